This design comes from an exercise in tuning for small area, a short achievable clock period and few clock cycles per item on the open sky130 flow, not from production work.
Only simulation tests tie the RTL to the original design; equivalence was not proved.
Order is by start time. A run may have started before the one above it ended, and the first run may already hold edits.
The series may have gaps, and a smaller design here may also do less where the tests do not look.
Power is estimated from default activity; no workload was simulated.

## flow/design.v

```verilog
package dqsa_pkg;
  localparam int unsigned DqsaDepth = 128;
  localparam int unsigned DataW = 32;
  typedef enum logic {
    REQ_ENQ = 1'b0,
    REQ_DEQ = 1'b1
  } req_type_e;
  typedef enum logic [1:0] {
    ST_OK        = 2'd0,
    ST_OVERFLOW  = 2'd1,
    ST_UNDERFLOW = 2'd2
  } status_e;
  typedef enum logic {
    S_IDLE = 1'b0,
    S_READ = 1'b1
  } ctrl_state_e;
  typedef struct packed {
    logic accept;     
    logic load_now;   
    logic load_ram;   
  } dqsa_cmd_t;
  typedef struct packed {
    logic deq_hit;    
    logic out_busy;   
  } dqsa_sts_t;
endpackage
module dual_queue_shared_array #(
  parameter int unsigned DEPTH = 128
) (
  input  logic        clk_i,
  input  logic        rst_ni,
  input  logic        s_axis_tvalid,
  output logic        s_axis_tready,
  input  logic [31:0] s_axis_tdata,    
  input  logic [1:0]  s_axis_tuser,    
  output logic        m_axis_tvalid,
  input  logic        m_axis_tready,
  output logic [31:0] m_axis_tdata,    
  output logic [1:0]  m_axis_tuser     
);
  localparam int unsigned D  = 128;
  localparam int unsigned AW = 7;
  logic          rdy_q;
  logic [AW:0]   ext_a_q, ext_b_q;      
  logic [AW-1:0] hd_a_q, hd_b_q;        
  logic          empty_a_q, empty_b_q;  
  logic          last_a_q, last_b_q;    
  logic          full_q;                
  logic [AW:0]   free_q;                
  logic [D-1:0][31:0] mem_q;
  logic take;
  logic enq_ok, enq_a, enq_b, deq_a, deq_b, deq_ok, sel_b, sel_empty;
  logic [1:0] status;
  always_comb begin
    take      = s_axis_tvalid && rdy_q;
    sel_b     = s_axis_tuser[1];
    sel_empty = sel_b ? empty_b_q : empty_a_q;
    enq_ok    = take && !s_axis_tuser[0] && !full_q;
    enq_a     = enq_ok && !sel_b;
    enq_b     = enq_ok &&  sel_b;
    deq_ok    = s_axis_tuser[0] && !sel_empty;
    deq_a     = take && deq_ok && !sel_b;
    deq_b     = take && deq_ok &&  sel_b;
    if (s_axis_tuser[0]) status = sel_empty ? 2'd2 : 2'd0;
    else                 status = full_q    ? 2'd1 : 2'd0;
  end
  logic [AW:0]   ext_a_d, ext_b_d, free_d;
  logic [AW-1:0] hd_a_d, hd_b_d;
  logic          empty_a_d, empty_b_d, last_a_d, last_b_d, full_d;
  always_comb begin
    ext_a_d   = ext_a_q;
    hd_a_d    = hd_a_q;
    empty_a_d = empty_a_q;
    last_a_d  = last_a_q;
    ext_b_d   = ext_b_q;
    hd_b_d    = hd_b_q;
    empty_b_d = empty_b_q;
    last_b_d  = last_b_q;
    free_d    = free_q;
    full_d    = full_q;
    if (enq_a) begin
      ext_a_d   = ext_a_q + 1'b1;
      empty_a_d = 1'b0;
      last_a_d  = empty_a_q;
      free_d    = free_q - 1'b1;
      full_d    = (free_q == (AW+1)'(1));
    end
    if (enq_b) begin
      ext_b_d   = ext_b_q + 1'b1;
      empty_b_d = 1'b0;
      last_b_d  = empty_b_q;
      free_d    = free_q - 1'b1;
      full_d    = (free_q == (AW+1)'(1));
    end
    if (deq_a) begin
      if (last_a_q) begin
        ext_a_d   = '0;
        hd_a_d    = '0;
        empty_a_d = 1'b1;
        last_a_d  = 1'b0;
        free_d    = free_q + ext_a_q;
        full_d    = 1'b0;
      end else begin
        hd_a_d    = hd_a_q + 1'b1;
        last_a_d  = ({1'b0, hd_a_q} + (AW+1)'(2) == ext_a_q);
      end
    end
    if (deq_b) begin
      if (last_b_q) begin
        ext_b_d   = '0;
        hd_b_d    = '0;
        empty_b_d = 1'b1;
        last_b_d  = 1'b0;
        free_d    = free_q + ext_b_q;
        full_d    = 1'b0;
      end else begin
        hd_b_d    = hd_b_q + 1'b1;
        last_b_d  = ({1'b0, hd_b_q} + (AW+1)'(2) == ext_b_q);
      end
    end
  end
  always_ff @(posedge clk_i or negedge rst_ni) begin
    if (!rst_ni) begin
      ext_a_q   <= '0;
      hd_a_q    <= '0;
      empty_a_q <= 1'b1;
      last_a_q  <= 1'b0;
      ext_b_q   <= '0;
      hd_b_q    <= '0;
      empty_b_q <= 1'b1;
      last_b_q  <= 1'b0;
      free_q    <= (AW+1)'(D);
      full_q    <= 1'b0;
    end else begin
      ext_a_q   <= ext_a_d;
      hd_a_q    <= hd_a_d;
      empty_a_q <= empty_a_d;
      last_a_q  <= last_a_d;
      ext_b_q   <= ext_b_d;
      hd_b_q    <= hd_b_d;
      empty_b_q <= empty_b_d;
      last_b_q  <= last_b_d;
      free_q    <= free_d;
      full_q    <= full_d;
    end
  end
  logic [D-1:0] dec_ta, dec_tb, ha_ok, hb_ok;
  logic [D-1:0] wen, rsel_d;
  always_comb begin
    for (int i = 0; i < D; i++) begin
      dec_ta[i] = (ext_a_q[AW-1:0] == AW'(i));
      dec_tb[i] = (~ext_b_q[AW-1:0] == AW'(i));
      ha_ok[i]  = (hd_a_q == AW'(i)) && !empty_a_q;
      hb_ok[i]  = (~hd_b_q == AW'(i)) && !empty_b_q;
    end
    wen    = ({D{enq_a}} & dec_ta) | ({D{enq_b}} & dec_tb);
    rsel_d = {D{s_axis_tuser[0]}} & (sel_b ? hb_ok : ha_ok);
  end
  always_ff @(posedge clk_i) begin
    for (int i = 0; i < D; i++) begin
      if (wen[i]) mem_q[i] <= s_axis_tdata;
    end
  end
  localparam int unsigned G  = 4;         
  localparam int unsigned GW = D / G;     
  logic         v1_q;
  logic [1:0]   st1_q;
  logic [D-1:0] rsel_q;
  always_ff @(posedge clk_i) begin
    rsel_q <= rsel_d;
    st1_q  <= status;
  end
  logic [G-1:0][31:0] part;
  always_comb begin
    for (int g = 0; g < G; g++) begin
      part[g] = '0;
      for (int k = 0; k < GW; k++) begin
        part[g] = part[g] | (mem_q[g*GW+k] & {32{rsel_q[g*GW+k]}});
      end
    end
  end
  logic               v2_q;
  logic [1:0]         st2_q;
  logic [G-1:0][31:0] part_q;
  always_ff @(posedge clk_i) begin
    part_q <= part;
    st2_q  <= st1_q;
  end
  logic [31:0] rdata;
  always_comb begin
    rdata = '0;
    for (int g = 0; g < G; g++) rdata = rdata | part_q[g];
  end
  logic [33:0] res;
  assign res = {st2_q, rdata};
  localparam int unsigned K = 4;
  logic [33:0]  e0_q;
  logic [33:0]  e_q [1:K-1];
  logic [2:0]   cnt_q;
  logic         ov_q;               
  logic         pop;
  logic [2:0]   cnt_d;
  logic [2:0]   need;
  assign pop   = ov_q && m_axis_tready;
  assign cnt_d = cnt_q - {2'b0, pop} + {2'b0, v2_q};
  assign need  = cnt_d + {2'b0, v1_q} + {2'b0, take};
  always_ff @(posedge clk_i or negedge rst_ni) begin
    if (!rst_ni) begin
      v1_q  <= 1'b0;
      v2_q  <= 1'b0;
      cnt_q <= '0;
      ov_q  <= 1'b0;
      rdy_q <= 1'b0;
    end else begin
      v1_q  <= take;
      v2_q  <= v1_q;
      cnt_q <= cnt_d;
      ov_q  <= cnt_d != '0;
      rdy_q <= (need <= 3'(K - 1));
    end
  end
  always_ff @(posedge clk_i or negedge rst_ni) begin
    if (!rst_ni) begin
      e0_q <= '0;
    end else if (!ov_q || m_axis_tready) begin
      e0_q <= (cnt_q >= 3'd2) ? e_q[1] : res;
    end
  end
  always_ff @(posedge clk_i) begin
    for (int j = 1; j < K; j++) begin
      if (pop && cnt_q >= 3'(j + 2)) begin
        e_q[j] <= e_q[j+1 < K ? j+1 : j];
      end else if ((pop && cnt_q == 3'(j + 1)) || (!pop && cnt_q <= 3'(j))) begin
        e_q[j] <= res;
      end
    end
  end
  assign s_axis_tready = rdy_q;
  assign m_axis_tvalid = ov_q;
  assign m_axis_tuser  = e0_q[33:32];
  assign m_axis_tdata  = e0_q[31:0];
endmodule
```

## flow/run.sh

```bash
#!/bin/bash
# synth_recipe.tcl (not shown) runs the flow's synth.tcl, then flattens the netlist and writes it again
# the make line also repeats each setting of config.mk as NAME=value (left out here)
make -C /OpenROAD-flow-scripts/flow DESIGN_CONFIG=/design/flow/config.mk WORK_HOME=/design/flow/orfs CLKGATE_MAP_FILE= SYNTH_SCRIPT=/design/flow/synth_recipe.tcl finish
```

## flow/config.mk

```make
export PLATFORM = sky130hd
export DESIGN_NAME = dual_queue_shared_array
export DESIGN_NICKNAME = dual_queue_shared_array
export VERILOG_FILES = /design/flow/design.v
export SDC_FILE = /design/flow/constraint.sdc
export NUM_CORES = 4
export LEC_CHECK = 0
export ABC_CLOCK_PERIOD_IN_PS = 2700
export CAP_MARGIN = 20
export CORE_MARGIN = 2
export CORE_UTILIZATION = 60
export CTS_CLUSTER_DIAMETER = 100
export CTS_CLUSTER_SIZE = 30
export PLACE_DENSITY = 0.68
export SETUP_SLACK_MARGIN = 3.3
export SLEW_MARGIN = 20
export TNS_END_PERCENT = 10
```

## flow/constraint.sdc

```tcl
create_clock -name core_clock -period 6.0 [get_ports {clk_i}]
set_input_delay 1.2000 -clock core_clock [delete_from_list [all_inputs] [get_ports {clk_i}]]
set_output_delay 1.2000 -clock core_clock [all_outputs]
set_load 0.01 [all_outputs]
```

==> results by group, run 1 <==
Power
  – Total power draw: 56.4 mW
  – Leak: 53.9 nW
  – Worst VDD drop: 350 uV
  – Pwr dens: 318 nW/um2

STA
  – Worst Clk Skew: roughly 0.047 ns
  – Hold Fails Final Rpt: 0
  – RSZ-0062 raised after global routing: yes
  – Period utilization: between 40% and 50%
  – Worst-Margin Slew: approximately 1.2 ns
  – Fmax achieved: 0.350 GHz
  – Final setup fails: 0
  – Max-slew headroom: between 15 and 20%
  – Max Transition Viols Final: 0
  – Final setup TNS: 0 ns
  – Final min period: 2.86 ns

Yosys
  – FFs w/ async S/R, synth: 1.85%
  – Post-synth EDFFs: 4198
  – Syn_nets: 9069
  – Post-synthesis register bit count: 4542
  – Post-synth cell types: 65
  – Post-synthesis cell area: 162000 um2
  – Syn avg cell area: 18.0 um2
  – Cells after Synth: 8986
  – Top_reg_cell synth: edfxtp_1
  – Syn. warnings: 2
  – Register area share after synthesis: 82.2%

Clock tree
  – Clk slew on worst S/H paths: 0.12 ns
  – Maximum buffer depth of the clock tree: 3
  – TritonCTS Sinks: 4542
  – CTS Buf Count: 172
  – CTS tree: done
  – Clk latency of the worst-skew pair: 0.96 ns
  – Clock root buffer: clkbuf_16
  – Htree depth: 4

Drt
  – Wire per inst: approximately 42 um
  – # DRC: 0
  – DR pass1 iterations: 8
  – Met1 Wirelength: 191000 um
  – Starting DRT DRC Count: 18400
  – Routed Antenna Nets: 0
  – Vias after detailed routing: 97200
  – Post-Route WL: 542000 um
  – Met2 WL: 240000 um
  – DR WL met3: 81600 um
  – Top sig layer: met5
  – Via/cell ratio: 7.58

GRT
  – First-pass GRT wire length: about 730000 um
  – Antenna violations before repair: 64
  – Largest net degree at the start of global routing: 131
  – Vias in the first global route: around 90000
  – Total gr overflow: 0
  – Gr usage total: around two fifths

Worst setup path
  – Worst Path Class, Setup: flip-flop to flip-flop
  – R2R Path End: mem_q[3637]
  – Arr. time, crit path: around 3.5 ns
  – Reg-to-reg setup timing slack: 3.14 ns
  – Critical path fanouts, max: 32
  – CP startpoint kind: flip-flop
  – Reg2reg start: ext_a_q[1]
  – R2R cell count: 5
  – CP Capture Type: flip-flop
  – Critical Path RT: 6.59 ns

Place
  – Port Buffer Count: 73
  – HPWL Detailed: 291000 um
  – Final Wtd Congestion: 1.04

Die
  – Die height: 524 um
  – Die W: between 500 and 600 um
  – Row Count: 190
  – Total core area: 268000 um2
  – Die ar.: 274000 um2
  – Io pins: 74
  – Initial core utilization: between 60 and 70%

Worst hold path
  – Worst Hold Class: input port to async pin

Finish
  – Nets: between 9000 and 10000
  – Commonest non-fill, non-tap cell in the layout: edfxtp_1
  – Post-layout util: about two thirds
  – Most frequent cells in the layout: 4198 x edfxtp_1, 2051 x a22oi_1, 521 x nand4_1, 300 x buf_4, 175 x clkbuf_16
  – Post-synthesis to final-layout area growth: 9.26%
  – Share of layout cells above drive strength 1: between 10% and 20%

Flow run
  – MaxCap Viol Count: 0

Status
  – Status: no timing/DRC/antenna violations
==> synth_stat cells (4+ instances only) <==
cell         n  share of area [%]
buf_2       21              0.065
fa_1         4              0.049
a21oi_1    118               0.36
nor4_1      36               0.14
and2_1     121               0.47
nand3_1     42               0.13
xnor2_1     27               0.15
inv_1       59               0.14
dfrtp_1     81                1.2
nand4_1    521                2.0
nor2b_1     42               0.16
o22ai_1    242               0.93
mux2_2       4              0.028
nand2_1    131               0.30
or4_1      129               0.60
clkbuf_1   476                1.1
edfxtp_1  4198                 78
xor2_1      23               0.12
o21ai_0     76               0.23
buf_1        9              0.021
or2_2       18              0.069
nor3_1      13              0.040
mux2i_1      7              0.043
dfxtp_1    260                3.2
nor2_1     142               0.33
nand3b_1     6              0.028
a32oi_1     16              0.086
ha_1        41               0.32
buf_4        9              0.042
nand2_2      4              0.015
a22oi_1   2051                9.5
==> sequential cells by signal, summed over array words and instances (netlist names), 2 cells and up <==
register	count
cnt_q	3
e0_q	34
e_q	102
ext_a_q	8
ext_b_q	8
free_q	8
hd_a_q	7
hd_b_q	7
mem_q	4096
part_q	128
rsel_q	128
st1_q	2
st2_q	2
==> power by group <==
part           internal (mW)  switching [mW]
clock                   5.58            9.22
sequential              35.6           0.892
combinational           1.41            3.66
total                   42.6            13.8
==> worst max path at each step <==
stage,startpoint,to
after global placement,s_axis_tvalid,mem_q[393]
final,ext_a_q[1],mem_q[3637]
after floorplan,s_axis_tuser[0],mem_q[2624]
after global routing,e0_q[12],m_axis_tdata[12]
after detailed placement,s_axis_tvalid,mem_q[393]
after CTS,ext_b_q[4],mem_q[469]
==> through the flow <==
step,cell area (um2),hold slack (ns),worst slack [ns],instances
5_1_grt,177000,0.0499,3.11,12800
6_report,177000,0.0758,3.14,12800
3_5_place_dp,170000,0.314,0.887,12500
3_3_place_gp,170000,0.312,0.955,12500
2_1_floorplan,164000,0.310,2.35,8986
4_1_cts,177000,0.0596,3.14,12800
==> area by class of cell <==
class | count | area [um2]
repair buffers | 487 | 5220
clock inverters | 20 | 294
clock buffers | 259 | 4690
flip-flops and latches | 4542 | 134000
inverters | 60 | 225
multi-input cells | 3869 | 28700
well taps | 3552 | 4440
fillers | 17700 | 91200
diodes | 47 | 118
==> repair_timing <==
| action | in CTS | in global routing |
|---|---|---|
| setup buffers | 39 | 9 |
| hold buffers | 0 | 0 |
| gates resized for setup | 275 | 25 |
| setup endpoints to repair | 4175 | 3329 |
| cloned | 3 | 1 |
| pin swaps | 13 | 1 |
| hold endpoints to repair | 0 | 0 |
==> cell families after synthesis <==
| kind of cell | synth area share, % |
|---|---|
| flops | 82.2 |
| compound gates | 11.3 |
| simple gates | 4.43 |
| buf+inv | 1.37 |
| xor+xnor | 0.270 |
| fa+ha+maj | 0.366 |
| mux | 0.0710 |
==> per-layer routing <==
layer	up-vias	global-route usage, %
met5	-	0.277
li1	37600	-
met1	49600	55.3
met3	1428	10.8
met4	50	16.8
met2	8569	58.1
==> worst max-delay path, stage by stage, from the launching register on <==
cell and delay, ns:
dfrtp_1 0.55, inv_1 0.27, ha_1 0.42, nand2_2 0.50, o22ai_4 0.34, buf_8 0.38
Testbench counts, summed over its fixed seeds: cycles 24,024, items 24,000.
==> run 2, diff against run 1 <==
==> flow/flow/run.sh (new file) <==
#!/bin/bash
set -euo pipefail
bash standard.sh finish "BUFFER_PORTS_ARGS=-buffer_cell sky130_fd_sc_hd__buf_2" > flow_make.log 2>&1
==> flow/standard.sh (new file) <==
#!/bin/bash
# synth_recipe.tcl (not shown) runs the flow's synth.tcl, then flattens the netlist and writes it again
# the make line also repeats each setting of config.mk as NAME=value (left out here)
make -C /OpenROAD-flow-scripts/flow DESIGN_CONFIG=/design/flow/config.mk WORK_HOME=/design/flow/orfs CLKGATE_MAP_FILE= SYNTH_SCRIPT=/design/flow/synth_recipe.tcl "${@:-finish}"
--- a/flow/config.mk
+++ b/flow/config.mk
@@ -10,7 +10,7 @@
 export CORE_MARGIN = 2
-export CORE_UTILIZATION = 60
+export CORE_UTILIZATION = 50
 export CTS_CLUSTER_DIAMETER = 100
 export CTS_CLUSTER_SIZE = 30
-export PLACE_DENSITY = 0.68
-export SETUP_SLACK_MARGIN = 3.3
+export PLACE_DENSITY = 0.6
+export SETUP_SLACK_MARGIN = 3.4
 export SLEW_MARGIN = 20
removed: flow/run.sh
==> results by group, run 2 <==
Status
  – Status: no timing/DRC/antenna violations

Yosys
  – Post-synthesis mux area share: less than 1%
  – Syn. warnings: 2
  – Area share of the largest cell type after synthesis: 77.7%
  – XOR/XNOR Fraction of Synth Area: 0.270%
  – Cells after Synth: 8986
  – Simple-gate portion of the synthesized area: 4.43%
  – Biggest area consumer among synthesized cells: edfxtp_1
  – Top_reg_cell synth: edfxtp_1
  – Area share of fa/ha/maj cells after synthesis: less than 1%
  – FFs w/ async S/R, synth: 1.85%
  – Post-synth cell types: 65
  – Post-synthesis cell area: 162000 um2
  – Syn_nets: just over 9000
  – Syn avg cell area: 18.0 um2
  – Most numerous cell in the Yosys netlist: edfxtp_1
  – Compound-Gate Fraction of Synth Area: 11.3%
  – Largest family of logic cells by synthesized area: compound AO/OA/AOI/OAI gates
  – Post-synth EDFFs: between 4000 and 5000
  – Post-synthesis register bit count: between 4000 and 5000
  – Most frequent cells after synthesis: 4198 x edfxtp_1, 2051 x a22oi_1, 521 x nand4_1, 476 x clkbuf_1, 260 x dfxtp_1
  – Register area share after synthesis: 82.2%
  – Top cells by area, synth: edfxtp_1 78%, a22oi_1 9.5%, dfxtp_1 3.2%

Clock tree
  – Clk slew on worst S/H paths: 0.11 ns
  – Hold_buf cts: 0
  – Clock root buffer: clkbuf_16
  – Maximum buffer depth of the clock tree: 4
  – Clk latency of the worst-skew pair: 0.96 ns
  – CTS tree: done
  – TritonCTS Sinks: 4542
  – CTS Buf Count: 177
  – Htree depth: 4

Drt
  – Routed Antenna Nets: 0
  – Vias after detailed routing: around 100000
  – Starting DRT DRC Count: about 17000
  – Wire per inst: 42.1 um
  – Via/cell ratio: approximately 7
  – Post-Route WL: 576000 um
  – # DRC: 0
  – DR pass1 iterations: 5

Die
  – Row Count: 209
  – Die ar.: between 300000 and 400000 um2
  – Die height: 574 um
  – Total core area: approximately 320000 um2
  – Die W: 574 um
  – Io pins: 74
  – Initial core utilization: 50.1%

STA
  – Period utilization: roughly 48%
  – Final min period: 2.91 ns
  – Final setup TNS: 0 ns
  – Max Transition Viols Final: 0
  – Fmax achieved: 0.344 GHz
  – Final setup fails: 0
  – Hold slack: 0.240 ns
  – Max-slew headroom: 19.5%
  – Worst Clk Skew: 0.0488 ns
  – RSZ-0062 raised after global routing: yes
  – Worst-Margin Slew: roughly 1.2 ns
  – Hold Fails Final Rpt: 0

Worst setup path
  – Critical Path RT: 6.71 ns
  – Worst path slowest cell: or4_1
  – Critical path fanouts, max: 21
  – Reg-to-reg setup timing slack: a little over 3 ns
  – Arr. time, crit path: 3.62 ns
  – CP Capture Type: flip-flop
  – Crit-path cells: buf_4, a22oi_1, nand4_1, or4_1
  – Crit path largest cell delay: 0.94 ns
  – R2R Path End: part_q[28]
  – R2R cell count: 4
  – Reg2reg start: rsel_q[14]
  – Worst Path Class, Setup: flip-flop to flip-flop
  – CP startpoint kind: flip-flop

Power
  – Register share of total power: between 60 and 70%
  – Internal: 42.8 mW
  – Leak: about 55 nW
  – Clock power share: 26.7%
  – Pwr dens: roughly 320 nW/um2
  – Worst VDD drop: 304 uV
  – Switching pwr: 14.1 mW
  – Switch share: 24.7%
  – Comb pwr share: 9.1%

Finish
  – Number of fill cells in the layout: 24700
  – Share of layout cells above drive strength 1: 12.1%
  – Most frequent cells in the layout: 4198 x edfxtp_1, 2051 x a22oi_1, 521 x nand4_1, 334 x buf_4, 194 x clkbuf_16
  – Largest register FFs: 4096
  – Nets: 9307
  – Post-synthesis to final-layout area growth: 10.7%
  – Commonest non-fill, non-tap cell in the layout: edfxtp_1
  – Most flops, register: mem_q
  – Largest regs: mem_q x4096, part_q x128, rsel_q x128

Place
  – HPWL Detailed: 312000 um
  – Port Buffer Count: 73
  – Final Wtd Congestion: 1.01

Flow run
  – MaxCap Viol Count: 0

GRT
  – Largest net degree at the start of global routing: 83
  – Gr usage total: 34.0%
  – Antenna violations before repair: 59
  – Vias in the first global route: 90600
  – First-pass GRT wire length: 769000 um
  – Total gr overflow: 0

Worst hold path
  – Worst Hold Class: input port to async pin
[run 2: metrics by stage]
stage	instances	setup WS, ns	area (um2)	utilization, %	total power [mW]
after global placement	13200	1.20	171000	52.9	42.0
after floorplan	8986	2.35	164000	-	39.1
final	13700	3.09	179000	55.5	56.8
after CTS	13600	3.01	178000	55.0	56.6
after detailed placement	13200	1.16	171000	52.9	42.0
after global routing	13700	3.15	179000	55.5	58.2
[run 2: repair_timing]
action / CTS / global route
setup buffers: 63 / 27
resized for setup: 221 / 186
endpoints found under the setup margin: 4183 / 4171
cloned: 13 / 22
pin swaps: 20 / 13
[run 2: routing by layer]
layer / vias to the layer above / routed length (um) / global-route usage [%]
li1: 37800 / - / -
met1: 51000 / 215000 / 48.0
met2: 7336 / 262000 / 52.4
met3: 1172 / 70700 / 6.79
met4: 46 / 28400 / 13.4
met5: - / 292 / 0
[run 2: logic make-up (layout without fill, tap and decap cells)]
kind of cell / after synthesis / after routing
and+or+nand+nor: 1230 / 1232
adders and majority gates: 45 / 45
buffers and inverters: 576 / 907
DFF: 4542 / 4542
xor gates and xnor gates: 50 / 50
other: 0 / 40
AOI/OAI and AO/OA: 2532 / 2533
muxes: 11 / 11
[run 2: area by class of cell]
class	count	area (um2)	share of cell area, %
flip-flops and latches	4542	134000	74.4
inverters	60	225	0.125
well taps	4325	5410	3.01
clock inverters	17	262	0.146
diodes	40	100	0.0558
multi-input cells	3871	28800	16.0
repair buffers	572	6400	3.56
clock buffers	258	4780	2.66
[run 2: worst max path at each step]
stage / start / to / slack, ns / cells after the start
after floorplan: s_axis_tuser[0] / mem_q[2624] / 2.35 / 6
after global placement: s_axis_tvalid / mem_q[3111] / 1.20 / 6
after detailed placement: s_axis_tvalid / mem_q[3111] / 1.16 / 6
after CTS: ext_b_q[1] / mem_q[1655] / 3.01 / 6
after global routing: rdy_q / s_axis_tready / 3.15 / 1
final: rsel_q[14] / part_q[28] / 3.09 / 4
[run 2: critical path: cells and delay by family (launching register included)]
| kind | cells | cell delay [ns] |
|---|---|---|
| buffers and inverters | 1 | 0.38 |
| AO/OA/AOI/OAI | 1 | 0.26 |
| AND/OR/NAND/NOR | 2 | 1.39 |
| flip-flops | 1 | 0.61 |
[run 2: power groups by stage]
stage	Clock [mW]	Sequential (mW)	Combinational (mW)
final	15.2	36.5	5.15
after global routing	16.2	36.6	5.42
after CTS	15.2	36.5	4.94
after detailed placement	0	37.2	4.86
after global placement	0	37.2	4.80
after floorplan	0	36.7	2.42
==> run 3, diff against run 2 <==
--- a/flow/design.v
+++ b/flow/design.v
@@ -42,3 +42,3 @@
   localparam int unsigned AW = 7;
-  logic          rdy_q;
+  logic          rdy;                   
   logic [AW:0]   ext_a_q, ext_b_q;      
@@ -54,3 +54,3 @@
   always_comb begin
-    take      = s_axis_tvalid && rdy_q;
+    take      = s_axis_tvalid && rdy;
     sel_b     = s_axis_tuser[1];
@@ -146,8 +146,5 @@
   end
-  logic [D-1:0] dec_ta, dec_tb, ha_ok, hb_ok;
-  logic [D-1:0] wen, rsel_d;
+  logic [D-1:0] ha_ok, hb_ok, rsel_d;
   always_comb begin
     for (int i = 0; i < D; i++) begin
-      dec_ta[i] = (ext_a_q[AW-1:0] == AW'(i));
-      dec_tb[i] = (~ext_b_q[AW-1:0] == AW'(i));
       ha_ok[i]  = (hd_a_q == AW'(i)) && !empty_a_q;
@@ -155,8 +152,21 @@
     end
-    wen    = ({D{enq_a}} & dec_ta) | ({D{enq_b}} & dec_tb);
     rsel_d = {D{s_axis_tuser[0]}} & (sel_b ? hb_ok : ha_ok);
   end
+  logic [AW-1:0] waddr;
+  logic [7:0]    wlo_q;
+  logic [15:0]   whi_q;
+  logic [31:0]   wdata_q;
+  logic [D-1:0]  wen;
+  assign waddr = sel_b ? ~ext_b_q[AW-1:0] : ext_a_q[AW-1:0];
+  always_ff @(posedge clk_i) begin
+    for (int j = 0; j < 8; j++)  wlo_q[j] <= enq_ok && (waddr[2:0] == 3'(j));
+    for (int j = 0; j < 16; j++) whi_q[j] <= (waddr[6:3] == 4'(j));
+    wdata_q <= s_axis_tdata;
+  end
+  always_comb begin
+    for (int i = 0; i < D; i++) wen[i] = wlo_q[i % 8] && whi_q[i / 8];
+  end
   always_ff @(posedge clk_i) begin
     for (int i = 0; i < D; i++) begin
-      if (wen[i]) mem_q[i] <= s_axis_tdata;
+      if (wen[i]) mem_q[i] <= wdata_q;
     end
@@ -199,11 +209,13 @@
   logic [2:0]   cnt_q;
-  logic         ov_q;               
+  logic         ov;                 
   logic         pop;
   logic [2:0]   cnt_d;
-  logic [2:0]   need;
-  assign pop   = ov_q && m_axis_tready;
+  logic alive_q;
+  assign rdy   = alive_q && ({1'b0, cnt_q} + {3'b0, v1_q} + {3'b0, v2_q}) <= 4'(K - 1);
+  assign ov    = cnt_q != '0;
+  assign pop   = ov && m_axis_tready;
   assign cnt_d = cnt_q - {2'b0, pop} + {2'b0, v2_q};
-  assign need  = cnt_d + {2'b0, v1_q} + {2'b0, take};
-  always_ff @(posedge clk_i or negedge rst_ni) begin
-    if (!rst_ni) begin
+  always_ff @(posedge clk_i or negedge rst_ni) begin
+    if (!rst_ni) begin
+      alive_q <= 1'b0;
       v1_q  <= 1'b0;
@@ -211,5 +223,4 @@
       cnt_q <= '0;
-      ov_q  <= 1'b0;
-      rdy_q <= 1'b0;
     end else begin
+      alive_q <= 1'b1;
       v1_q  <= take;
@@ -217,4 +228,2 @@
       cnt_q <= cnt_d;
-      ov_q  <= cnt_d != '0;
-      rdy_q <= (need <= 3'(K - 1));
     end
@@ -224,3 +233,3 @@
       e0_q <= '0;
-    end else if (!ov_q || m_axis_tready) begin
+    end else if (!ov || m_axis_tready) begin
       e0_q <= (cnt_q >= 3'd2) ? e_q[1] : res;
@@ -237,4 +246,14 @@
   end
-  assign s_axis_tready = rdy_q;
-  assign m_axis_tvalid = ov_q;
+  logic tready_q, tvalid_q;
+  always_ff @(posedge clk_i or negedge rst_ni) begin
+    if (!rst_ni) begin
+      tready_q <= 1'b0;
+      tvalid_q <= 1'b0;
+    end else begin
+      tready_q <= ({1'b0, cnt_d} + {3'b0, v1_q} + {3'b0, take}) <= 4'(K - 1);
+      tvalid_q <= cnt_d != '0;
+    end
+  end
+  assign s_axis_tready = tready_q;
+  assign m_axis_tvalid = tvalid_q;
   assign m_axis_tuser  = e0_q[33:32];
==> flow/flow/run.sh (replaced) <==
#!/bin/bash
set -euo pipefail
bash standard.sh finish \
  "BUFFER_PORTS_ARGS=-buffer_cell sky130_fd_sc_hd__buf_2" \
  "POST_GLOBAL_PLACE_TCL=$PWD/flow/move_out.tcl" > flow_make.log 2>&1
==> flow/flow/move_out.tcl (new file) <==
# Place the flip-flop that drives each output port's buffer on top of that
# buffer; detailed placement then legalizes it next to the buffer.
set block [ord::get_db_block]
set moved 0
foreach bterm [$block getBTerms] {
  if {[$bterm getIoType] != "OUTPUT"} { continue }
  set net [$bterm getNet]
  if {$net == "NULL"} { continue }
  set buf ""
  foreach it [$net getITerms] {
    if {[$it isOutputSignal]} { set buf [$it getInst] }
  }
  if {$buf == ""} { continue }
  set innet ""
  foreach it [$buf getITerms] {
    if {[$it isInputSignal]} { set innet [$it getNet] }
  }
  if {$innet == "" || $innet == "NULL"} { continue }
  set ff ""
  foreach it [$innet getITerms] {
    if {[$it isOutputSignal]} { set ff [$it getInst] }
  }
  if {$ff == ""} { continue }
  if {![[$ff getMaster] isSequential]} { continue }
  set loc [$buf getLocation]
  $ff setLocation [lindex $loc 0] [lindex $loc 1]
  incr moved
}
puts "move_out: placed $moved output flip-flops at their port buffers"
--- a/flow/config.mk
+++ b/flow/config.mk
@@ -10,7 +10,7 @@
 export CORE_MARGIN = 2
-export CORE_UTILIZATION = 50
-export CTS_CLUSTER_DIAMETER = 100
-export CTS_CLUSTER_SIZE = 30
-export PLACE_DENSITY = 0.6
-export SETUP_SLACK_MARGIN = 3.4
+export CORE_UTILIZATION = 56
+export CTS_CLUSTER_DIAMETER = 90
+export CTS_CLUSTER_SIZE = 24
+export PLACE_DENSITY = 0.64
+export SETUP_SLACK_MARGIN = 3.45
 export SLEW_MARGIN = 20
==> results by group, run 3 <==
Status
  – Status: no timing/DRC/antenna violations

GRT
  – Largest net degree at the start of global routing: 139
  – Vias in the first global route: approximately 90000
  – Antenna violations before repair: 45
  – Total gr overflow: 0
  – Gr usage total: 37.9%
  – First-pass GRT wire length: 757000 um

Finish
  – Share of layout cells above drive strength 1: 10.4%
  – Post-route cell area: around 180000 um2
  – Post-synthesis to final-layout area growth: 7.66%
  – Post-layout util: 60.5%
  – Largest regs: mem_q x4096, part_q x128, rsel_q x128
  – Commonest non-fill, non-tap cell in the layout: edfxtp_1
  – Most flops, register: mem_q
  – Largest register FFs: 4096
  – Most frequent cells in the layout: 4198 x edfxtp_1, 1526 x a22oi_1, 291 x buf_4, 273 x nand3_1, 267 x nand4_1
  – Fin cells: 13200
  – Nets: slightly above 9000

Yosys
  – Post-synthesis register bit count: between 4000 and 5000
  – Syn_nets: 9113
  – Syn avg cell area: 18.1 um2
  – Area share of the largest cell type after synthesis: 77.1%
  – Most numerous cell in the Yosys netlist: edfxtp_1
  – Most frequent cells after synthesis: 4198 x edfxtp_1, 1526 x a22oi_1, 452 x clkbuf_1, 316 x dfxtp_1, 273 x nand3_1
  – Top cells by area, synth: edfxtp_1 77%, a22oi_1 7.0%, dfxtp_1 3.9%
  – Post-synth cell types: 70
  – FFs w/ async S/R, synth: 1.85%
  – Syn. warnings: 2
  – Top_reg_cell synth: edfxtp_1
  – Register area share after synthesis: 82.3%
  – Cells after Synth: 9036
  – Biggest area consumer among synthesized cells: edfxtp_1
  – Post-synth EDFFs: 4198
  – Post-synthesis cell area: 164000 um2

Drt
  – Post-Route WL: approximately 570000 um
  – Starting DRT DRC Count: between 15000 and 20000
  – DR pass1 iterations: 8
  – # DRC: 0
  – Wire per inst: 43.0 um
  – Via/cell ratio: around 7.4
  – Vias after detailed routing: a little under 100k
  – Routed Antenna Nets: 0

Worst setup path
  – CP Capture Type: flip-flop
  – Critical path fanouts, max: 18
  – Worst Path Class, Setup: flip-flop to flip-flop
  – CP startpoint kind: flip-flop
  – Critical Path RT: 6.59 ns
  – Arr. time, crit path: 3.34 ns

STA
  – Worst Clk Skew: 0.0460 ns
  – Worst-Margin Slew: 1.06 ns
  – Final min period: roughly 2.8 ns
  – Fmax achieved: 0.363 GHz
  – Final setup fails: 0
  – Period utilization: between 40% and 50%
  – Max Transition Viols Final: 0
  – Hold Fails Final Rpt: 0
  – Hold slack: between 0.2 and 0.3 ns
  – Setup ws final: ~3.2 ns
  – Final setup TNS: 0 ns
  – RSZ-0062 raised after global routing: yes
  – Max-slew headroom: 29.2%

Die
  – Io pins: 74
  – Total core area: 291000 um2
  – Die W: 544 um
  – Die ar.: 296000 um2
  – Row Count: 198
  – Initial core utilization: 56.2%
  – Die height: 544 um

Clock tree
  – CTS tree: done
  – Maximum buffer depth of the clock tree: 4
  – Htree depth: 4
  – CTS Buf Count: between 200 and 250
  – Clk slew on worst S/H paths: 0.09 ns
  – Hold_buf cts: 0
  – Clk latency of the worst-skew pair: 0.97 ns
  – TritonCTS Sinks: 4599
  – Clock root buffer: clkbuf_16

Flow run
  – MaxCap Viol Count: 0

Power
  – Total power draw: 57.3 mW
  – Pwr dens: between 300 and 400 nW/um2
  – Leak: around 55 nW
  – Worst VDD drop: between 300 and 400 uV

Place
  – Setup WS pre-CTS: 2.28 ns
  – DP Area: 169000 um2
  – HPWL Detailed: 274000 um
  – Inst Count DP: approximately 13000
  – Port Buffer Count: 73

Worst hold path
  – Worst Hold Class: input port to async pin
## run 3: timing repair
action                                 CTS  global route
setup buffers                           29             0
cloned                                   0             0
setup endpoints to repair              176           238
endpoints found under the hold margin    0             0
resized for setup                       55             9
pin swaps                                3             0
## run 3: kinds of logic (layout without fill, tap and decap cells)
group                    after synthesis  count (layout)  share of synthesized area (%)
XOR/XNOR                              47              47                          0.252
adder cells (fa/ha/maj)               39              39                          0.312
flip-flops                          4599            4599                           82.3
buffers and inverters                570             818                           1.32
multiplexers                          13              13                         0.0826
other                                  1              30                        0.00229
AND/OR/NAND/NOR                     1353            1353                           4.63
AO/OA/AOI/OAI                       2414            2414                           11.1
## run 3: worst paths after layout
check | from | endpoint | slack (ns) | cells past startpoint
max in group asynchronous | rst_ni | e0_q[14] | 4.26 | 2
worst max register to register | wlo_q[3] | mem_q[3424] | 3.24 | 2
min in group core_clock | s_axis_tdata[28] | wdata_q[28] | 0.33 | 1
worst min-delay path | rst_ni | alive_q | 0.29 | 1
worst max-delay path | wlo_q[3] | mem_q[3424] | 3.24 | 2
worst min register to register | st1_q[1] | st2_q[1] | 0.34 | 0
## run 3: layout make-up
| class | count | area [um2] |
|---|---|---|
| fill | 21000 | 115000 |
| clock inverter | 7 | 113 |
| tap | 3900 | 4880 |
| sequential | 4599 | 135000 |
| antenna | 29 | 72.6 |
| clock buffer | 383 | 6140 |
| multi-input combinational | 3867 | 27200 |
| timing repair buffer | 366 | 2610 |
| inverter | 62 | 240 |
## run 3: metal layers
metal	track usage, %	vias to the layer above	share of wire [%]
li1	-	37400	-
met3	9.72	1565	15
met1	51.7	50200	34
met4	17.7	22	5.9
met5	0	-	0.033
met2	57.6	8425	45
## run 3: power by group
group	internal [mW]	total, mW	switching, mW	leakage [nW]
Combinational	1.09	3.80	2.70	10.7
Sequential	35.8	36.8	0.938	41.5
Clock	7.02	16.8	9.74	2.97
## run 3: worst max-delay path, cell delays in order, from the launching register on
cell	delay (ns)
dfxtp_1	1.00
and2_2	0.79
buf_4	0.58
Testbench counts for the RTL of run 3, summed over its fixed seeds: cycles 24,024, items 24,000.
==> run 4, diff against run 3 <==
--- a/flow/design.v
+++ b/flow/design.v
@@ -146,9 +146,7 @@
   end
-  logic [D-1:0] ha_ok, hb_ok, rsel_d;
-  always_comb begin
-    for (int i = 0; i < D; i++) begin
-      ha_ok[i]  = (hd_a_q == AW'(i)) && !empty_a_q;
-      hb_ok[i]  = (~hd_b_q == AW'(i)) && !empty_b_q;
-    end
-    rsel_d = {D{s_axis_tuser[0]}} & (sel_b ? hb_ok : ha_ok);
+  logic [AW-1:0] raddr;
+  logic [D-1:0]  rsel_d;
+  assign raddr = sel_b ? ~hd_b_q : hd_a_q;
+  always_comb begin
+    for (int i = 0; i < D; i++) rsel_d[i] = deq_ok && (raddr == AW'(i));
   end
@@ -230,2 +228,6 @@
   end
+  logic [33:0] e0s_q;
+  always_ff @(posedge clk_i) begin
+    if (!ov || m_axis_tready) e0s_q <= (cnt_q < 3'd2) ? res : e_q[1];
+  end
   always_ff @(posedge clk_i or negedge rst_ni) begin
@@ -233,4 +235,5 @@
       e0_q <= '0;
-    end else if (!ov || m_axis_tready) begin
-      e0_q <= (cnt_q >= 3'd2) ? e_q[1] : res;
+    end else begin
+      e0_q <= (ov && !m_axis_tready) ? e0s_q :
+              (cnt_q >= 3'd2)        ? e_q[1] : res;
     end
--- a/flow/config.mk
+++ b/flow/config.mk
@@ -14,4 +14,4 @@
 export PLACE_DENSITY = 0.64
-export SETUP_SLACK_MARGIN = 3.45
+export SETUP_SLACK_MARGIN = 3.6
 export SLEW_MARGIN = 20
-export TNS_END_PERCENT = 10
+export TNS_END_PERCENT = 20
==> results by group, run 4 <==
Status
  – Status: no timing/DRC/antenna violations

Yosys
  – Post-synth EDFFs: 4232
  – Area share of the largest cell type after synthesis: just under 80%
  – Largest family of logic cells by synthesized area: compound AO/OA/AOI/OAI gates
  – Register area share after synthesis: 83.1%
  – Post-synthesis register bit count: 4633
  – Syn avg cell area: 18.3 um2
  – Top cells by area, synth: edfxtp_1 78%, a22oi_1 7.1%, dfxtp_1 3.9%
  – FFs w/ async S/R, synth: under 10%
  – Post-synthesis mux area share: 0.104%
  – Post-synthesis cell area: 163000 um2
  – Syn_nets: 8961
  – Compound-Gate Fraction of Synth Area: 10.6%
  – Simple-gate portion of the synthesized area: 4.48%
  – Area share of fa/ha/maj cells after synthesis: 0.259%
  – Cells after Synth: between 8000 and 9000
  – Biggest area consumer among synthesized cells: edfxtp_1
  – Post-synth cell types: 74
  – XOR/XNOR Fraction of Synth Area: 0.252%
  – Top_reg_cell synth: edfxtp_1
  – Syn. warnings: 2
  – Most frequent cells after synthesis: 4232 x edfxtp_1, 1537 x a22oi_1, 396 x clkbuf_1, 316 x dfxtp_1, 304 x nor2_1
  – Most numerous cell in the Yosys netlist: edfxtp_1

Flow run
  – MaxCap Viol Count: 0

Worst setup path
  – Crit path largest cell delay: 1.00 ns
  – Worst Path Class, Setup: flip-flop to flip-flop
  – Reg2reg start: wlo_q[1]
  – CP Capture Type: flip-flop
  – CP startpoint kind: flip-flop
  – Worst path slowest cell: dfxtp_1
  – Top delay family on crit path: flip-flops
  – Arr. time, crit path: 3.32 ns
  – Critical path fanouts, max: 18
  – Start point of the critical path: wlo_q[1]
  – Crit path buffers/inverters: 1
  – Critical Path RT: 6.59 ns
  – Crit-path cells: and2_2, buf_4

Power
  – Switch share: 23.1%
  – Switching pwr: 13.4 mW
  – Register share of total power: about 64%
  – Total power draw: slightly below 60 mW
  – Pwr dens: 329 nW/um2
  – Worst VDD drop: about 290 uV
  – Comb pwr share: under 10%
  – Clock power share: just under 30%
  – Internal: around 44 mW
  – Leak: between 50 and 60 nW

Die
  – Die W: 544 um
  – Row Count: between 150 and 200
  – Die height: 544 um
  – Initial core utilization: 56.2%
  – Io pins: 74
  – Die ar.: 296000 um2
  – Total core area: between 200000 and 300000 um2

GRT
  – Total gr overflow: 0
  – Antenna violations before repair: 42
  – First-pass GRT wire length: 753000 um
  – Largest net degree at the start of global routing: 81
  – Gr usage total: 37.7%
  – Vias in the first global route: roughly 90000

Place
  – Setup WS pre-CTS: about 2.4 ns
  – DP Area: 169000 um2
  – Port Buffer Count: 73
  – HPWL Detailed: 270000 um
  – Inst Count DP: 12700

Clock tree
  – Clk slew on worst S/H paths: about 0.090 ns
  – Hold_buf cts: 0
  – Clock root buffer: clkbuf_16
  – Maximum buffer depth of the clock tree: 4
  – CTS Buf Count: 220
  – Clk latency of the worst-skew pair: 0.97 ns
  – CTS tree: done
  – Htree depth: 4
  – TritonCTS Sinks: 4633

Finish
  – Number of fill cells in the layout: 21000
  – Post-synthesis to final-layout area growth: 7.89%
  – Post-layout util: 60.6%
  – Fin cells: ~13000
  – Commonest non-fill, non-tap cell in the layout: edfxtp_1
  – Multi-input combinational cell area: 25900 um2
  – Most frequent cells in the layout: 4232 x edfxtp_1, 1537 x a22oi_1, 302 x nor2_1, 287 x buf_4, 276 x nand3_1
  – Most flops, register: mem_q
  – Nets: approximately 9000
  – Largest register FFs: between 4000 and 5000
  – Share of layout cells above drive strength 1: 10.4%
  – Flip-flop and latch area: 136000 um2
  – Post-route cell area: 176000 um2
  – Largest regs: mem_q x4096, part_q x128, rsel_q x128

STA
  – Final min period: 2.73 ns
  – Setup ws final: 3.27 ns
  – RSZ-0062 raised after global routing: yes
  – Hold slack: 0.148 ns
  – Worst-Margin Slew: approximately 1.1 ns
  – Final setup TNS: 0 ns
  – Fmax achieved: 0.367 GHz
  – Period utilization: 45.5%
  – Hold Fails Final Rpt: 0
  – Max Transition Viols Final: 0
  – Max-slew headroom: between 20% and 30%
  – Final setup fails: 0
  – Worst Clk Skew: around 0.056 ns

Drt
  – Starting DRT DRC Count: about 19000
  – Via/cell ratio: between 7 and 8
  – Wire per inst: about 43 um
  – # DRC: 0
  – Routed Antenna Nets: 0
  – Vias after detailed routing: ~97000
  – DR pass1 iterations: 8
  – Post-Route WL: approximately 560000 um

Worst hold path
  – Worst Hold Class: input port to async pin
run 4: final timing paths:
| path | endpoint | slack, ns | depth (start not counted) |
|---|---|---|---|
| worst max register to register | mem_q[2343] | 3.27 | 2 |
| max in group asynchronous | e0_q[15] | 4.54 | 2 |
| worst max-delay path | mem_q[2343] | 3.27 | 2 |
| worst min-delay path | tready_q | 0.15 | 1 |
| min in group core_clock | wdata_q[3] | 0.32 | 1 |
| worst min register to register | st2_q[0] | 0.38 | 0 |
run 4: cells by family after synthesis:
kind of cell               after synthesis
muxes                                   16
adders and majority gates               32
other                                    1
buffers and inverters                  520
AOI/OAI and AO/OA                     2259
and+or+nand+nor                       1383
DFF                                   4633
xor gates and xnor gates                47
run 4: cell type report:
class / instances / share of cell area, %
antenna: 31 / 0.0441
clock buffer: 388 / 3.54
clock inverter: 11 / 0.0583
inverter: 59 / 0.142
multi-input combinational: 3738 / 14.7
sequential: 4633 / 77.2
tap: 3900 / 2.77
timing repair buffer: 366 / 1.52
run 4: power groups by stage:
stage	logic, mW	registers [mW]	clock network [mW]
finish	3.76	37.2	16.9
global route	3.94	37.3	17.9
CTS	3.65	37.1	16.9
global placement	2.86	38.1	0
floorplan	1.82	37.5	0
detailed placement	3.40	37.9	0
run 4: repair_timing:
action,in CTS,in global routing
setup endpoints to repair,522,558
setup buffers,16,1
gates resized for setup,42,14
cloned,0,0
pin swaps,11,1
run 4: per-layer routing:
layer  wire length (um)  part of all wire [%]  global-route usage, %  up-vias
met5                156                 0.028                      0        -
met4              30600                   5.4                   16.0       22
met2             252000                    45                   57.1     8371
li1                   -                     -                      -    36900
met1             197000                    35                   53.0    50100
met3              83500                    15                   8.74     1395
run 4: worst register-to-register path: cells and delay by family, from the launching register on:
kind | cells | cell delay (ns)
simple gates | 1 | 0.83
buf+inv | 1 | 0.54
flops | 1 | 1.00
Testbench counts for the RTL of run 4, summed over its fixed seeds: cycles 24,024, items 24,000.
==> run 5, diff against run 4 <==
--- a/flow/design.v
+++ b/flow/design.v
@@ -153,18 +153,12 @@
   logic [AW-1:0] waddr;
-  logic [7:0]    wlo_q;
-  logic [15:0]   whi_q;
+  logic [D-1:0]  wen_q;
   logic [31:0]   wdata_q;
-  logic [D-1:0]  wen;
   assign waddr = sel_b ? ~ext_b_q[AW-1:0] : ext_a_q[AW-1:0];
   always_ff @(posedge clk_i) begin
-    for (int j = 0; j < 8; j++)  wlo_q[j] <= enq_ok && (waddr[2:0] == 3'(j));
-    for (int j = 0; j < 16; j++) whi_q[j] <= (waddr[6:3] == 4'(j));
+    for (int i = 0; i < D; i++) wen_q[i] <= enq_ok && (waddr == AW'(i));
     wdata_q <= s_axis_tdata;
   end
-  always_comb begin
-    for (int i = 0; i < D; i++) wen[i] = wlo_q[i % 8] && whi_q[i / 8];
-  end
   always_ff @(posedge clk_i) begin
     for (int i = 0; i < D; i++) begin
-      if (wen[i]) mem_q[i] <= wdata_q;
+      if (wen_q[i]) mem_q[i] <= wdata_q;
     end
==> results by group, run 5 <==
Worst setup path
  – CP startpoint kind: flip-flop
  – Arr. time, crit path: 1.44 ns
  – R2R Path End: part_q[34]
  – Crit path largest cell delay: 0.39 ns
  – Crit path buffers/inverters: 1
  – Reg2reg start: rsel_q[45]
  – Worst path slowest cell: dfrtp_1
  – R2R cell count: 5
  – Crit-path cells: buf_2
  – Reg-to-reg setup timing slack: 3.41 ns
  – Critical Path RT: 4.80 ns
  – Top delay family on crit path: flip-flops
  – CP Capture Type: primary output
  – Critical path fanouts, max: 1
  – Worst Path Class, Setup: flip-flop to primary output

Yosys
  – Most frequent cells after synthesis: 4232 x edfxtp_1, 1539 x a22oi_1, 420 x dfxtp_1, 401 x nor2_1, 380 x clkbuf_1
  – FFs w/ async S/R, synth: 1.79%
  – Syn_nets: 9073
  – Top_reg_cell synth: edfxtp_1
  – Cells after Synth: between 9000 and 10000
  – Register area share after synthesis: a little over four fifths
  – Syn avg cell area: 18.3 um2
  – Syn. warnings: 2
  – Top cells by area, synth: edfxtp_1 77%, a22oi_1 7.0%, dfxtp_1 5.1%
  – Post-synthesis register bit count: 4737
  – Post-synthesis cell area: between 150000 and 200000 um2
  – Biggest area consumer among synthesized cells: edfxtp_1
  – Post-synth EDFFs: 4232
  – Area share of the largest cell type after synthesis: between 70% and 80%
  – Most numerous cell in the Yosys netlist: edfxtp_1
  – Post-synth cell types: 74

STA
  – Worst Clk Skew: 0.0481 ns
  – RSZ-0062 raised after global routing: yes
  – Max-slew headroom: 19.8%
  – Final setup fails: 0
  – Period utilization: 44.1%
  – Max Transition Viols Final: 0
  – Final min period: 2.64 ns
  – Worst-Margin Slew: 1.20 ns
  – Fmax achieved: 0.378 GHz
  – Hold Fails Final Rpt: 0
  – Final setup TNS: 0 ns

Die
  – Die W: 547 um
  – Initial core utilization: 56.2%
  – Io pins: 74
  – Total core area: 294000 um2
  – Row Count: ~200
  – Die height: 547 um
  – Die ar.: 299000 um2

Finish
  – Most flops, register: mem_q
  – Commonest non-fill, non-tap cell in the layout: edfxtp_1
  – Largest register FFs: slightly above 4000
  – Nets: between 9000 and 10000
  – Most frequent cells in the layout: 4232 x edfxtp_1, 1539 x a22oi_1, 397 x nor2_1, 288 x buf_4, 277 x nand3_1
  – Post-synthesis to final-layout area growth: 7.79%
  – Post-layout util: 60.6%
  – Share of layout cells above drive strength 1: about a tenth

Drt
  – Routed Antenna Nets: 0
  – Wire per inst: 43.0 um
  – # DRC: 0
  – Via/cell ratio: around 7.4
  – Post-Route WL: between 500000 and 600000 um
  – Vias after detailed routing: between 90000 and 100k
  – Starting DRT DRC Count: roughly 19000
  – DR pass1 iterations: 6

Power
  – Register share of total power: about two thirds
  – Clock power share: 29.2%
  – Worst VDD drop: 308 uV
  – Comb pwr share: 6.1%
  – Switching pwr: 13.3 mW
  – Switch share: 22.8%
  – Internal: approximately 45 mW
  – Leak: 55.9 nW
  – Pwr dens: between 300 and 400 nW/um2

Clock tree
  – Clk slew on worst S/H paths: 0.10 ns
  – CTS Buf Count: 224
  – CTS tree: done
  – Maximum buffer depth of the clock tree: 4
  – Htree depth: 4
  – Clk latency of the worst-skew pair: 0.95 ns
  – Hold_buf cts: 0
  – TritonCTS Sinks: 4737
  – Clock root buffer: clkbuf_16

GRT
  – Antenna violations before repair: 40
  – Largest net degree at the start of global routing: 97
  – Total gr overflow: 0
  – Vias in the first global route: 90100
  – Gr usage total: 37.2%
  – First-pass GRT wire length: roughly 750000 um

Place
  – HPWL Detailed: 269000 um
  – Port Buffer Count: 73

Worst hold path
  – Worst Hold Class: input port to async pin

Flow run
  – MaxCap Viol Count: 0

Status
  – Status: no timing/DRC/antenna violations
-- run 5: cells by family after synthesis --
| family | after synthesis | share of synthesized area (%) |
|---|---|---|
| AO/OA/AOI/OAI | 2268 | 10.5 |
| XOR/XNOR | 43 | 0.228 |
| adder cells (fa/ha/maj) | 32 | 0.256 |
| buffers and inverters | 524 | 1.21 |
| flip-flops | 4737 | 83.4 |
| multiplexers | 15 | 0.0986 |
| other | 1 | 0.00227 |
| AND/OR/NAND/NOR | 1383 | 4.23 |
-- run 5: worst max-delay path by stage --
stage                         start               end  cells after the start
finish                     e0_q[10]  m_axis_tdata[10]                      1
global route               e0_q[29]  m_axis_tdata[29]                      1
CTS                        cnt_q[2]        e_q[1][32]                      7
detailed placement  s_axis_tuser[1]        rsel_q[65]                      7
global placement    s_axis_tuser[1]        rsel_q[21]                      7
floorplan             m_axis_tready          tvalid_q                      7
-- run 5: layer usage --
layer	wire (um)	vias to the layer above	GRT usage, %	part of all wire, %
met4	31000	14	16.2	5.4
met1	194000	50200	50.8	34
met3	86100	1565	9.47	15
met5	88	-	0	0.015
met2	258000	8414	57.1	45
li1	-	37300	-	-
-- run 5: area by class of cell --
type	count	area (um2)
Clock buffer	385	6290
Inverter	61	233
Clock inverter	8	68.8
Multi-Input combinational cell	3742	25400
Timing Repair Buffer	367	2650
Sequential cell	4737	138000
Tap cell	3919	4900
Antenna cell	20	50.0
Fill cell	21000	116000
-- run 5: stage by stage --
step / instance area [um2] / power, mW / worst slack [ns] / std cells / hold WS [ns]
after floorplan: 165000 / 40.2 / 3.33 / 9003 / 0.310
after global placement: 171000 / 41.8 / 2.16 / 12800 / 0.315
after detailed placement: 171000 / 41.9 / 2.13 / 12800 / 0.317
after CTS: 178000 / 58.3 / 3.18 / 13200 / 0.0954
after global routing: 178000 / 59.8 / 3.33 / 13200 / 0.140
final: 178000 / 58.5 / 3.36 / 13200 / 0.131
-- run 5: power by group through the flow --
stage / sequential, mW / combinational (mW) / clock, mW
2_1_floorplan: 38.3 / 1.89 / 0
3_3_place_gp: 38.6 / 3.14 / 0
3_5_place_dp: 38.6 / 3.35 / 0
4_1_cts: 37.8 / 3.41 / 17.1
5_1_grt: 37.9 / 3.79 / 18.1
6_report: 37.9 / 3.55 / 17.1
-- run 5: repair_timing --
item | 4_1_cts | 5_1_grt
pin swaps | 1 | 1
setup endpoints to repair | 458 | 356
gates resized for setup | 11 | 31
setup buffers | 2 | 7
gates cloned | 0 | 1
Testbench counts for the RTL of run 5, summed over its fixed seeds: cycles 24,024, items 24,000.
==> run 6, diff against run 5 <==
--- a/flow/config.mk
+++ b/flow/config.mk
@@ -10,6 +10,6 @@
 export CORE_MARGIN = 2
-export CORE_UTILIZATION = 56
+export CORE_UTILIZATION = 60
 export CTS_CLUSTER_DIAMETER = 90
-export CTS_CLUSTER_SIZE = 24
-export PLACE_DENSITY = 0.64
+export CTS_CLUSTER_SIZE = 27
+export PLACE_DENSITY = 0.68
 export SETUP_SLACK_MARGIN = 3.6
==> results by group, run 6 <==
Worst setup path
  – Critical path fanouts, max: 1
  – Worst Path Class, Setup: flip-flop to primary output
  – Crit path buffers/inverters: 1
  – Crit-path cells: buf_6
  – CP startpoint kind: flip-flop
  – Arr. time, crit path: 1.47 ns
  – Critical Path RT: around 4.8 ns
  – Crit path largest cell delay: just over 0.4 ns
  – Worst path slowest cell: dfrtp_1
  – CP Capture Type: primary output
  – Top delay family on crit path: flip-flops

Place
  – HPWL Detailed: between 200000 and 300000 um
  – Inst Count DP: 12500
  – Port Buffer Count: 73

Power
  – Worst VDD drop: 280 uV
  – Total power draw: between 50 and 60 mW
  – Leak: between 50 and 60 nW
  – Pwr dens: about 330 nW/um2

Clock tree
  – Hold_buf cts: 0
  – Maximum buffer depth of the clock tree: 4
  – TritonCTS Sinks: around 4700
  – Clk slew on worst S/H paths: 0.10 ns
  – Clock root buffer: clkbuf_16
  – Htree depth: 4
  – Clk latency of the worst-skew pair: roughly 0.97 ns
  – CTS Buf Count: between 200 and 250
  – CTS tree: done

Yosys
  – Post-synth EDFFs: 4232
  – Cells after Synth: 9003
  – Top cells by area, synth: edfxtp_1 77%, a22oi_1 7.0%, dfxtp_1 5.1%
  – Post-synthesis register bit count: 4737
  – Post-synth cell types: 74
  – Area share of the largest cell type after synthesis: 77.1%
  – Top_reg_cell synth: edfxtp_1
  – Syn avg cell area: 18.3 um2
  – Syn. warnings: 2
  – Biggest area consumer among synthesized cells: edfxtp_1
  – Register area share after synthesis: a little over four fifths
  – FFs w/ async S/R, synth: 1.79%
  – Most numerous cell in the Yosys netlist: edfxtp_1
  – Syn_nets: 9073
  – Most frequent cells after synthesis: 4232 x edfxtp_1, 1539 x a22oi_1, 420 x dfxtp_1, 401 x nor2_1, 380 x clkbuf_1
  – Post-synthesis cell area: ~160000 um2

Finish
  – Post-layout util: 64.6%
  – Commonest non-fill, non-tap cell in the layout: edfxtp_1
  – Nets: 9183
  – Fin cells: 12900
  – Most frequent cells in the layout: 4232 x edfxtp_1, 1539 x a22oi_1, 397 x nor2_1, 292 x buf_4, 277 x nand3_1
  – Number of fill cells in the layout: 18100
  – Most flops, register: mem_q
  – Largest register FFs: 4096
  – Share of layout cells above drive strength 1: 10.0%
  – Post-synthesis to final-layout area growth: 7.18%

STA
  – Final min period: 2.67 ns
  – RSZ-0062 raised after global routing: yes
  – Max-slew headroom: 25.4%
  – Worst Clk Skew: 0.0707 ns
  – Final setup TNS: 0 ns
  – Hold slack: 0.163 ns
  – Fmax achieved: 0.374 GHz
  – Final setup fails: 0
  – Worst-Margin Slew: 1.12 ns
  – Hold Fails Final Rpt: 0
  – Max Transition Viols Final: 0
  – Period utilization: 44.6%

Die
  – Die W: 528 um
  – Io pins: 74
  – Die height: 528 um
  – Row Count: 192
  – Die ar.: approximately 280000 um2
  – Initial core utilization: 60.3%
  – Total core area: between 200000 and 300000 um2

Drt
  – Vias after detailed routing: approximately 100000
  – Via/cell ratio: 7.57
  – Wire per inst: 42.8 um
  – Starting DRT DRC Count: 18800
  – DR pass1 iterations: 8
  – # DRC: 0
  – Post-Route WL: 552000 um
  – Routed Antenna Nets: 0

Worst hold path
  – Worst Hold Class: input port to async pin

GRT
  – Vias in the first global route: 89900
  – Antenna violations before repair: 46
  – Largest net degree at the start of global routing: 97
  – First-pass GRT wire length: 739000 um
  – Gr usage total: between 30% and 40%
  – Total gr overflow: 0

Status
  – Status: no timing/DRC/antenna violations

Flow run
  – MaxCap Viol Count: 0
run 6: cell counts after synthesis:
No cell type changed its count.
run 6: metal layers:
metal	global-route usage, %	wire [um]
met1	53.0	182000
met2	59.2	246000
met3	10.8	89800
met4	18.5	33800
met5	0	163
run 6: worst paths after layout:
| kind | cells after the start | from | end | slack [ns] |
|---|---|---|---|---|
| max | 1 | e0_q[25] | m_axis_tdata[25] | 3.33 |
| min | 1 | rst_ni | e0_q[31] | 0.16 |
| max reg2reg | 5 | cnt_q[2] | e_q[3][22] | 3.43 |
| min reg2reg | 0 | st1_q[1] | st2_q[1] | 0.34 |
| max in group asynchronous | 2 | rst_ni | e0_q[15] | 4.66 |
| min in group core_clock | 1 | s_axis_tdata[24] | wdata_q[24] | 0.33 |
run 6: through the flow:
| stage | setup WS (ns) | cell area, um2 |
|---|---|---|
| 2_1_floorplan | 3.33 | 165000 |
| 3_3_place_gp | 2.12 | 171000 |
| 3_5_place_dp | 2.09 | 171000 |
| 4_1_cts | 3.24 | 176000 |
| 5_1_grt | 3.29 | 177000 |
| 6_report | 3.33 | 177000 |
run 6: what timing repair did:
action                     4_1_cts  5_1_grt
resized for setup                9       39
pin swaps                        0        3
setup endpoints to repair      417      399
setup buffers                    1       13
run 6: logic make-up after synthesis:
family	Yosys count	share of synthesized area (%)
AO/OA/AOI/OAI	2268	10.5
multiplexers	15	0.0986
adder cells (fa/ha/maj)	32	0.256
flip-flops	4737	83.4
XOR/XNOR	43	0.228
other	1	0.00227
buffers and inverters	524	1.21
AND/OR/NAND/NOR	1383	4.23
run 6: worst reg2reg max path, stage by stage, from the launching register on:
cell	delay (ns)
dfrtp_2	0.50
inv_1	0.21
ha_1	0.30
a211oi_1	0.29
a31o_2	0.46
buf_4	0.46
run 6: layout make-up:
| class | instances | area, um2 | area share, % |
|---|---|---|---|
| Multi-Input combinational cell | 3742 | 25400 | 14.4 |
| Clock inverter | 6 | 110 | 0.0623 |
| Clock buffer | 347 | 5640 | 3.19 |
| Antenna cell | 35 | 87.6 | 0.0496 |
| Timing Repair Buffer | 369 | 2640 | 1.50 |
| Sequential cell | 4737 | 138000 | 78.1 |
| Tap cell | 3589 | 4490 | 2.54 |
| Inverter | 61 | 233 | 0.132 |
run 6: report_power, final:
part / switching, mW / leakage [nW] / internal, mW
Combinational: 2.41 / 10.1 / 1.04
Sequential: 0.951 / 42.8 / 36.9
Clock: 9.70 / 2.73 / 6.54
==> run 7, diff against run 6 <==
--- a/flow/config.mk
+++ b/flow/config.mk
@@ -10,8 +10,8 @@
 export CORE_MARGIN = 2
-export CORE_UTILIZATION = 60
+export CORE_UTILIZATION = 56
 export CTS_CLUSTER_DIAMETER = 90
 export CTS_CLUSTER_SIZE = 27
-export PLACE_DENSITY = 0.68
-export SETUP_SLACK_MARGIN = 3.6
+export PLACE_DENSITY = 0.64
+export SETUP_SLACK_MARGIN = 3.7
 export SLEW_MARGIN = 20
-export TNS_END_PERCENT = 20
+export TNS_END_PERCENT = 30
==> results by group, run 7 <==
Yosys
  – Simple-gate portion of the synthesized area: roughly 4.2%
  – Cells after Synth: between 9000 and 10000
  – Largest family of logic cells by synthesized area: compound AO/OA/AOI/OAI gates
  – Register area share after synthesis: 83.4%
  – Area share of the largest cell type after synthesis: 77.1%
  – Post-synthesis cell area: ~160000 um2
  – Post-synth EDFFs: 4232
  – Syn. warnings: 2
  – Syn_nets: 9073
  – Top cells by area, synth: edfxtp_1 77%, a22oi_1 7.0%, dfxtp_1 5.1%
  – Syn avg cell area: approximately 18 um2
  – Most frequent cells after synthesis: 4232 x edfxtp_1, 1539 x a22oi_1, 420 x dfxtp_1, 401 x nor2_1, 380 x clkbuf_1
  – Biggest area consumer among synthesized cells: edfxtp_1
  – Post-synthesis mux area share: 0.0986%
  – Post-synth cell types: 74
  – Post-synthesis register bit count: 4737
  – FFs w/ async S/R, synth: 1.79%
  – Top_reg_cell synth: edfxtp_1
  – Compound-Gate Fraction of Synth Area: 10.5%
  – XOR/XNOR Fraction of Synth Area: 0.228%
  – Most numerous cell in the Yosys netlist: edfxtp_1
  – Area share of fa/ha/maj cells after synthesis: 0.256%

Finish
  – Nets: between 9000 and 10000
  – Most frequent cells in the layout: 4232 x edfxtp_1, 1538 x a22oi_1, 390 x nor2_1, 288 x buf_4, 275 x nand3_1
  – Share of layout cells above drive strength 1: 10.9%
  – Number of fill cells in the layout: 20900
  – Largest register FFs: 4096
  – Flip-flop and latch area: 138000 um2
  – Most flops, register: mem_q
  – Commonest non-fill, non-tap cell in the layout: edfxtp_1
  – Post-synthesis to final-layout area growth: 7.87%
  – Fin cells: 13200
  – Multi-input combinational cell area: 25800 um2

Power
  – Internal: 44.7 mW
  – Switching pwr: ~13 mW
  – Worst VDD drop: ~260 uV
  – Register share of total power: 65.2%
  – Comb pwr share: 6.5%
  – Leak: roughly 56 nW
  – Switch share: 22.9%
  – Total power draw: 58.0 mW
  – Pwr dens: 326 nW/um2
  – Clock power share: 28.3%

Die
  – Row Count: 199
  – Die height: ~550 um
  – Total core area: 294000 um2
  – Initial core utilization: 56.2%
  – Die W: 547 um
  – Die ar.: 299000 um2
  – Io pins: 74

Worst setup path
  – Reg-to-reg setup timing slack: between 3 and 4 ns
  – Arr. time, crit path: 1.46 ns
  – R2R cell count: 4
  – CP startpoint kind: flip-flop
  – Critical path fanouts, max: 1
  – Reg2reg start: rsel_q[40]
  – Worst path slowest cell: dfrtp_1
  – Crit-path cells: buf_2
  – CP Capture Type: primary output
  – Top delay family on crit path: flip-flops
  – Crit path largest cell delay: 0.39 ns
  – R2R Path End: part_q[62]
  – Worst Path Class, Setup: flip-flop to primary output
  – Crit path buffers/inverters: 1
  – Critical Path RT: approximately 4.8 ns

Drt
  – DR pass1 iterations: 6
  – Starting DRT DRC Count: 18200
  – # DRC: 0
  – Post-Route WL: roughly 560000 um
  – Vias after detailed routing: slightly below 100k
  – Via/cell ratio: 7.35
  – Wire per inst: 42.6 um
  – Routed Antenna Nets: 0

Clock tree
  – Clock root buffer: clkbuf_16
  – Maximum buffer depth of the clock tree: 4
  – CTS tree: done
  – Htree depth: 4
  – Clk slew on worst S/H paths: 0.10 ns
  – CTS Buf Count: between 200 and 250
  – Clk latency of the worst-skew pair: 0.95 ns
  – TritonCTS Sinks: 4737
  – Hold_buf cts: 0

GRT
  – Largest net degree at the start of global routing: 105
  – Vias in the first global route: around 91000
  – First-pass GRT wire length: 751000 um
  – Grt met1 use: 50.9%
  – Antenna violations before repair: 54
  – M2 GR Usage: 56.1%
  – Met3 Use GR: 9.40%
  – Most Crowded Layer GR: met2
  – Gr usage total: approximately 37%
  – Total gr overflow: 0

STA
  – Fmax achieved: around 0.38 GHz
  – Final min period: approximately 2.7 ns
  – Worst Clk Skew: between 0.07 and 0.08 ns
  – Max-slew headroom: 21.0%
  – Hold slack: between 0.3 and 0.4 ns
  – Hold Fails Final Rpt: 0
  – Max Transition Viols Final: 0
  – RSZ-0062 raised after global routing: yes
  – Final setup TNS: 0 ns
  – Period utilization: 44.4%
  – Final setup fails: 0
  – Worst-Margin Slew: 1.19 ns

Place
  – HPWL Detailed: roughly 270000 um
  – Port Buffer Count: 73
  – Inst Count DP: 12800

Flow run
  – MaxCap Viol Count: 0

Worst hold path
  – Worst Hold Class: input port to async pin

Status
  – Status: no timing/DRC/antenna violations
run 7: cell counts after synthesis:
No cell type changed its count.
run 7: metal layers:
metal  up-vias  routed length, um
met5         -                138
met4        22              29800
met3      1390              85600
met2      8509             253000
met1     50200             195000
li1      37200                  -
run 7: how the worst max path moves through the flow:
stage,end,cells past startpoint,startpoint
floorplan,tvalid_q,7,m_axis_tready
global placement,e0_q[31],6,m_axis_tready
detailed placement,e0_q[11],6,m_axis_tready
CTS,m_axis_tdata[27],1,e0_q[27]
global route,m_axis_tdata[27],1,e0_q[27]
finish,m_axis_tdata[27],1,e0_q[27]
run 7: repair_timing:
action,in CTS,in global routing
pin swaps,6,4
setup endpoints to repair,392,394
setup buffers,9,14
gates resized for setup,30,70
cloned,2,1
run 7: stage by stage:
stage                     setup WS, ns  util [%]  instance area (um2)
after floorplan                   3.34         -               165000
after global placement            2.21      58.4               171000
after detailed placement          1.92      58.4               171000
after CTS                         3.30      60.4               177000
after global routing              3.31      60.6               178000
final                             3.34      60.6               178000
run 7: kinds of logic (layout without fill, tap and decap cells):
logic type	count (synthesis)	after routing
AOI/OAI and AO/OA	2268	2268
xor gates and xnor gates	43	43
adders and majority gates	32	32
buffers and inverters	524	809
DFF	4737	4737
muxes	15	15
other	1	31
and+or+nand+nor	1383	1385
run 7: final cells by class:
type,count,area share [%]
Inverter,61,0.139
Clock buffer,358,3.25
Tap cell,3919,2.76
Clock inverter,10,0.0422
Sequential cell,4737,77.6
Antenna cell,30,0.0422
Timing Repair Buffer,380,1.60
Multi-Input combinational cell,3744,14.5
run 7: power by group through the flow:
| stage | logic (mW) | clock network, mW | registers [mW] |
|---|---|---|---|
| 2_1_floorplan | 1.96 | 0 | 38.2 |
| 3_3_place_gp | 3.24 | 0 | 38.6 |
| 3_5_place_dp | 3.43 | 0 | 38.5 |
| 4_1_cts | 3.59 | 16.4 | 37.8 |
| 5_1_grt | 4.01 | 17.5 | 37.9 |
| 6_report | 3.76 | 16.4 | 37.8 |
==> run 8, diff against run 7 <==
--- a/flow/design.v
+++ b/flow/design.v
@@ -226,9 +226,5 @@
   end
-  always_ff @(posedge clk_i or negedge rst_ni) begin
-    if (!rst_ni) begin
-      e0_q <= '0;
-    end else begin
-      e0_q <= (ov && !m_axis_tready) ? e0s_q :
-              (cnt_q >= 3'd2)        ? e_q[1] : res;
-    end
+  always_ff @(posedge clk_i) begin
+    e0_q <= (ov && !m_axis_tready) ? e0s_q :
+            (cnt_q >= 3'd2)        ? e_q[1] : res;
   end
==> results by group, run 8 <==
Drt
  – Post-Route WL: 574000 um
  – Wire per inst: between 40 and 50 um
  – DR pass1 iterations: 6
  – Routed Antenna Nets: 1
  – Vias after detailed routing: 97800
  – Starting DRT DRC Count: 19500
  – # DRC: 0
  – Via/cell ratio: 7.40

Worst hold path
  – Worst Hold Class: input port to flip-flop
  – Worst Hold Launch: s_axis_tdata[31]
  – Hold path depth: 1

Die
  – Die W: 546 um
  – Die height: 546 um
  – Io pins: 74
  – Total core area: 293000 um2
  – Initial core utilization: 56.2%
  – Row Count: between 150 and 200
  – Die ar.: 298000 um2

STA
  – Final setup TNS: 0 ns
  – Setup ws final: around 3.3 ns
  – Max Transition Viols Final: 0
  – Worst Clk Skew: 0.0496 ns
  – Hold Fails Final Rpt: 0
  – Final setup fails: 0
  – Hold slack: around 0.34 ns
  – Worst-Margin Slew: 1.22 ns
  – Period utilization: about 44%
  – Max-slew headroom: 18.6%
  – RSZ-0062 raised after global routing: yes
  – Final min period: 2.66 ns
  – Fmax achieved: 0.376 GHz

Finish
  – Largest register FFs: slightly above 4000
  – Commonest non-fill, non-tap cell in the layout: edfxtp_1
  – Number of fill cells in the layout: approximately 21000
  – Post-layout util: between 60% and 70%
  – Fin cells: about 13000
  – Post-synthesis to final-layout area growth: 7.82%
  – Nets: 9187
  – Share of layout cells above drive strength 1: 10.7%
  – Post-route cell area: around 180000 um2
  – Most flops, register: mem_q
  – Most frequent cells in the layout: 4232 x edfxtp_1, 1533 x a22oi_1, 394 x nor2_1, 299 x buf_4, 273 x nand3_1

Clock tree
  – CTS tree: done
  – Clk slew on worst S/H paths: roughly 0.10 ns
  – Hold_buf cts: 0
  – Clock root buffer: clkbuf_16
  – TritonCTS Sinks: 4737
  – Clk latency of the worst-skew pair: 0.95 ns
  – Maximum buffer depth of the clock tree: 4
  – Htree depth: 4
  – CTS Buf Count: ~200

Power
  – Pwr dens: 329 nW/um2
  – Worst VDD drop: ~270 uV
  – Total power draw: 58.3 mW
  – Leak: 55.7 nW

Flow run
  – MaxCap Viol Count: 0

Worst setup path
  – Worst Path Class, Setup: flip-flop to primary output
  – CP startpoint kind: flip-flop
  – R2R cell count: 5
  – CP Capture Type: primary output
  – Start point of the critical path: tvalid_q
  – Crit path buffers/inverters: 1
  – Worst path slowest cell: dfrtp_1
  – Top delay family on crit path: flip-flops
  – Reg2reg start: rsel_q[81]
  – Crit-path cells: buf_2
  – Critical Path RT: between 4 and 5 ns
  – Arr. time, crit path: approximately 1.5 ns
  – Critical path fanouts, max: 1
  – Reg-to-reg setup timing slack: 3.44 ns
  – Crit path largest cell delay: between 0.3 and 0.4 ns
  – CP Depth: 1

Yosys
  – Top cells by area, synth: edfxtp_1 77%, a22oi_1 7.0%, dfxtp_1 5.5%
  – Post-synth cell types: between 50 and 60
  – Top_reg_cell synth: edfxtp_1
  – Most frequent cells after synthesis: 4232 x edfxtp_1, 1533 x a22oi_1, 454 x dfxtp_1, 402 x nor2_1, 395 x clkbuf_1
  – Syn. warnings: 2
  – Syn avg cell area: 18.3 um2
  – FFs w/ async S/R, synth: under 10%
  – Cells after Synth: 8990
  – Register area share after synthesis: 83.5%
  – Post-synthesis register bit count: 4737
  – Post-synthesis cell area: 165000 um2
  – Area share of the largest cell type after synthesis: 77.2%
  – Post-synth EDFFs: roughly 4200
  – Biggest area consumer among synthesized cells: edfxtp_1
  – Syn_nets: about 9100
  – Most numerous cell in the Yosys netlist: edfxtp_1

Status
  – Violated Checks: antenna rules
  – Status: complete, but fails checks

Place
  – Setup WS pre-CTS: ~2.3 ns
  – Port Buffer Count: between 70 and 80
  – HPWL Detailed: 270000 um
  – DP Area: approximately 170000 um2
  – Inst Count DP: 12800

GRT
  – Largest net degree at the start of global routing: 97
  – First-pass GRT wire length: 761000 um
  – Antenna violations before repair: 36
  – Vias in the first global route: 89200
  – Gr usage total: 37.6%
  – Total gr overflow: 0
[run 8: cell count changes in the layout (fill, tap and decap cells not counted), moves of 8 or more]
cell,previous run,this run
buf_4,288,299
diode_2,30,21
nand2_1,181,172
a21oi_2,8,0
dfxtp_1,132,153
dfrtp_1,70,41
buf_6,21,11
dfxtp_2,231,249
xor2_1,15,23
[run 8: metal layers]
layer | vias to the layer above | GRT usage [%] | part of all wire [%]
met5 | - | 0 | 0.025
met4 | 24 | 16.4 | 5.5
met3 | 1416 | 9.75 | 16
li1 | 37100 | - | -
met2 | 8768 | 56.3 | 44
met1 | 50500 | 52.8 | 35
[run 8: logic make-up after synthesis]
group | share of synthesized area [%]
muxes | 0.124
and+or+nand+nor | 4.21
buffers and inverters | 1.20
AOI/OAI and AO/OA | 10.5
DFF | 83.5
xor gates and xnor gates | 0.250
other | 0.00228
adders and majority gates | 0.257
[run 8: cell type report]
type                    count  area [um2]  share of cell area (%)
clock inverters             6        62.6                  0.0353
inverters                  61         249                   0.140
clock buffers             350        5650                    3.19
multi-input cells        3733       25700                    14.5
well taps                3919        4900                    2.76
flip-flops and latches   4737      138000                    77.7
repair buffers            382        2900                    1.63
diodes                     21        52.6                  0.0296
[run 8: what timing repair did]
item                       4_1_cts  5_1_grt
pin swaps                        9        1
setup endpoints to repair      531      449
resized for setup               45       51
setup buffers                   21        9
gates cloned                     2        4
[run 8: final timing paths]
path,end
hold reg to reg,st2_q[0]
setup reg to reg,part_q[72]
hold / removal,wdata_q[31]
min in group asynchronous,tready_q
max in group asynchronous,cnt_q[0]
setup / recovery,m_axis_tvalid
[run 8: where the power goes]
| group | total [mW] | switching (mW) | internal (mW) |
|---|---|---|---|
| Combinational | 4.08 | 2.83 | 1.25 |
| Sequential | 37.9 | 0.991 | 37.0 |
| Clock | 16.3 | 9.82 | 6.50 |
Testbench counts for the RTL of run 8, summed over its fixed seeds: cycles 24,024, items 24,000.
==> run 9, diff against run 8 <==
--- a/flow/config.mk
+++ b/flow/config.mk
@@ -14,4 +14,4 @@
 export PLACE_DENSITY = 0.64
-export SETUP_SLACK_MARGIN = 3.7
+export SETUP_SLACK_MARGIN = 3.8
 export SLEW_MARGIN = 20
-export TNS_END_PERCENT = 30
+export TNS_END_PERCENT = 40
==> results by group, run 9 <==
STA
  – Worst Clk Skew: roughly 0.06 ns
  – Final min period: roughly 2.6 ns
  – Final setup fails: 0
  – Max-slew headroom: 18.7%
  – Final setup TNS: 0 ns
  – Hold Fails Final Rpt: 0
  – Period utilization: 44.0%
  – RSZ-0062 raised after global routing: yes
  – Max Transition Viols Final: 0
  – Setup ws final: about 3.4 ns
  – Worst-Margin Slew: 1.22 ns
  – Fmax achieved: 0.379 GHz

Place
  – HPWL Detailed: 269000 um
  – Setup WS pre-CTS: 1.97 ns
  – Port Buffer Count: 73

Power
  – Worst VDD drop: 271 uV
  – Pwr dens: around 330 nW/um2
  – Leak: 56.1 nW

Worst setup path
  – Critical Path RT: 4.80 ns
  – Top delay family on crit path: flip-flops
  – Worst Path Class, Setup: flip-flop to primary output
  – CP Capture Type: primary output
  – Crit path buffers/inverters: 1
  – CP startpoint kind: flip-flop
  – Critical path fanouts, max: 1
  – Crit path largest cell delay: 0.38 ns
  – Crit-path cells: buf_2
  – Worst path slowest cell: dfrtp_1
  – Arr. time, crit path: 1.44 ns

Worst hold path
  – Worst Hold Class: input port to flip-flop

GRT
  – Largest net degree at the start of global routing: between 90 and 100
  – First-pass GRT wire length: 762000 um
  – Antenna violations before repair: 22
  – Vias in the first global route: 90400
  – Total gr overflow: 0
  – Gr usage total: 37.7%

Yosys
  – Syn_nets: 9060
  – Top_reg_cell synth: edfxtp_1
  – Syn avg cell area: 18.3 um2
  – Post-synth cell types: 55
  – Syn. warnings: 2
  – Post-synthesis cell area: 165000 um2
  – Most frequent cells after synthesis: 4232 x edfxtp_1, 1533 x a22oi_1, 454 x dfxtp_1, 402 x nor2_1, 395 x clkbuf_1
  – FFs w/ async S/R, synth: 1.08%
  – Area share of the largest cell type after synthesis: 77.2%
  – Register area share after synthesis: 83.5%
  – Biggest area consumer among synthesized cells: edfxtp_1
  – Most numerous cell in the Yosys netlist: edfxtp_1
  – Post-synth EDFFs: about 4200
  – Cells after Synth: 8990
  – Top cells by area, synth: edfxtp_1 77%, a22oi_1 7.0%, dfxtp_1 5.5%
  – Post-synthesis register bit count: 4737

Drt
  – Vias after detailed routing: ~98000
  – Post-Route WL: 573000 um
  – Starting DRT DRC Count: roughly 19000
  – Routed Antenna Nets: 0
  – Via/cell ratio: around 7.4
  – Wire per inst: 43.3 um
  – DR pass1 iterations: 8
  – # DRC: 0

Clock tree
  – Htree depth: 4
  – TritonCTS Sinks: 4737
  – Clk slew on worst S/H paths: 0.10 ns
  – Clk latency of the worst-skew pair: about 0.97 ns
  – CTS Buf Count: slightly above 200
  – Maximum buffer depth of the clock tree: 4
  – CTS tree: done
  – Hold_buf cts: 0
  – Clock root buffer: clkbuf_16

Finish
  – Number of fill cells in the layout: approximately 21000
  – Nets: between 9000 and 10000
  – Most frequent cells in the layout: 4232 x edfxtp_1, 1533 x a22oi_1, 389 x nor2_1, 276 x buf_4
  – Commonest non-fill, non-tap cell in the layout: edfxtp_1
  – Share of layout cells above drive strength 1: 11.9%
  – Multi-input combinational cell area: 26200 um2
  – Post-synthesis to final-layout area growth: 8.38%
  – Most flops, register: mem_q
  – Flip-flop and latch area: 138000 um2
  – Largest register FFs: 4096

Die
  – Row Count: 199
  – Io pins: 74
  – Initial core utilization: ~56%
  – Die height: between 500 and 600 um
  – Total core area: 293000 um2
  – Die W: 546 um
  – Die ar.: around 300000 um2

Status
  – Status: no timing/DRC/antenna violations

Flow run
  – MaxCap Viol Count: 0
run 9: final timing paths:
| path | start | to | slack (ns) | depth (start not counted) |
|---|---|---|---|---|
| setup / recovery | tvalid_q | m_axis_tvalid | 3.36 | 1 |
| hold / removal | s_axis_tdata[30] | wdata_q[30] | 0.35 | 1 |
| setup reg to reg | rsel_q[88] | part_q[65] | 3.67 | 5 |
| hold reg to reg | st1_q[0] | st2_q[0] | 0.37 | 0 |
| max in group asynchronous | rst_ni | hd_a_q[2] | 5.05 | 2 |
| min in group asynchronous | rst_ni | tready_q | 0.38 | 2 |
run 9: report_power, final:
part | switching [mW] | internal [mW]
clock | 9.76 | 6.54
combinational | 2.91 | 1.41
sequential | 0.953 | 37.0
run 9: cells by family (layout without fill, tap and decap cells):
logic type	Yosys count	count (layout)	share of synthesized area [%]
buffers and inverters	524	823	1.20
other	1	20	0.00228
muxes	19	19	0.124
DFF	4737	4737	83.5
AOI/OAI and AO/OA	2254	2254	10.5
and+or+nand+nor	1376	1379	4.21
adders and majority gates	32	32	0.257
xor gates and xnor gates	47	47	0.250
run 9: what timing repair did:
item,CTS,global route
endpoints found under the setup margin,600,325
resized for setup,70,131
setup buffers,27,21
cloned,4,1
pin swaps,16,19
run 9: area by class of cell:
class	instances	share of cell area (%)
flip-flops and latches	4737	77.4
repair buffers	401	1.82
inverters	61	0.142
multi-input cells	3732	14.7
clock buffers	357	3.20
diodes	19	0.0267
clock inverters	4	0.0365
well taps	3919	2.75
run 9: per-stage QoR:
stage	power (mW)	utilization, %	hold WS [ns]	cells	instance area, um2
6_report	58.5	60.9	0.351	13200	178000
5_1_grt	59.7	60.9	0.324	13200	178000
4_1_cts	58.1	60.6	0.314	13200	178000
3_5_place_dp	42.2	58.5	0.359	12800	171000
3_3_place_gp	42.0	58.5	0.369	12800	171000
2_1_floorplan	40.3	-	0.310	8990	166000
run 9: per-layer routing:
metal / track usage (%) / up-vias / routed length, um
met3: 9.85 / 1471 / 88200
met4: 16.2 / 12 / 31400
met5: 0 / - / 77
li1: - / 37200 / -
met1: 52.4 / 50700 / 199000
met2: 56.8 / 8449 / 255000
==> run 10, diff against run 9 <==
--- a/flow/config.mk
+++ b/flow/config.mk
@@ -10,8 +10,8 @@
 export CORE_MARGIN = 2
-export CORE_UTILIZATION = 56
+export CORE_UTILIZATION = 58
 export CTS_CLUSTER_DIAMETER = 90
 export CTS_CLUSTER_SIZE = 27
-export PLACE_DENSITY = 0.64
-export SETUP_SLACK_MARGIN = 3.8
+export PLACE_DENSITY = 0.66
+export SETUP_SLACK_MARGIN = 3.7
 export SLEW_MARGIN = 20
-export TNS_END_PERCENT = 40
+export TNS_END_PERCENT = 30
==> results by group, run 10 <==
Status
  – Status: no timing/DRC/antenna violations

STA
  – Setup ws final: 3.32 ns
  – Final min period: 2.68 ns
  – Final setup fails: 0
  – Fmax achieved: 0.373 GHz
  – Period utilization: 44.6%
  – Worst Clk Skew: 0.0344 ns
  – Max Transition Viols Final: 0
  – Max-slew headroom: 24.8%
  – Hold Fails Final Rpt: 0
  – Final setup TNS: 0 ns
  – Worst-Margin Slew: 1.13 ns
  – RSZ-0062 raised after global routing: yes

GRT
  – Largest net degree at the start of global routing: 97
  – First-pass GRT wire length: roughly 760000 um
  – Antenna violations before repair: 45
  – Vias in the first global route: 89800
  – Total gr overflow: 0
  – Gr usage total: 39.0%

Power
  – Pwr dens: around 330 nW/um2
  – Leak: 55.7 nW
  – Worst VDD drop: approximately 320 uV

Drt
  – Starting DRT DRC Count: 20300
  – Routed Antenna Nets: 0
  – Wire per inst: 43.6 um
  – Post-Route WL: 569000 um
  – Vias after detailed routing: 97700
  – DR pass1 iterations: 6
  – Via/cell ratio: ~7.5
  – # DRC: 0

Die
  – Total core area: ~280000 um2
  – Row Count: approximately 200
  – Die height: 537 um
  – Io pins: 74
  – Initial core utilization: 58.3%
  – Die ar.: 288000 um2
  – Die W: approximately 540 um

Worst hold path
  – Worst Hold Class: flip-flop to flip-flop
  – Worst Hold Launch: st1_q[0]

Yosys
  – Syn. warnings: 2
  – FFs w/ async S/R, synth: 1.08%
  – Syn avg cell area: roughly 18 um2
  – Post-synth EDFFs: 4232
  – Most frequent cells after synthesis: 4232 x edfxtp_1, 1533 x a22oi_1, 454 x dfxtp_1, 402 x nor2_1, 395 x clkbuf_1
  – Post-synthesis register bit count: 4737
  – Top cells by area, synth: edfxtp_1 77%, a22oi_1 7.0%, dfxtp_1 5.5%
  – Cells after Synth: 8990
  – Post-synthesis cell area: 165000 um2
  – Syn_nets: 9060
  – Post-synth cell types: 55
  – Most numerous cell in the Yosys netlist: edfxtp_1
  – Register area share after synthesis: 83.5%
  – Biggest area consumer among synthesized cells: edfxtp_1
  – Area share of the largest cell type after synthesis: 77.2%
  – Top_reg_cell synth: edfxtp_1

Worst setup path
  – Crit-path cells: buf_8
  – Arr. time, crit path: 1.48 ns
  – Critical Path RT: approximately 4.8 ns
  – Worst Path Class, Setup: flip-flop to primary output
  – Start point of the critical path: e0_q[18]
  – CP startpoint kind: flip-flop
  – Critical path fanouts, max: 1
  – Crit path largest cell delay: 0.37 ns
  – Reg2reg start: rsel_q[4]
  – Worst path slowest cell: dfxtp_2
  – CP Capture Type: primary output
  – Crit path buffers/inverters: 1
  – Top delay family on crit path: flip-flops

Clock tree
  – Clk slew on worst S/H paths: roughly 0.11 ns
  – TritonCTS Sinks: between 4000 and 5000
  – Hold_buf cts: 0
  – CTS tree: done
  – Clk latency of the worst-skew pair: about 0.95 ns
  – Maximum buffer depth of the clock tree: 4
  – CTS Buf Count: 202
  – Htree depth: 4
  – Clock root buffer: clkbuf_16

Place
  – HPWL Detailed: 268000 um
  – Port Buffer Count: 73
  – Setup WS pre-CTS: approximately 2.2 ns
  – DP Area: 171000 um2

Flow run
  – MaxCap Viol Count: 0

Finish
  – Share of layout cells above drive strength 1: 11.0%
  – Commonest non-fill, non-tap cell in the layout: edfxtp_1
  – Nets: roughly 9200
  – Post-synthesis to final-layout area growth: 7.82%
  – Post-layout util: 62.9%
  – Most flops, register: mem_q
  – Largest register FFs: 4096
  – Post-route cell area: 177000 um2
  – Most frequent cells in the layout: 4232 x edfxtp_1, 1533 x a22oi_1, 391 x nor2_1, 293 x buf_4, 273 x nand3_1
  – Number of fill cells in the layout: 19500
## run 10: kinds of logic (layout without fill, tap and decap cells)
kind of cell | count (synthesis) | count (layout) | synth area share, %
mux | 19 | 19 | 0.124
fa+ha+maj | 32 | 32 | 0.257
xor+xnor | 47 | 47 | 0.250
other cells | 1 | 16 | 0.00228
compound gates | 2254 | 2254 | 10.5
simple gates | 1376 | 1378 | 4.21
flops | 4737 | 4737 | 83.5
buf+inv | 524 | 806 | 1.20
## run 10: power by group
part / internal (mW) / leakage [nW] / total [mW] / switching (mW)
Sequential: 37.0 / 42.6 / 37.9 / 0.977
Clock: 6.54 / 2.73 / 16.3 / 9.77
Combinational: 1.35 / 10.4 / 4.08 / 2.73
## run 10: final cells by class
type / instances / area, um2 / area share, %
sequential: 4737 / 138000 / 77.8
inverter: 61 / 254 / 0.143
antenna: 15 / 37.5 / 0.0212
timing repair buffer: 383 / 2960 / 1.67
multi-input combinational: 3731 / 25700 / 14.5
clock inverter: 7 / 111 / 0.0628
tap: 3743 / 4680 / 2.64
clock buffer: 355 / 5660 / 3.19
## run 10: final timing paths
path | end | slack, ns | cells after the start
hold reg to reg | st2_q[0] | 0.35 | 0
setup / recovery | m_axis_tdata[18] | 3.32 | 1
hold / removal | st2_q[0] | 0.35 | 0
min in group asynchronous | alive_q | 0.39 | 2
setup reg to reg | part_q[26] | 3.50 | 5
max in group asynchronous | ext_a_q[1] | 5.03 | 2
## run 10: what timing repair did
item,4_1_cts,5_1_grt
setup buffers,15,25
pin swaps,12,11
gates cloned,2,1
resized for setup,38,92
setup endpoints to repair,522,248
## run 10: routing by layer
layer / routed length [um] / global-route usage [%]
met3: 91500 / 10.2
met1: 192000 / 54.2
met5: 246 / 0.0822
met4: 31700 / 17.2
met2: 253000 / 58.7
## run 10: metrics by stage
stage	std cells	total power, mW	hold WS (ns)
after floorplan	8990	40.2	0.310
after global placement	12600	41.9	0.315
after detailed placement	12600	42.1	0.319
after CTS	13000	57.8	0.320
after global routing	13000	59.6	0.346
final	13000	58.3	0.345

-- static timing again, ports no longer ideal --
How much do the figures lean on ideal ports? The routed layouts below were timed once more, with nothing changed but the port constraints.
Step 1 sets driving cells, clkbuf_16 on the clock port and buf_2 on the other inputs (assumed; they add their load-dependent delay and slew).
Step 2, shift: input delay + t, output delay - t, t = (earliest + latest rising clock arrival at the registers) / 2. This alone moves slack from input paths to output paths.
Slacks: no drivers / after step 1 / after step 2; pairs: no drivers / after step 1.
run	t, ns	setup slack, ns	worst slew at a driven data input, ns
run 1	1.014	3.142 / 3.084 / 2.231	0.19
run 2	1.030	3.092 / 3.084 / 2.134	0.23
run 3	1.042	3.243 / 3.190 / 2.558	0.20
run 4	1.042	3.273 / 3.187 / 2.551	0.21
run 5	1.038	3.355 / 3.246 / 2.658	0.17
run 6	1.036	3.326 / 3.222 / 2.710	0.11
run 7	1.027	3.338 / 3.221 / 2.720	0.10
run 8	1.025	3.337 / 3.237 / 2.497	0.19
run 9	1.042	3.359 / 3.248 / 2.685	0.19
run 10	1.028	3.321 / 3.224 / 2.579	0.21
The setup slack of run 2, which loses most, moves by -0.008 ns with the drivers and by -0.958 ns with both steps.
